This design comes from an exercise in tuning for a short achievable clock period and few clock cycles per item on the open sky130 flow, not from production work. Function was checked by simulation only, so behaviour that the tests miss may differ from the original. The runs stand in the order in which they began. Some may have run side by side, so a run need not build on the results above it, and the first need not be the original design. Some runs may be left out. An edit can pass the tests and still lose a function that they never use. Power figures rest on the tool's default switching activity, not on a simulated workload.

--- flow/design.v ---
`timescale 1ns/1ps
module ibuf_rdreq_mgmt #(
  parameter int unsigned BW       = 9,
  parameter int unsigned TAG_W    = 5,
  parameter int unsigned MX_OS_RQ = 4
) (
  input  logic             clk,
  input  logic             rst,
  input  logic [2:0]       cfg_max_rd_req_size,
  input  logic [63:0]      lbuf_addr,
  input  logic [31:0]      lbuf_len,
  input  logic             lbuf_en,
  output logic             lbuf_dn,
  input  logic [BW:0]      cons,
  output logic [BW:0]      committed_prod,
  output logic             rd,
  output logic [63:0]      hst_addr,
  output logic [9:0]       rd_qw,
  input  logic             rd_ack,
  input  logic [TAG_W-1:0] rd_tag,
  input  logic [TAG_W-1:0] cpl_tag,
  output logic [BW-1:0]    cpl_base,
  input  logic             cpl_vld,
  input  logic             cpl_last,
  output logic             err
);
  localparam int unsigned N   = MX_OS_RQ;
  localparam int unsigned PtrW = (N > 1) ? $clog2(N) : 1;
  typedef logic [BW:0] ptr_t;
  function automatic logic [PtrW-1:0] ptr_add(input logic [PtrW-1:0] p, input int unsigned k);
    ptr_add = PtrW'((int'(p) + k) % N);
  endfunction
  function automatic logic [9:0] mx_of(input logic [2:0] c);
    unique case (c)
      3'd0:    mx_of = 10'd16;
      3'd1:    mx_of = 10'd32;
      3'd2:    mx_of = 10'd64;
      3'd3:    mx_of = 10'd128;
      3'd4:    mx_of = 10'd256;
      default: mx_of = 10'd512;
    endcase
  endfunction
  function automatic logic [27:0] hm_of(input logic [2:0] c);
    unique case (c)
      3'd0:    hm_of = 28'hFFF_FFFF;
      3'd1:    hm_of = 28'hFFF_FFFE;
      3'd2:    hm_of = 28'hFFF_FFFC;
      3'd3:    hm_of = 28'hFFF_FFF8;
      3'd4:    hm_of = 28'hFFF_FFF0;
      default: hm_of = 28'hFFF_FFE0;
    endcase
  endfunction
  function automatic logic [9:0] pick(input logic [31:0] l, input logic [9:0] b,
                                      input logic [27:0] hm, input logic [9:0] mx);
    logic lt_l, lt_b, l_lt_b;
    lt_l   = ~|(l[31:4] & hm);
    lt_b   = ~|(b[9:4] & hm[5:0]);
    l_lt_b = (l[31:10] == '0) && (l[9:0] < b);
    if (lt_l && (l_lt_b || !lt_b)) pick = l[9:0];
    else if (lt_b)                 pick = b;
    else                           pick = mx;
  endfunction
  function automatic logic fits(input logic [9:0] c, input ptr_t ip, input ptr_t cs);
    ptr_t used;
    used = ip - cs;
    fits = ({1'b0, c} + {1'b0, used}) <= 11'd512;
  endfunction
  logic             busy_q;      
  logic             more_q;      
  logic [63:12]     hi_q;        
  logic [8:0]       lo_q;        
  logic [2:0]       lb_q;        
  logic [9:0]       bnd_q;       
  logic [31:0]      left_q;      
  logic [9:0]       chunk_q;     
  logic [9:0]       mx_q;
  logic [27:0]      hm_q;
  logic             rd_q;
  logic             dn_q;
  ptr_t             iprod_q;
  ptr_t             comm_q;
  logic             err_q;
  logic [N-1:0]     vld_q, done_q;
  logic [TAG_W-1:0] tag_q  [N];
  logic [BW-1:0]    base_q [N];
  ptr_t             end_q  [N];
  logic [PtrW-1:0]  hd_q, wp_q;
  logic [N-1:0] hit, hit_nd;
  logic         legal;
  always_comb begin
    cpl_base = '0;
    for (int i = 0; i < N; i++) begin
      hit[i]    = vld_q[i] && (tag_q[i] == cpl_tag);
      hit_nd[i] = hit[i] && !done_q[i];
      cpl_base  = cpl_base | (hit[i] ? base_q[i] : '0);
    end
  end
  assign legal = |hit_nd;
  logic [N-1:0]    run_mask;
  logic [PtrW:0]   run_len;
  ptr_t            run_end;
  logic            run_all;
  always_comb begin
    logic       go;
    logic [PtrW-1:0] p;
    run_mask = '0;
    run_len  = '0;
    run_end  = end_q[hd_q];
    go       = 1'b1;
    for (int k = 0; k < N; k++) begin
      p = ptr_add(hd_q, k);
      if (k > 0) go = go && vld_q[p] && done_q[p];
      if (go) begin
        run_mask[p] = 1'b1;
        run_len     = run_len + 1'b1;
        run_end     = end_q[p];
      end
    end
    run_all = (vld_q & ~run_mask) == '0;
  end
  logic head_hit;
  assign head_hit = cpl_vld && cpl_last && hit_nd[hd_q];
  logic [PtrW:0] cnt;
  always_comb begin
    cnt = '0;
    for (int i = 0; i < N; i++) cnt = cnt + vld_q[i];
  end
  logic push;
  assign push = rd_q && rd_ack;
  logic full_nx, empty_nx;
  assign full_nx  = !head_hit && (push ? (cnt == (PtrW+1)'(N - 1)) : (cnt == (PtrW+1)'(N)));
  assign empty_nx = !push && ((vld_q == '0) || (head_hit && run_all));
  logic [31:0]  left1;
  logic [9:0]   bnd1, c1;
  logic         wrap4k, more1;
  logic [8:0]   lo1;
  logic [63:12] hi1;
  ptr_t         iprod1;
  assign left1  = left_q - {22'b0, chunk_q};
  assign wrap4k  = bnd_q == chunk_q;
  assign bnd1   = wrap4k ? 10'd512 : bnd_q - chunk_q;
  assign lo1    = lo_q + chunk_q[8:0];
  assign hi1    = hi_q + {51'b0, wrap4k};
  assign c1     = pick(left1, bnd1, hm_q, mx_q);
  assign more1  = left1 != '0;
  assign iprod1 = iprod_q + ptr_t'(chunk_q);
  logic         start;
  logic [9:0]   mx0, bnd0, c0;
  logic [27:0]  hm0;
  logic         more0;
  assign start = lbuf_en && !busy_q;
  assign mx0   = mx_of(cfg_max_rd_req_size);
  assign hm0   = hm_of(cfg_max_rd_req_size);
  assign bnd0  = 10'd512 - {1'b0, lbuf_addr[11:3]};
  assign c0    = pick(lbuf_len, bnd0, hm0, mx0);
  assign more0 = lbuf_len != '0;
  always_ff @(posedge clk or negedge rst) begin
    if (!rst) begin
      busy_q  <= 1'b0;
      more_q  <= 1'b0;
      hi_q    <= '0;
      lo_q    <= '0;
      lb_q    <= '0;
      bnd_q   <= 10'd512;
      left_q  <= '0;
      chunk_q <= '0;
      mx_q    <= 10'd16;
      hm_q    <= 28'hFFF_FFFF;
      rd_q    <= 1'b0;
      dn_q    <= 1'b0;
      iprod_q <= '0;
    end else begin
      if (start) begin
        busy_q  <= more0;
        dn_q    <= !more0;
        more_q  <= more0;
        hi_q    <= lbuf_addr[63:12];
        lo_q    <= lbuf_addr[11:3];
        lb_q    <= lbuf_addr[2:0];
        bnd_q   <= bnd0;
        left_q  <= lbuf_len;
        chunk_q <= c0;
        mx_q    <= mx0;
        hm_q    <= hm0;
        rd_q    <= more0 && fits(c0, iprod_q, cons);
      end else if (push) begin
        more_q  <= more1;
        hi_q    <= hi1;
        lo_q    <= lo1;
        bnd_q   <= bnd1;
        left_q  <= left1;
        chunk_q <= c1;
        iprod_q <= iprod1;
        rd_q    <= more1 && !full_nx && fits(c1, iprod1, cons);
        dn_q    <= 1'b0;
      end else begin
        rd_q    <= busy_q && more_q && !full_nx && fits(chunk_q, iprod_q, cons);
        dn_q    <= busy_q && !more_q && empty_nx;
        if (busy_q && !more_q && empty_nx) begin
          busy_q <= 1'b0;
        end
      end
    end
  end
  always_ff @(posedge clk or negedge rst) begin
    if (!rst) begin
      vld_q  <= '0;
      done_q <= '0;
      for (int i = 0; i < N; i++) begin
        tag_q[i]  <= '0;
        base_q[i] <= '0;
        end_q[i]  <= '0;
      end
      hd_q   <= '0;
      wp_q   <= '0;
      comm_q <= '0;
      err_q  <= 1'b0;
    end else begin
      if (cpl_vld && !legal) begin
        err_q <= 1'b1;
      end
      for (int i = 0; i < N; i++) begin
        if (cpl_vld && cpl_last && hit_nd[i]) begin
          done_q[i] <= 1'b1;
        end
        if (head_hit && run_mask[i]) begin
          vld_q[i]  <= 1'b0;
          done_q[i] <= 1'b0;
        end
      end
      if (head_hit) begin
        comm_q <= run_end;
        hd_q   <= hd_q + run_len[PtrW-1:0];
      end
      if (push) begin
        vld_q[wp_q]  <= 1'b1;
        done_q[wp_q] <= 1'b0;
        tag_q[wp_q]  <= rd_tag;
        base_q[wp_q] <= iprod_q[BW-1:0];
        end_q[wp_q]  <= iprod1;
        wp_q         <= ptr_add(wp_q, 1);
      end
    end
  end
  assign lbuf_dn        = dn_q;
  assign committed_prod = comm_q;
  assign rd             = rd_q;
  assign hst_addr       = {hi_q, lo_q, lb_q};
  assign rd_qw          = chunk_q;
  assign err            = err_q;
endmodule
--- flow/run.sh ---
#!/bin/bash
# synth_recipe.tcl (not shown) runs the flow's synth.tcl, then flattens the netlist and writes it again
# the make line also repeats each setting of config.mk as NAME=value (left out here)
make -C /OpenROAD-flow-scripts/flow DESIGN_CONFIG=/design/flow/config.mk WORK_HOME=/design/flow/orfs CLKGATE_MAP_FILE= SYNTH_SCRIPT=/design/flow/synth_recipe.tcl finish
--- flow/config.mk ---
export PLATFORM = sky130hd
export DESIGN_NAME = ibuf_rdreq_mgmt
export DESIGN_NICKNAME = ibuf_rdreq_mgmt
export VERILOG_FILES = /design/flow/design.v
export SDC_FILE = /design/flow/constraint.sdc
export NUM_CORES = 4
export LEC_CHECK = 0
export CAP_MARGIN = 20
export CORE_MARGIN = 2
export CORE_UTILIZATION = 40
export SLEW_MARGIN = 20
--- flow/constraint.sdc ---
create_clock -name core_clock -period 8.0 [get_ports {clk}]
set_input_delay 1.6000 -clock core_clock [delete_from_list [all_inputs] [get_ports {clk}]]
set_output_delay 1.6000 -clock core_clock [all_outputs]
set_load 0.01 [all_outputs]
==> results.py, run 1 <==
metrics = {
    "routing": {
        "route.final.wire_length_um": 58500,
        "wire_per_inst_um": 19.8,
        "dr_iter_0_viols": 1467,
        "avgViaCountPerCell": 5.73,
        "drt.antenna.violating_nets": 0,
        "route.vias.total": 16900,
        "detailedRoute.firstPassIterationCount": 7,
        "drc": 0,
    },
    "cells_and_area": {
        "drive_gt1_share_pct": 7.79,
        "layout.core_utilization_pct": 49.4,
        "syn2layout_area_growth_pct": 21.4,
        "multiInputGateArea_sq_mm": 0.0112,
        "finalNetCount": 2582,
        "antenna_cells": 0,
        "post-route-cell-area_sq_mm": 0.0224,
        "instances_no_fill": 2948,
        "regArea_sq_mm": 0.00649,
        "fillers": 4428,
    },
    "timing": {
        "rsz0062_at_grt": "no",
        "min_period_ps": 7490,
        "final_max_slew_viols": 0,
        "slew_of_the_pin_with_the_lowest_slew_margin_ps": 1040,
        "finalClockSkew_ps": 16.8,
        "summed_negative_setup_slack_over_all_endpoints_ps": 0,
        "setup_violations": 0,
        "relative_max_transition_margin_pct": 30.4,
        "final_hold_viol_count": 0,
        "timing.final.ws_setup_ps": 505,
        "whs_ps": 472,
        "fin_crit_sh_pct": 93.7,
        "max_clock_freq_mhz": 133,
    },
    "floorplan": {
        "die_h_um": 219,
        "core_sq_mm": 0.0455,
        "count_of_standard_cell_rows": 78,
        "initial_standard_cell_utilization_of_the_core_pct": 40.6,
        "dieArea_sq_mm": 0.0480,
        "design.portCount": 221,
        "floorplan.die.width_um": 219,
    },
    "synth": {
        "netlist_top_cells_area": "dfrtp_1 34%, ha_1 8.3%, nand2_1 6.5%, o21ai_0 6.2%, xnor2_1 4.8%",
        "ys_async_sr_fraction_pct": 100,
        "avgSynthCellArea_sq_um": 8.59,
        "synth_top_flop_cell": "dfrtp_1",
        "postSynthCellCount": 2151,
        "synthDominantAreaCellType": "dfrtp_1",
        "ys.warnings.count": 4,
        "synth_top_cell_area_share_pct": 34.2,
        "yosysSeqAreaShare_pct": 35.1,
        "synthDistinctLibCells": 83,
        "post_synthesis_instance_area_sq_mm": 0.0185,
        "ys_ff_latch": 259,
        "synth-edff-count": 0,
    },
    "pwr": {
        "share_clk_of_total_power_pct": 16.5,
        "irDropWorstVdd_v": 0.000259,
        "power_per_cell_area_mw_per_mm2": 443,
        "p_seq_share_pct": 22.0,
        "netSwitchingFraction_pct": 46.6,
        "power_switching_mw": 4.64,
        "p_int_mw": 5.31,
        "post-layout-total-power_mw": 9.95,
        "share_comb_of_total_power_pct": 61.4,
        "p_leak_nw": 9.63,
    },
    "hold_path": {
        "hold_path.class": "reg2reg",
    },
    "grt": {
        "grt_pass1_vias": 16300,
        "grt_pass1_wl_um": 91900,
        "overflow": 0,
        "initial_antenna_violation_count": 0,
        "grt_max_degree": 156,
        "grtUsageTotal_pct": 24.3,
    },
    "clock_tree": {
        "cts_setup_buffers": 0,
        "tritoncts.num_buffers": 34,
        "cts_repair_resize_count": 0,
        "clock_tree.root_cell": "clkbuf_16",
        "cts.clk_slew.worst_paths_ps": 60,
        "source_to_sink_clock_delay_at_the_later_pin_of_the_worst_skew_pair_ps": 540,
        "cts-htree-levels": 2,
        "cts_tree": "done",
        "cts-hold-fix-buffers": 0,
        "clkSinkCount": 259,
        "cts-root-to-sink-buffers": 3,
    },
    "worst_setup_path": {
        "worst_ep_arrival_time_ps": 7920,
        "r2r-start": "chunk_q[1]",
        "timing.critical_path.required_ps": 8420,
        "endpoint": "rd_q",
        "r2r_slack_ps": 1190,
        "crit_path_start_kind": "input pin",
        "register_to_register_path_depth": 18,
        "critical_path_start_end_classification": "in2reg",
        "cpMostUsedCell": "a21o_1",
        "timing.critical_path.fanout_max": 6,
        "crit_path_end_kind": "register",
        "critPathSlowestCell": "clkdlybuf4s50_1",
        "biggest_cell_delay_along_the_critical_path_ps": 520,
        "regToRegEndpoint": "rd_q",
        "critical_path.startpoint": "lbuf_addr[4]",
    },
    "run_status": {
        "outcome": "complete, no violations",
    },
    "placed_design": {
        "port_buffers": 220,
        "place.gp.congestion": 0.896,
        "place_worst_setup_slack_ps": 51.1,
        "post_dp_cell_area_sq_mm": 0.0212,
        "dpl.hpwl_um": 42600,
        "count_of_placed_standard_cells_including_taps": 2888,
    },
    "job": {
        "max_cap_viol_count": 0,
    },
}
logic make-up (layout without fill, tap and decap cells):
logic type,Yosys count,in the layout,share of synthesized area (%)
buffers and inverters,210,407,4.32
muxes,93,93,5.56
xor gates and xnor gates,174,174,8.24
adders and majority gates,134,134,9.46
and+or+nand+nor,698,698,17.3
AOI/OAI and AO/OA,583,583,20.0
DFF,259,259,35.1
sequential cells by signal, summed over array words and instances (netlist names), 20 cells and up:
signal,cells
tag_q,20
hi_q,52
end_q,40
left_q,32
base_q,36
synth_stat cells (all sizes together) (25+ instances only):
| cell type | n |
|---|---|
| nand3 | 51 |
| clkbuf | 89 |
| a222oi | 40 |
| dfrtp | 253 |
| inv | 105 |
| mux2 | 68 |
| xor2 | 72 |
| nor4 | 25 |
| xnor2 | 102 |
| a211oi | 25 |
| nand2 | 322 |
| nor2 | 137 |
| a21o | 33 |
| ha | 123 |
| nor3 | 37 |
| a21oi | 108 |
| o21ai | 232 |
worst max-delay path, delay by kind of cell:
family / cells / cell delay, ps
AO/OA/AOI/OAI: 18 / 3330
XOR/XNOR: 1 / 160
adder cells (fa/ha/maj): 4 / 1270
buffers and inverters: 4 / 910
multiplexers: 1 / 120
AND/OR/NAND/NOR: 3 / 520
power groups by stage:
stage          logic (mW)  clock network, mW  registers (mW)
6_report             6.11               1.65            2.19
5_1_grt              6.79               1.73            2.26
4_1_cts              6.05               1.68            2.18
2_1_floorplan        4.46                  0            2.07
3_5_place_dp         6.00                  0            2.20
3_3_place_gp         5.86                  0            2.18
final cells by class:
| class | instances | share of cell area (%) |
|---|---|---|
| clock buffer | 46 | 4.40 |
| timing repair buffer | 239 | 10.5 |
| inverter | 108 | 1.81 |
| clock inverter | 14 | 0.920 |
| sequential | 259 | 28.9 |
| multi-input combinational | 1682 | 50.1 |
| tap | 600 | 3.34 |
worst min-delay path by stage:
| stage | start | endpoint | slack, ps | cells past startpoint |
|---|---|---|---|---|
| 2_1_floorplan | mx_q[9] | mx_q[9] | 440 | 1 |
| 3_3_place_gp | mx_q[9] | mx_q[9] | 450 | 1 |
| 3_5_place_dp | mx_q[9] | mx_q[9] | 460 | 1 |
| 4_1_cts | mx_q[9] | mx_q[9] | 470 | 1 |
| 5_1_grt | lb_q[1] | lb_q[1] | 510 | 2 |
| 6_report | mx_q[9] | mx_q[9] | 470 | 1 |
layout by cell type, fill, tap and decap left out, drive strengths merged, types with 68 or more instances in the layout:
cell type / instances
clkdlybuf4s50: 219
nor2: 137
a21oi: 108
dfrtp: 253
inv: 106
xnor2: 102
mux2: 68
nand2: 322
o21ai: 232
ha: 123
xor2: 72
routing by layer:
metal  share of wire (%)  up-vias  GRT usage [%]
li1                    -     8037              -
met1                  44     8212           32.9
met4                 2.6        0           6.67
met5                   0        -              0
met3                 5.6      107           3.74
met2                  48      525           40.3
Testbench counts, summed over its fixed seeds: cycles 27,721, qwords 237,937.
==> inputs of run 2 (changes only) <==
--- a/flow/config.mk
+++ b/flow/config.mk
@@ -7,2 +7,3 @@
 export LEC_CHECK = 0
+export ABC_CLOCK_PERIOD_IN_PS = 3500
 export CAP_MARGIN = 20
@@ -10,2 +11,4 @@
 export CORE_UTILIZATION = 40
+export SETUP_SLACK_MARGIN = 4
 export SLEW_MARGIN = 20
+export TNS_END_PERCENT = 100
==> run 2 against run 1 <==
  * Largest power group unchanged
  * Count of clock-buffer cells in the layout up 4
  * Register-to-register slack better by 990 ps
  * Synthesized cell count unchanged
  * Utilization up 3.8 points
  * Still clean
  * Fmax up 21%
  * Power up 7.1%
==> results.py, run 2 <==
metrics = {
    "run_status": {
        "outcome": "complete, no violations",
    },
    "clock_tree": {
        "source_to_sink_clock_delay_at_the_later_pin_of_the_worst_skew_pair_ps": 550,
        "cts.clk_slew.worst_paths_ps": 60,
        "clock_tree.root_cell": "clkbuf_16",
        "cts-htree-levels": 2,
        "cts_tree": "done",
        "cts-root-to-sink-buffers": 3,
        "tritoncts.num_buffers": 34,
        "clkSinkCount": 259,
    },
    "timing": {
        "setup_violations": 0,
        "rsz0062_at_grt": "yes",
        "final_hold_viol_count": 0,
        "finalClockSkew_ps": 20.1,
        "fin_crit_sh_pct": 77.5,
        "min_period_ps": 6200,
        "final_max_slew_viols": 0,
        "max_clock_freq_mhz": 161,
        "relative_max_transition_margin_pct": 23.2,
        "summed_negative_setup_slack_over_all_endpoints_ps": 0,
        "timing.final.ws_setup_ps": 1800,
        "slew_of_the_pin_with_the_lowest_slew_margin_ps": 1150,
    },
    "grt": {
        "overflow": 0,
        "grt_pass1_wl_um": 94300,
        "grt_pass1_vias": 16700,
        "grt_max_degree": 205,
        "grtUsageTotal_pct": 25.1,
        "initial_antenna_violation_count": 2,
    },
    "synth": {
        "yosysSeqAreaShare_pct": 35.1,
        "avgSynthCellArea_sq_um": 8.59,
        "synth_top_cell_area_share_pct": 34.2,
        "ys_ff_latch": 259,
        "synthDistinctLibCells": 83,
        "synth_top_flop_cell": "dfrtp_1",
        "synth.cells.most_frequent": "322 x nand2_1, 253 x dfrtp_1, 230 x o21ai_0, 137 x nor2_1, 123 x ha_1",
        "synthDominantAreaCellType": "dfrtp_1",
        "netlist_top_cells_area": "dfrtp_1 34%, ha_1 8.3%, nand2_1 6.5%, o21ai_0 6.2%, xnor2_1 4.8%",
        "synth-edff-count": 0,
        "ys_async_sr_fraction_pct": 100,
        "postSynthCellCount": 2151,
        "post_synthesis_instance_area_sq_mm": 0.0185,
        "ys.warnings.count": 4,
        "synth_most_common_cell": "nand2_1",
    },
    "pwr": {
        "p_leak_nw": 10.3,
        "irDropWorstVdd_v": 0.000290,
        "power_per_cell_area_mw_per_mm2": 441,
    },
    "floorplan": {
        "count_of_standard_cell_rows": 78,
        "core_sq_mm": 0.0455,
        "die_h_um": 219,
        "dieArea_sq_mm": 0.0480,
        "initial_standard_cell_utilization_of_the_core_pct": 40.6,
        "design.portCount": 221,
        "floorplan.die.width_um": 219,
    },
    "worst_setup_path": {
        "critical_path_depth": 29,
        "timing.critical_path.fanout_max": 5,
        "critical_path_start_end_classification": "in2reg",
        "crit_path_end_kind": "register",
        "biggest_cell_delay_along_the_critical_path_ps": 360,
        "timing.critical_path.required_ps": 8430,
        "worst_ep_arrival_time_ps": 6630,
        "critical_path.startpoint": "lbuf_addr[4]",
        "regToRegEndpoint": "rd_q",
        "r2r-start": "chunk_q[8]",
        "critPathSlowestCell": "mux2_2",
        "cpMostUsedCell": "a21o_1",
        "r2r_slack_ps": 2180,
        "endpoint": "rd_q",
        "crit_buf_inv": 5,
        "register_to_register_path_depth": 19,
        "crit_path_start_kind": "input pin",
        "cpLargestDelayFamily": "compound AO/OA/AOI/OAI gates",
    },
    "hold_path": {
        "hold_path.class": "reg2reg",
        "hold_depth": 1,
    },
    "routing": {
        "drt.antenna.violating_nets": 0,
        "avgViaCountPerCell": 5.67,
        "route.final.wire_length_um": 61900,
        "drc": 0,
        "detailedRoute.firstPassIterationCount": 9,
        "route.vias.total": 17200,
        "dr_iter_0_viols": 1500,
        "wire_per_inst_um": 20.4,
    },
    "placed_design": {
        "count_of_placed_standard_cells_including_taps": 2885,
        "place.gp.congestion": 0.896,
        "place_worst_setup_slack_ps": 178,
        "dpl.hpwl_um": 43000,
        "port_buffers": 220,
    },
    "cells_and_area": {
        "finalNetCount": 2672,
        "antenna_cells": 0,
        "layout_common_cells": "312 x nand2_1, 245 x dfrtp_1, 223 x o21ai_0, 195 x clkdlybuf4s50_1, 129 x nor2_1",
        "largest-register": "hi_q",
        "largest_register_ff_count": 52,
        "syn2layout_area_growth_pct": 30.7,
        "instances_no_fill": 3035,
        "fillers": 4197,
        "layout.cells.most_common": "nand2_1",
        "top_regs": "hi_q (52), end_q (40), base_q (36)",
        "drive_gt1_share_pct": 17.9,
    },
    "job": {
        "max_cap_viol_count": 0,
    },
}
run 2: cell types whose count changed in the layout (fill, tap and decap cells not counted), moves of 17 or more:
cell | previous run | this run
clkdlybuf4s50_1 | 219 | 195
buf_4 | 17 | 79
buf_6 | 1 | 30
ha_1 | 120 | 103
run 2: metrics by stage:
stage	power, mW	area, sq um	util [%]	hold WS [ps]
after global placement	8.10	21400	47.0	458
after floorplan	6.57	18700	-	441
after detailed placement	8.25	21400	47.0	459
after CTS	10.0	23200	51.1	473
final	10.7	24200	53.1	479
after global routing	11.5	24200	53.1	498
run 2: logic make-up after synthesis:
| logic type | Yosys count | share of synthesized area (%) |
|---|---|---|
| AOI/OAI and AO/OA | 583 | 20.0 |
| xor gates and xnor gates | 174 | 8.24 |
| adders and majority gates | 134 | 9.46 |
| buffers and inverters | 210 | 4.32 |
| DFF | 259 | 35.1 |
| muxes | 93 | 5.56 |
| and+or+nand+nor | 698 | 17.3 |
run 2: layer usage:
layer / part of all wire (%) / global-route usage, % / up-vias
met5: 0.037 / 0 / -
met3: 5.7 / 4.59 / 112
li1: - / - / 8201
met4: 3.4 / 8.76 / 4
met1: 43 / 33.0 / 8395
met2: 48 / 41.6 / 490
run 2: how the worst min path moves through the flow:
stage / from / to / slack (ps)
after CTS: mx_q[9] / mx_q[9] / 470
after global routing: mx_q[9] / mx_q[9] / 500
after detailed placement: mx_q[9] / mx_q[9] / 460
after global placement: mx_q[9] / mx_q[9] / 460
final: mx_q[9] / mx_q[9] / 480
after floorplan: mx_q[9] / mx_q[9] / 440
run 2: final cells by class:
cell class	count	area [sq um]	share of cell area, %
Sequential cell	259	6500	26.9
Inverter	108	435	1.80
Clock buffer	50	992	4.11
Tap cell	600	751	3.11
Clock inverter	7	63.8	0.264
Multi-Input combinational cell	1682	12200	50.3
Timing Repair Buffer	329	3270	13.5
run 2: power by group:
| part | switching (mW) | internal [mW] | total (mW) |
|---|---|---|---|
| combinational | 3.91 | 3.05 | 6.96 |
| sequential | 0.483 | 1.72 | 2.21 |
| clock | 0.603 | 0.887 | 1.49 |
run 2: repair_timing:
item                                    CTS  global route
cloned                                    2             1
setup buffers                            47            43
pin swaps                                47            50
hold buffers                              0             0
gates resized for setup                 187           123
endpoints found under the setup margin   51            34
run 2: worst reg2reg max path: stages, from the launching register on:
cell       delay, ps
dfrtp_1          380
inv_1            240
ha_2             400
and2_1           280
a21o_1           230
a221o_1          360
a211oi_4         320
nand3_2          130
or4b_4           590
nor4_4           210
buf_4            180
nand2_4          110
o21ai_2          180
ha_1             220
inv_1             70
fa_1             420
o311a_1          390
or3_1            360
a2111oi_2        510
o31a_1           190
==> inputs of run 3 (changes only) <==
--- a/flow/design.v
+++ b/flow/design.v
@@ -26,3 +26,3 @@
 );
-  localparam int unsigned N   = MX_OS_RQ;
+  localparam int unsigned N    = MX_OS_RQ;
   localparam int unsigned PtrW = (N > 1) ? $clog2(N) : 1;
@@ -32,2 +32,59 @@
   endfunction
+  function automatic logic [32:0] pp_add32(input logic [31:0] a, input logic [31:0] b,
+                                           input logic ci);
+    logic [31:0] g, p, gg, pp;
+    g  = a & b;
+    p  = a ^ b;
+    gg = g;
+    pp = p;
+    gg[0] = g[0] | (p[0] & ci);
+    for (int d = 1; d < 32; d = d * 2) begin
+      for (int i = 31; i >= d; i--) begin
+        gg[i] = gg[i] | (pp[i] & gg[i-d]);
+        pp[i] = pp[i] & pp[i-d];
+      end
+    end
+    pp_add32 = {gg[31], p ^ {gg[30:0], ci}};
+  endfunction
+  function automatic logic [10:0] pp_add10(input logic [9:0] a, input logic [9:0] b,
+                                           input logic ci);
+    logic [9:0] g, p, gg, pp;
+    g  = a & b;
+    p  = a ^ b;
+    gg = g;
+    pp = p;
+    gg[0] = g[0] | (p[0] & ci);
+    for (int d = 1; d < 10; d = d * 2) begin
+      for (int i = 9; i >= d; i--) begin
+        gg[i] = gg[i] | (pp[i] & gg[i-d]);
+        pp[i] = pp[i] & pp[i-d];
+      end
+    end
+    pp_add10 = {gg[9], p ^ {gg[8:0], ci}};
+  endfunction
+  function automatic logic [51:0] pp_inc52(input logic [51:0] a);
+    logic [51:0] pp;
+    pp = a;
+    for (int d = 1; d < 52; d = d * 2) begin
+      for (int i = 51; i >= d; i--) begin
+        pp[i] = pp[i] & pp[i-d];
+      end
+    end
+    pp_inc52 = a ^ {pp[50:0], 1'b1};
+  endfunction
+  function automatic logic [9:0] sub10(input logic [9:0] a, input logic [9:0] b);
+    logic [10:0] s;
+    s = pp_add10(a, ~b, 1'b1);
+    sub10 = s[9:0];
+  endfunction
+  function automatic logic lt10(input logic [9:0] a, input logic [9:0] b);
+    logic [10:0] s;
+    s = pp_add10(a, ~b, 1'b1);
+    lt10 = !s[10];
+  endfunction
+  function automatic logic fits_y(input ptr_t y, input ptr_t cs);
+    logic [9:0] s;
+    s = sub10(y, cs);
+    fits_y = !s[9];
+  endfunction
   function automatic logic [9:0] mx_of(input logic [2:0] c);
@@ -52,17 +109,2 @@
   endfunction
-  function automatic logic [9:0] pick(input logic [31:0] l, input logic [9:0] b,
-                                      input logic [27:0] hm, input logic [9:0] mx);
-    logic lt_l, lt_b, l_lt_b;
-    lt_l   = ~|(l[31:4] & hm);
-    lt_b   = ~|(b[9:4] & hm[5:0]);
-    l_lt_b = (l[31:10] == '0) && (l[9:0] < b);
-    if (lt_l && (l_lt_b || !lt_b)) pick = l[9:0];
-    else if (lt_b)                 pick = b;
-    else                           pick = mx;
-  endfunction
-  function automatic logic fits(input logic [9:0] c, input ptr_t ip, input ptr_t cs);
-    ptr_t used;
-    used = ip - cs;
-    fits = ({1'b0, c} + {1'b0, used}) <= 11'd512;
-  endfunction
   logic             busy_q;      
@@ -80,2 +122,3 @@
   ptr_t             iprod_q;
+  ptr_t             cons_q;      
   ptr_t             comm_q;
@@ -90,3 +133,2 @@
   always_comb begin
-    cpl_base = '0;
     for (int i = 0; i < N; i++) begin
@@ -94,3 +136,2 @@
       hit_nd[i] = hit[i] && !done_q[i];
-      cpl_base  = cpl_base | (hit[i] ? base_q[i] : '0);
     end
@@ -98,2 +139,25 @@
   assign legal = |hit_nd;
+  logic [N*TAG_W-1:0] tag_flat;
+  always_comb begin
+    for (int i = 0; i < N; i++) begin
+      tag_flat[i*TAG_W +: TAG_W] = tag_q[i];
+    end
+  end
+  localparam int unsigned GW = 3;
+  for (genvar g = 0; g < BW; g += GW) begin : g_cpl_base
+    localparam int unsigned W = (BW - g < GW) ? BW - g : GW;
+    logic [N*W-1:0] bases_g;
+    always_comb begin
+      for (int i = 0; i < N; i++) begin
+        bases_g[i*W +: W] = base_q[i][g +: W];
+      end
+    end
+    ibuf_rdreq_cpl_base #(.N(N), .BW(W), .TAG_W(TAG_W)) u_cpl_base (
+      .cpl_tag  (cpl_tag),
+      .vld      (vld_q),
+      .tags     (tag_flat),
+      .bases    (bases_g),
+      .cpl_base (cpl_base[g +: W])
+    );
+  end
   logic [N-1:0]    run_mask;
@@ -103,3 +167,3 @@
   always_comb begin
-    logic       go;
+    logic            go;
     logic [PtrW-1:0] p;
@@ -122,6 +186,9 @@
   assign head_hit = cpl_vld && cpl_last && hit_nd[hd_q];
-  logic [PtrW:0] cnt;
+  logic full3, full4;
   always_comb begin
+    logic [PtrW:0] cnt;
     cnt = '0;
     for (int i = 0; i < N; i++) cnt = cnt + vld_q[i];
+    full3 = cnt == (PtrW+1)'(N - 1);
+    full4 = cnt == (PtrW+1)'(N);
   end
@@ -130,3 +197,3 @@
   logic full_nx, empty_nx;
-  assign full_nx  = !head_hit && (push ? (cnt == (PtrW+1)'(N - 1)) : (cnt == (PtrW+1)'(N)));
+  assign full_nx  = !head_hit && (push ? full3 : full4);
   assign empty_nx = !push && ((vld_q == '0) || (head_hit && run_all));
@@ -138,10 +205,40 @@
   ptr_t         iprod1;
-  assign left1  = left_q - {22'b0, chunk_q};
-  assign wrap4k  = bnd_q == chunk_q;
-  assign bnd1   = wrap4k ? 10'd512 : bnd_q - chunk_q;
-  assign lo1    = lo_q + chunk_q[8:0];
-  assign hi1    = hi_q + {51'b0, wrap4k};
-  assign c1     = pick(left1, bnd1, hm_q, mx_q);
-  assign more1  = left1 != '0;
-  assign iprod1 = iprod_q + ptr_t'(chunk_q);
+  logic         lt_l, lt_b, l_lt_b, sel1_l, sel1_b;
+  logic         fit1_m, fit1_l, fit1_b, fit1, fit_c;
+  always_comb begin
+    logic [32:0] s32;
+    logic [10:0] s10;
+    s32    = pp_add32(left_q, ~{22'b0, chunk_q}, 1'b1);
+    left1  = s32[31:0];
+    wrap4k = bnd_q == chunk_q;
+    bnd1   = wrap4k ? 10'd512 : sub10(bnd_q, chunk_q);
+    s10    = pp_add10({1'b0, lo_q}, {1'b0, chunk_q[8:0]}, 1'b0);
+    lo1    = s10[8:0];
+    hi1    = wrap4k ? pp_inc52(hi_q) : hi_q;
+    s10    = pp_add10(iprod_q, chunk_q, 1'b0);
+    iprod1 = s10[9:0];
+    more1  = !((left_q[31:10] == '0) && (left_q[9:0] == chunk_q));
+    lt_l   = ~|(left1[31:4] & hm_q);
+    lt_b   = ~|(bnd1[9:4] & hm_q[5:0]);
+    l_lt_b = wrap4k ? (left1[31:9] == '0)
+                    : ((left_q[31:10] == '0) && lt10(left_q[9:0], bnd_q));
+    sel1_l = lt_l && (l_lt_b || !lt_b);
+    sel1_b = !sel1_l && lt_b;
+    if (sel1_l)      c1 = left1[9:0];
+    else if (sel1_b) c1 = bnd1;
+    else             c1 = mx_q;
+  end
+  ptr_t pm_q, pl_q, pb_q, pc_q;
+  ptr_t pm1, pb1, pc1;
+  always_comb begin
+    logic [10:0] s10;
+    s10 = pp_add10(pm_q, chunk_q, 1'b0);
+    pm1 = s10[9:0];
+    pb1 = pb_q ^ {wrap4k, 9'b0};
+  end
+  assign fit1_m = fits_y(pm1, cons);
+  assign fit1_l = (left1[31:10] == '0) && (left1[9:0] <= 10'd512) && fits_y(pl_q, cons);
+  assign fit1_b = fits_y(pb1, cons);
+  assign fit1   = fit1_m || fit1_l || fit1_b;
+  assign fit_c  = fits_y(pc_q, cons);
   logic         start;
@@ -149,9 +246,32 @@
   logic [27:0]  hm0;
-  logic         more0;
-  assign start = lbuf_en && !busy_q;
-  assign mx0   = mx_of(cfg_max_rd_req_size);
-  assign hm0   = hm_of(cfg_max_rd_req_size);
-  assign bnd0  = 10'd512 - {1'b0, lbuf_addr[11:3]};
-  assign c0    = pick(lbuf_len, bnd0, hm0, mx0);
-  assign more0 = lbuf_len != '0;
+  logic         more0, fit0;
+  ptr_t         pm0, pl0, pb0, pc0;
+  always_comb begin
+    logic lt_l0, lt_b0, l_lt_b0, sel0_l, sel0_b;
+    ptr_t used, free;
+    logic [10:0] s10;
+    start   = lbuf_en && !busy_q;
+    mx0     = mx_of(cfg_max_rd_req_size);
+    hm0     = hm_of(cfg_max_rd_req_size);
+    bnd0    = sub10(10'd512, {1'b0, lbuf_addr[11:3]});
+    lt_l0   = ~|(lbuf_len[31:4] & hm0);
+    lt_b0   = ~|(bnd0[9:4] & hm0[5:0]);
+    s10     = pp_add10(lbuf_len[9:0], {1'b0, lbuf_addr[11:3]}, 1'b0);
+    l_lt_b0 = (lbuf_len[31:10] == '0) && (s10[10:9] == 2'b00);
+    sel0_l  = lt_l0 && (l_lt_b0 || !lt_b0);
+    sel0_b  = !sel0_l && lt_b0;
+    if (sel0_l)      c0 = lbuf_len[9:0];
+    else if (sel0_b) c0 = bnd0;
+    else             c0 = mx0;
+    pm0     = sub10(pp_add10(iprod_q, mx0, 1'b0), 10'd1);
+    pl0     = sub10(pp_add10(iprod_q, lbuf_len[9:0], 1'b0), 10'd1);
+    pb0     = pp_add10(iprod_q, {1'b0, ~lbuf_addr[11:3]}, 1'b0);
+    pc0     = sel0_l ? pl0 : sel0_b ? pb0 : pm0;
+    more0   = lbuf_len != '0;
+    used    = sub10(iprod_q, cons_q);
+    free    = sub10(10'd512, used);
+    fit0    = !lt10(free, mx0) ||
+              ((lbuf_len[31:10] == '0) && !lt10(free, lbuf_len[9:0])) ||
+              !lt10(free, bnd0);
+  end
   always_ff @(posedge clk or negedge rst) begin
@@ -171,3 +291,9 @@
       iprod_q <= '0;
+      cons_q  <= '0;
+      pm_q    <= '0;
+      pl_q    <= '0;
+      pb_q    <= '0;
+      pc_q    <= '0;
     end else begin
+      cons_q <= cons;
       if (start) begin
@@ -184,3 +310,7 @@
         hm_q    <= hm0;
-        rd_q    <= more0 && fits(c0, iprod_q, cons);
+        rd_q    <= more0 && fit0;
+        pm_q    <= pm0;
+        pl_q    <= pl0;
+        pb_q    <= pb0;
+        pc_q    <= pc0;
       end else if (push) begin
@@ -193,6 +323,9 @@
         iprod_q <= iprod1;
-        rd_q    <= more1 && !full_nx && fits(c1, iprod1, cons);
+        rd_q    <= more1 && !full_nx && fit1;
+        pm_q    <= pm1;
+        pb_q    <= pb1;
+        pc_q    <= sel1_l ? pl_q : sel1_b ? pb1 : pm1;
         dn_q    <= 1'b0;
       end else begin
-        rd_q    <= busy_q && more_q && !full_nx && fits(chunk_q, iprod_q, cons);
+        rd_q    <= busy_q && more_q && !full_nx && fit_c;
         dn_q    <= busy_q && !more_q && empty_nx;
@@ -251 +384,21 @@
 endmodule
+module ibuf_rdreq_cpl_base #(
+  parameter int unsigned N     = 4,
+  parameter int unsigned BW    = 9,
+  parameter int unsigned TAG_W = 5
+) (
+  input  logic [TAG_W-1:0]   cpl_tag,
+  input  logic [N-1:0]       vld,
+  input  logic [N*TAG_W-1:0] tags,
+  input  logic [N*BW-1:0]    bases,
+  output logic [BW-1:0]      cpl_base
+);
+  always_comb begin
+    cpl_base = '0;
+    for (int i = 0; i < N; i++) begin
+      if (vld[i] && (tags[i*TAG_W +: TAG_W] == cpl_tag)) begin
+        cpl_base = cpl_base | bases[i*BW +: BW];
+      end
+    end
+  end
+endmodule
--- a/flow/config.mk
+++ b/flow/config.mk
@@ -7,3 +7,2 @@
 export LEC_CHECK = 0
-export ABC_CLOCK_PERIOD_IN_PS = 3500
 export CAP_MARGIN = 20
@@ -13,2 +12,4 @@
 export SLEW_MARGIN = 20
+export SYNTH_HIERARCHICAL = 1
+export SYNTH_MINIMUM_KEEP_SIZE = 0
 export TNS_END_PERCENT = 100
==> run 3 against run 2 <==
  * Sequential cell count increased by 50
  * Non-clock buffer count decreased by 3
  * Die area increased by 21%
  * First-iteration DRC count increased by 41%
  * Still clean
==> results.py, run 3 <==
metrics = {
    "run_status": {
        "outcome": "complete, no violations",
    },
    "grt": {
        "grt_pass1_wl_um": 124000,
        "grt_max_degree": 171,
        "grt_pass1_vias": 20800,
        "initial_antenna_violation_count": 1,
        "grtUsageTotal_pct": 27.7,
        "overflow": 0,
    },
    "synth": {
        "synth_top_flop_cell": "dfrtp_1",
        "synth-edff-count": 0,
        "netlist_top_cells_area": "dfrtp_1 34%, ha_1 9.8%, nand2_1 5.8%, xor2_1 5.2%, o21ai_0 4.8%",
        "ys.warnings.count": 11,
        "synth_top_cell_area_share_pct": 33.7,
        "synthDistinctLibCells": 77,
        "synth_xor_xnor_area_share_pct": 9.87,
        "synthDominantAreaCellType": "dfrtp_1",
        "avgSynthCellArea_sq_um": 8.67,
        "compound_cell_area_share_of_the_yosys_netlist_pct": 17.9,
        "largest_family_of_logic_cells_by_synthesized_area": "simple AND/OR/NAND/NOR gates",
        "ys_ff_latch": 309,
        "postSynthCellCount": 2595,
        "synth_adder_area_share_pct": 10.7,
        "post_synth_and_or_nand_nor_area_fraction_pct": 18.6,
        "synth.area.mux_share_pct": 4.62,
        "yosysSeqAreaShare_pct": 34.4,
        "ys_async_sr_fraction_pct": 100,
        "synth.cells.most_frequent": "348 x nand2_1, 303 x dfrtp_1, 218 x o21ai_0, 199 x nor2_1, 176 x ha_1",
        "synth_most_common_cell": "nand2_1",
        "post_synthesis_instance_area_sq_mm": 0.0225,
    },
    "placed_design": {
        "dpl.hpwl_um": 57000,
        "port_buffers": 220,
        "place.gp.congestion": 0.928,
        "post_dp_cell_area_sq_mm": 0.0256,
    },
    "floorplan": {
        "count_of_standard_cell_rows": 86,
        "core_sq_mm": 0.0554,
        "design.portCount": 221,
        "initial_standard_cell_utilization_of_the_core_pct": 40.6,
        "die_h_um": 241,
        "floorplan.die.width_um": 241,
        "dieArea_sq_mm": 0.0582,
    },
    "pwr": {
        "p_leak_nw": 12.1,
        "irDropWorstVdd_v": 0.000223,
        "power_per_cell_area_mw_per_mm2": 433,
        "post-layout-total-power_mw": 12.3,
    },
    "worst_setup_path": {
        "worst_ep_arrival_time_ps": 4890,
        "critical_path_start_end_classification": "reg2reg",
        "crit_path_start_kind": "register",
        "biggest_cell_delay_along_the_critical_path_ps": 560,
        "timing.critical_path.fanout_max": 3,
        "critPathSlowestCell": "a2111oi_4",
        "timing.critical_path.required_ps": 8450,
        "crit_path_end_kind": "register",
        "crit_chain": "clkinv_4, ha_4, inv_2, fa_2, a21o_1, a21oi_2, o21bai_2, a2111oi_2, nor3_1, xor2_1, buf_4, buf_4, xnor2_1, ha_1, a21o_1, a211o_1, a2111oi_4, o32a_1, o211ai_1",
    },
    "timing": {
        "min_period_ps": 4450,
        "fin_crit_sh_pct": 55.6,
        "max_clock_freq_mhz": 225,
        "rsz0062_at_grt": "yes",
        "relative_max_transition_margin_pct": 27.4,
        "final_max_slew_viols": 0,
        "summed_negative_setup_slack_over_all_endpoints_ps": 0,
        "slew_of_the_pin_with_the_lowest_slew_margin_ps": 1090,
        "finalClockSkew_ps": 17.5,
        "setup_violations": 0,
        "final_hold_viol_count": 0,
    },
    "cells_and_area": {
        "post-route-cell-area_sq_mm": 0.0284,
        "multiInputGateArea_sq_mm": 0.0148,
        "largest-register": "hi_q",
        "syn2layout_area_growth_pct": 26.2,
        "layout.cells.most_common": "nand2_1",
        "fillers": 5142,
        "largest_register_ff_count": 52,
        "regArea_sq_mm": 0.00775,
        "top_regs": "hi_q (52), end_q (40), base_q (36)",
        "finalNetCount": 3162,
        "drive_gt1_share_pct": 14.0,
        "layout_common_cells": "340 x nand2_1, 293 x dfrtp_1, 214 x o21ai_0, 195 x nor2_1, 188 x clkdlybuf4s50_1",
    },
    "hold_path": {
        "hold_path.class": "reg2reg",
    },
    "clock_tree": {
        "clkSinkCount": 309,
        "cts-hold-fix-buffers": 0,
        "source_to_sink_clock_delay_at_the_later_pin_of_the_worst_skew_pair_ps": 570,
        "cts-htree-levels": 2,
        "tritoncts.num_buffers": 39,
        "cts_tree": "done",
        "cts.clk_slew.worst_paths_ps": 70,
        "cts-root-to-sink-buffers": 3,
        "clock_tree.root_cell": "clkbuf_16",
    },
    "routing": {
        "drc": 0,
        "route.final.wire_length_um": 81900,
        "drt.antenna.violating_nets": 0,
        "detailedRoute.firstPassIterationCount": 7,
        "avgViaCountPerCell": 5.91,
        "wire_per_inst_um": 22.6,
        "dr_iter_0_viols": 2118,
        "route.vias.total": 21400,
    },
    "job": {
        "max_cap_viol_count": 0,
    },
}
## run 3: cell count changes in the layout (fill, tap and decap cells not counted), moves of 19 or more
cell	before	now
nand2_1	312	340
o211ai_1	14	33
ha_1	103	165
a21oi_1	94	126
nand4_1	17	82
buf_6	30	8
nor2_1	129	195
xor2_1	65	120
dfrtp_1	245	293
## run 3: stage by stage
step	hold slack [ps]	setup slack [ps]	utilization [%]	std cells
global route	504	3410	51.2	3625
CTS	483	3570	50.2	3592
finish	487	3550	51.2	3626
global placement	462	2120	46.2	3469
detailed placement	470	2080	46.2	3469
floorplan	446	3900	-	2595
## run 3: cells by family (layout without fill, tap and decap cells)
logic type	Yosys count	after routing
fa+ha+maj	186	186
buf+inv	234	510
compound gates	628	630
simple gates	894	897
xor+xnor	252	252
other cells	0	2
mux	92	92
flops	309	309
## run 3: repair_timing
item / in CTS / in global routing
cloned: 9 / 1
pin swaps: 51 / 58
gates resized for setup: 189 / 86
setup buffers: 48 / 31
setup endpoints to repair: 74 / 48
## run 3: power breakdown
part | total, mW | switching (mW) | leakage (nW) | internal (mW)
combinational | 7.20 | 4.06 | 7.64 | 3.14
sequential | 3.26 | 0.979 | 3.83 | 2.28
clock | 1.82 | 0.724 | 0.632 | 1.10
total | 12.3 | 5.76 | 12.1 | 6.52
## run 3: metal layers
layer	vias to the layer above	track usage, %	routed length (um)	share of wire [%]
met3	196	4.67	5820	7.1
li1	9853	-	-	-
met1	10500	37.0	34200	42
met2	843	45.3	39000	48
met5	-	0	0	0
met4	0	9.99	2850	3.5
## run 3: cell type report
type,instances,area share [%]
inverters,118,1.61
clock inverters,4,0.260
diodes,2,0.0176
well taps,748,3.30
flip-flops and latches,309,27.3
clock buffers,62,4.28
repair buffers,326,11.2
multi-input cells,2057,52.0
## run 3: worst max-delay path: cells and delay by family, from the launching register on
kind	cells	cell delay, ps
compound gates	9	2060
xor+xnor	2	500
flops	1	470
fa+ha+maj	3	770
buf+inv	4	380
simple gates	1	110
## run 3: worst paths after layout
kind / cells past startpoint / startpoint / slack (ps) / end
worst min register to register: 2 / lb_q[0] / 490 / lb_q[0]
max in group asynchronous: 2 / rst / 5380 / chunk_q[5]
worst max register to register: 19 / iprod_q[0] / 3550 / rd_q
worst min-delay path: 2 / lb_q[0] / 490 / lb_q[0]
worst max-delay path: 19 / iprod_q[0] / 3550 / rd_q
min in group asynchronous: 1 / rst / 1040 / tag_q[0][3]
Testbench counts for the RTL of run 3, summed over its fixed seeds: cycles 27,721, qwords 237,937.
==> inputs of run 4 (changes only) <==
==> flow/design.v (replaced) <==
`timescale 1ns/1ps
module ibuf_rdreq_mgmt #(
  parameter int unsigned BW       = 9,
  parameter int unsigned TAG_W    = 5,
  parameter int unsigned MX_OS_RQ = 4
) (
  input  logic             clk,
  input  logic             rst,
  input  logic [2:0]       cfg_max_rd_req_size,
  input  logic [63:0]      lbuf_addr,
  input  logic [31:0]      lbuf_len,
  input  logic             lbuf_en,
  output logic             lbuf_dn,
  input  logic [BW:0]      cons,
  output logic [BW:0]      committed_prod,
  output logic             rd,
  output logic [63:0]      hst_addr,
  output logic [9:0]       rd_qw,
  input  logic             rd_ack,
  input  logic [TAG_W-1:0] rd_tag,
  input  logic [TAG_W-1:0] cpl_tag,
  output logic [BW-1:0]    cpl_base,
  input  logic             cpl_vld,
  input  logic             cpl_last,
  output logic             err
);
  localparam int unsigned N    = MX_OS_RQ;
  localparam int unsigned PtrW = (N > 1) ? $clog2(N) : 1;
  typedef logic [BW:0] ptr_t;
  function automatic logic [32:0] pp_add32(input logic [31:0] a, input logic [31:0] b,
                                           input logic ci);
    logic [31:0] g, p, gg, pp;
    g  = a & b;
    p  = a ^ b;
    gg = g;
    pp = p;
    gg[0] = g[0] | (p[0] & ci);
    for (int d = 1; d < 32; d = d * 2) begin
      for (int i = 31; i >= d; i--) begin
        gg[i] = gg[i] | (pp[i] & gg[i-d]);
        pp[i] = pp[i] & pp[i-d];
      end
    end
    pp_add32 = {gg[31], p ^ {gg[30:0], ci}};
  endfunction
  function automatic logic [10:0] pp_add10(input logic [9:0] a, input logic [9:0] b,
                                           input logic ci);
    logic [9:0] g, p, gg, pp;
    g  = a & b;
    p  = a ^ b;
    gg = g;
    pp = p;
    gg[0] = g[0] | (p[0] & ci);
    for (int d = 1; d < 10; d = d * 2) begin
      for (int i = 9; i >= d; i--) begin
        gg[i] = gg[i] | (pp[i] & gg[i-d]);
        pp[i] = pp[i] & pp[i-d];
      end
    end
    pp_add10 = {gg[9], p ^ {gg[8:0], ci}};
  endfunction
  function automatic logic [31:0] sub32(input logic [31:0] a, input logic [31:0] b);
    logic [32:0] s;
    s = pp_add32(a, ~b, 1'b1);
    sub32 = s[31:0];
  endfunction
  function automatic logic [9:0] add10(input logic [9:0] a, input logic [9:0] b);
    logic [10:0] s;
    s = pp_add10(a, b, 1'b0);
    add10 = s[9:0];
  endfunction
  function automatic logic [9:0] sub10(input logic [9:0] a, input logic [9:0] b);
    logic [10:0] s;
    s = pp_add10(a, ~b, 1'b1);
    sub10 = s[9:0];
  endfunction
  function automatic logic lt10(input logic [9:0] a, input logic [9:0] b);
    logic [10:0] s;
    s = pp_add10(a, ~b, 1'b1);
    lt10 = !s[10];
  endfunction
  function automatic logic le512(input logic [31:0] x);
    le512 = (x[31:10] == '0) && (!x[9] || (x[8:0] == '0));
  endfunction
  function automatic logic fits_y(input logic [9:0] y, input logic [9:0] cs);
    logic [9:0] s;
    s = sub10(y, cs);
    fits_y = !s[9];
  endfunction
  function automatic logic [PtrW-1:0] ptr_add(input logic [PtrW-1:0] p, input int unsigned k);
    ptr_add = PtrW'((int'(p) + k) % N);
  endfunction
  logic             busy_q;      
  logic             more_q;      
  logic [63:12]     hi_q;        
  logic [8:0]       lo_q;        
  logic [2:0]       lb_q;        
  logic [9:0]       chunk_q;     
  logic             rd_q;
  logic             dn_q;
  logic [31:0]      la_q;        
  logic [9:0]       ba_q;        
  logic             wrap_q;      
  logic             la_nz_q;     
  logic [9:0]       mx_q;        
  logic [27:0]      hm_q;        
  ptr_t             iprod_q;     
  ptr_t             ip1_q;       
  ptr_t             im1_q;       
  ptr_t             used_q;      
  ptr_t             comm_q;
  logic             err_q;
  logic [N-1:0]     vld_q, done_q;
  logic [TAG_W-1:0] tag_q  [N];
  logic [BW-1:0]    base_q [N];
  ptr_t             end_q  [N];
  logic [PtrW-1:0]  hd_q, wp_q;
  logic [N*TAG_W-1:0] tag_flat;
  always_comb begin
    for (int i = 0; i < N; i++) tag_flat[i*TAG_W +: TAG_W] = tag_q[i];
  end
  logic [N-1:0] done_set;
  logic         legal, head_hit;
  ibuf_rdreq_cpl #(.N(N), .PtrW(PtrW), .TAG_W(TAG_W)) u_cpl (
    .cpl_tag  (cpl_tag),
    .cpl_vld  (cpl_vld),
    .cpl_last (cpl_last),
    .tags     (tag_flat),
    .vld      (vld_q),
    .done     (done_q),
    .hd       (hd_q),
    .done_set (done_set),
    .legal    (legal),
    .head_hit (head_hit)
  );
  localparam int unsigned GW = 3;
  localparam int unsigned NG = (BW + GW - 1) / GW;
  logic [BW-1:0] base_v [N];
  logic [BW-1:0] sel_n  [N];
  for (genvar i = 0; i < N; i++) begin : g_cam
    logic [3:0] x;
    assign base_v[i] = vld_q[i] ? base_q[i] : '0;
    for (genvar b = 0; b < 4; b++) begin : g_x
      ibuf_rdreq_xor2 u_x (.a(tag_q[i][b]), .b(cpl_tag[b]), .y(x[b]));
    end
    for (genvar g = 0; g < NG; g++) begin : g_grp
      logic n01, n23, xn4;
      ibuf_rdreq_nor2  u_n01 (.a(x[0]), .b(x[1]), .y(n01));
      ibuf_rdreq_nor2  u_n23 (.a(x[2]), .b(x[3]), .y(n23));
      ibuf_rdreq_xnor2 u_xn4 (.a(tag_q[i][4]), .b(cpl_tag[4]), .y(xn4));
      for (genvar j = g * GW; j < BW && j < (g + 1) * GW; j++) begin : g_bit
        ibuf_rdreq_nand4 u_sel (.a(n01), .b(n23), .c(xn4), .d(base_v[i][j]), .y(sel_n[i][j]));
      end
    end
  end
  for (genvar j = 0; j < BW; j++) begin : g_out
    ibuf_rdreq_nand4 u_or (.a(sel_n[0][j]), .b(sel_n[1][j]), .c(sel_n[2][j]), .d(sel_n[3][j]),
                           .y(cpl_base[j]));
  end
  logic [N-1:0]    run_mask;
  logic [PtrW:0]   run_len;
  ptr_t            run_end;
  logic            run_all;
  always_comb begin
    logic            go;
    logic [PtrW-1:0] p;
    run_mask = '0;
    run_len  = '0;
    run_end  = end_q[hd_q];
    go       = 1'b1;
    for (int k = 0; k < N; k++) begin
      p = ptr_add(hd_q, k);
      if (k > 0) go = go && vld_q[p] && done_q[p];
      if (go) begin
        run_mask[p] = 1'b1;
        run_len     = run_len + 1'b1;
        run_end     = end_q[p];
      end
    end
    run_all = (vld_q & ~run_mask) == '0;
  end
  logic full3, full4;
  always_comb begin
    logic [PtrW:0] cnt;
    cnt = '0;
    for (int i = 0; i < N; i++) cnt = cnt + vld_q[i];
    full3 = cnt == (PtrW+1)'(N - 1);
    full4 = cnt == (PtrW+1)'(N);
  end
  logic push;
  assign push = rd_q && rd_ack;
  logic full_nx, empty_nx;
  assign full_nx  = !head_hit && (push ? full3 : full4);
  assign empty_nx = !push && ((vld_q == '0) || (head_hit && run_all));
  logic [9:0]   c1, ba1;
  logic [31:0]  la1;
  logic         wrap1, la_nz1;
  ptr_t         ip1_1, im1_1;
  logic [8:0]   lo1;
  logic [63:12] hi1;
  ibuf_rdreq_next u_next (
    .la     (la_q),
    .ba     (ba_q),
    .mx     (mx_q),
    .hm     (hm_q),
    .ip1    (ip1_q),
    .im1    (im1_q),
    .chunk  (chunk_q),
    .lo     (lo_q),
    .hi     (hi_q),
    .wrap   (wrap_q),
    .c1     (c1),
    .la1    (la1),
    .ba1    (ba1),
    .wrap1  (wrap1),
    .la_nz1 (la_nz1),
    .ip1_1  (ip1_1),
    .im1_1  (im1_1),
    .lo1    (lo1),
    .hi1    (hi1)
  );
  logic fit1, fit_c;
  ibuf_rdreq_fit u_fit (
    .cons   (cons),
    .im1    (im1_q),
    .mx     (mx_q),
    .la     (la_q),
    .ba     (ba_q),
    .fit1   (fit1),
    .fit_c  (fit_c)
  );
  logic         start;
  logic [9:0]   mx0, c0, ba0;
  logic [27:0]  hm0;
  logic [31:0]  la0;
  logic         wrap0, la_nz0, more0, fit0;
  ptr_t         ip1_0, im1_0;
  assign start = lbuf_en && !busy_q;
  ibuf_rdreq_first u_first (
    .cfg    (cfg_max_rd_req_size),
    .addr   (lbuf_addr[11:3]),
    .len    (lbuf_len),
    .iprod  (iprod_q),
    .used   (used_q),
    .mx0    (mx0),
    .hm0    (hm0),
    .c0     (c0),
    .la0    (la0),
    .ba0    (ba0),
    .wrap0  (wrap0),
    .la_nz0 (la_nz0),
    .ip1_0  (ip1_0),
    .im1_0  (im1_0),
    .more0  (more0),
    .fit0   (fit0)
  );
  always_ff @(posedge clk or negedge rst) begin
    if (!rst) begin
      busy_q  <= 1'b0;
      more_q  <= 1'b0;
      hi_q    <= '0;
      lo_q    <= '0;
      lb_q    <= '0;
      chunk_q <= '0;
      rd_q    <= 1'b0;
      dn_q    <= 1'b0;
      la_q    <= '0;
      ba_q    <= 10'd512;
      wrap_q  <= 1'b0;
      la_nz_q <= 1'b0;
      mx_q    <= 10'd16;
      hm_q    <= 28'hFFF_FFFF;
      iprod_q <= '0;
      ip1_q   <= '0;
      im1_q   <= '0;
      used_q  <= '0;
    end else begin
      used_q <= sub10(push ? ip1_q : iprod_q, cons);
      if (start) begin
        busy_q  <= more0;
        dn_q    <= !more0;
        more_q  <= more0;
        hi_q    <= lbuf_addr[63:12];
        lo_q    <= lbuf_addr[11:3];
        lb_q    <= lbuf_addr[2:0];
        chunk_q <= c0;
        rd_q    <= more0 && fit0;
        la_q    <= la0;
        ba_q    <= ba0;
        wrap_q  <= wrap0;
        la_nz_q <= la_nz0;
        mx_q    <= mx0;
        hm_q    <= hm0;
        ip1_q   <= ip1_0;
        im1_q   <= im1_0;
      end else if (push) begin
        more_q  <= la_nz_q;
        hi_q    <= hi1;
        lo_q    <= lo1;
        chunk_q <= c1;
        rd_q    <= la_nz_q && !full_nx && fit1;
        dn_q    <= 1'b0;
        la_q    <= la1;
        ba_q    <= ba1;
        wrap_q  <= wrap1;
        la_nz_q <= la_nz1;
        iprod_q <= ip1_q;
        ip1_q   <= ip1_1;
        im1_q   <= im1_1;
      end else begin
        rd_q    <= busy_q && more_q && !full_nx && fit_c;
        dn_q    <= busy_q && !more_q && empty_nx;
        if (busy_q && !more_q && empty_nx) begin
          busy_q <= 1'b0;
        end
      end
    end
  end
  always_ff @(posedge clk or negedge rst) begin
    if (!rst) begin
      vld_q  <= '0;
      done_q <= '0;
      for (int i = 0; i < N; i++) begin
        tag_q[i]  <= '0;
        base_q[i] <= '0;
        end_q[i]  <= '0;
      end
      hd_q   <= '0;
      wp_q   <= '0;
      comm_q <= '0;
      err_q  <= 1'b0;
    end else begin
      if (cpl_vld && !legal) begin
        err_q <= 1'b1;
      end
      for (int i = 0; i < N; i++) begin
        if (done_set[i]) begin
          done_q[i] <= 1'b1;
        end
        if (head_hit && run_mask[i]) begin
          vld_q[i]  <= 1'b0;
          done_q[i] <= 1'b0;
        end
      end
      if (head_hit) begin
        comm_q <= run_end;
        hd_q   <= hd_q + run_len[PtrW-1:0];
      end
      if (push) begin
        vld_q[wp_q]  <= 1'b1;
        done_q[wp_q] <= 1'b0;
        tag_q[wp_q]  <= rd_tag;
        base_q[wp_q] <= iprod_q[BW-1:0];
        end_q[wp_q]  <= ip1_q;
        wp_q         <= ptr_add(wp_q, 1);
      end
    end
  end
  assign lbuf_dn        = dn_q;
  assign committed_prod = comm_q;
  assign rd             = rd_q;
  assign hst_addr       = {hi_q, lo_q, lb_q};
  assign rd_qw          = chunk_q;
  assign err            = err_q;
endmodule
module ibuf_rdreq_cpl #(
  parameter int unsigned N     = 4,
  parameter int unsigned PtrW  = 2,
  parameter int unsigned TAG_W = 5
) (
  input  logic [TAG_W-1:0]   cpl_tag,
  input  logic               cpl_vld,
  input  logic               cpl_last,
  input  logic [N*TAG_W-1:0] tags,
  input  logic [N-1:0]       vld,
  input  logic [N-1:0]       done,
  input  logic [PtrW-1:0]    hd,
  output logic [N-1:0]       done_set,
  output logic               legal,
  output logic               head_hit
);
  logic [N-1:0] hit_nd;
  always_comb begin
    for (int i = 0; i < N; i++) begin
      hit_nd[i]   = vld[i] && !done[i] && (tags[i*TAG_W +: TAG_W] == cpl_tag);
      done_set[i] = cpl_vld && cpl_last && hit_nd[i];
    end
  end
  assign legal    = |hit_nd;
  assign head_hit = done_set[hd];
endmodule
module ibuf_rdreq_next (
  input  logic [31:0]  la,
  input  logic [9:0]   ba,
  input  logic [9:0]   mx,
  input  logic [27:0]  hm,
  input  logic [9:0]   ip1,
  input  logic [9:0]   im1,
  input  logic [9:0]   chunk,
  input  logic [8:0]   lo,
  input  logic [63:12] hi,
  input  logic         wrap,
  output logic [9:0]   c1,
  output logic [31:0]  la1,
  output logic [9:0]   ba1,
  output logic         wrap1,
  output logic         la_nz1,
  output logic [9:0]   ip1_1,
  output logic [9:0]   im1_1,
  output logic [8:0]   lo1,
  output logic [63:12] hi1
);
  function automatic logic [32:0] pp_add32(input logic [31:0] a, input logic [31:0] b,
                                           input logic ci);
    logic [31:0] g, p, gg, pp;
    g  = a & b;
    p  = a ^ b;
    gg = g;
    pp = p;
    gg[0] = g[0] | (p[0] & ci);
    for (int d = 1; d < 32; d = d * 2) begin
      for (int i = 31; i >= d; i--) begin
        gg[i] = gg[i] | (pp[i] & gg[i-d]);
        pp[i] = pp[i] & pp[i-d];
      end
    end
    pp_add32 = {gg[31], p ^ {gg[30:0], ci}};
  endfunction
  function automatic logic [10:0] pp_add10(input logic [9:0] a, input logic [9:0] b,
                                           input logic ci);
    logic [9:0] g, p, gg, pp;
    g  = a & b;
    p  = a ^ b;
    gg = g;
    pp = p;
    gg[0] = g[0] | (p[0] & ci);
    for (int d = 1; d < 10; d = d * 2) begin
      for (int i = 9; i >= d; i--) begin
        gg[i] = gg[i] | (pp[i] & gg[i-d]);
        pp[i] = pp[i] & pp[i-d];
      end
    end
    pp_add10 = {gg[9], p ^ {gg[8:0], ci}};
  endfunction
  function automatic logic [31:0] sub32(input logic [31:0] a, input logic [31:0] b);
    logic [32:0] s;
    s = pp_add32(a, ~b, 1'b1);
    sub32 = s[31:0];
  endfunction
  function automatic logic [9:0] add10(input logic [9:0] a, input logic [9:0] b);
    logic [10:0] s;
    s = pp_add10(a, b, 1'b0);
    add10 = s[9:0];
  endfunction
  function automatic logic [9:0] sub10(input logic [9:0] a, input logic [9:0] b);
    logic [10:0] s;
    s = pp_add10(a, ~b, 1'b1);
    sub10 = s[9:0];
  endfunction
  function automatic logic lt10(input logic [9:0] a, input logic [9:0] b);
    logic [10:0] s;
    s = pp_add10(a, ~b, 1'b1);
    lt10 = !s[10];
  endfunction
  function automatic logic le512(input logic [31:0] x);
    le512 = (x[31:10] == '0) && (!x[9] || (x[8:0] == '0));
  endfunction
  function automatic logic fits_y(input logic [9:0] y, input logic [9:0] cs);
    logic [9:0] s;
    s = sub10(y, cs);
    fits_y = !s[9];
  endfunction
  always_comb begin
    logic        lt_l, lt_b, l_lt_b, sel_l, sel_b, b_eq_m;
    logic [31:0] la_b, la_m;
    logic [51:0] hp;
    lt_l   = ~|(la[31:4] & hm);
    lt_b   = ~|(ba[9:4] & hm[5:0]);
    l_lt_b = (la[31:10] == '0) && lt10(la[9:0], ba);
    sel_l  = lt_l && (l_lt_b || !lt_b);
    sel_b  = !sel_l && lt_b;
    b_eq_m = ba == mx;
    la_b   = sub32(la, {22'b0, ba});
    la_m   = sub32(la, {22'b0, mx});
    if (sel_l) begin
      c1     = la[9:0];
      la1    = '0;
      ba1    = sub10(ba, la[9:0]);
      wrap1  = 1'b0;
      la_nz1 = 1'b0;
      ip1_1  = add10(ip1, la[9:0]);
      im1_1  = add10(im1, la[9:0]);
    end else if (sel_b) begin
      c1     = ba;
      la1    = la_b;
      ba1    = 10'd512;
      wrap1  = 1'b1;
      la_nz1 = !((la[31:10] == '0) && (la[9:0] == ba));
      ip1_1  = add10(ip1, ba);
      im1_1  = add10(im1, ba);
    end else begin
      c1     = mx;
      la1    = la_m;
      ba1    = b_eq_m ? 10'd512 : sub10(ba, mx);
      wrap1  = b_eq_m;
      la_nz1 = !((la[31:10] == '0) && (la[9:0] == mx));
      ip1_1  = add10(ip1, mx);
      im1_1  = add10(im1, mx);
    end
    lo1 = 9'(add10({1'b0, lo}, {1'b0, chunk[8:0]}));
    hp  = hi;
    for (int d = 1; d < 52; d = d * 2) begin
      for (int i = 51; i >= d; i--) begin
        hp[i] = hp[i] & hp[i-d];
      end
    end
    hi1 = wrap ? (hi ^ {hp[50:0], 1'b1}) : hi;
  end
endmodule
module ibuf_rdreq_fit (
  input  logic [9:0] cons,
  input  logic [9:0] im1,
  input  logic [9:0] mx,
  input  logic [31:0] la,
  input  logic [9:0] ba,
  output logic       fit1,
  output logic       fit_c
);
  function automatic logic [32:0] pp_add32(input logic [31:0] a, input logic [31:0] b,
                                           input logic ci);
    logic [31:0] g, p, gg, pp;
    g  = a & b;
    p  = a ^ b;
    gg = g;
    pp = p;
    gg[0] = g[0] | (p[0] & ci);
    for (int d = 1; d < 32; d = d * 2) begin
      for (int i = 31; i >= d; i--) begin
        gg[i] = gg[i] | (pp[i] & gg[i-d]);
        pp[i] = pp[i] & pp[i-d];
      end
    end
    pp_add32 = {gg[31], p ^ {gg[30:0], ci}};
  endfunction
  function automatic logic [10:0] pp_add10(input logic [9:0] a, input logic [9:0] b,
                                           input logic ci);
    logic [9:0] g, p, gg, pp;
    g  = a & b;
    p  = a ^ b;
    gg = g;
    pp = p;
    gg[0] = g[0] | (p[0] & ci);
    for (int d = 1; d < 10; d = d * 2) begin
      for (int i = 9; i >= d; i--) begin
        gg[i] = gg[i] | (pp[i] & gg[i-d]);
        pp[i] = pp[i] & pp[i-d];
      end
    end
    pp_add10 = {gg[9], p ^ {gg[8:0], ci}};
  endfunction
  function automatic logic [31:0] sub32(input logic [31:0] a, input logic [31:0] b);
    logic [32:0] s;
    s = pp_add32(a, ~b, 1'b1);
    sub32 = s[31:0];
  endfunction
  function automatic logic [9:0] add10(input logic [9:0] a, input logic [9:0] b);
    logic [10:0] s;
    s = pp_add10(a, b, 1'b0);
    add10 = s[9:0];
  endfunction
  function automatic logic [9:0] sub10(input logic [9:0] a, input logic [9:0] b);
    logic [10:0] s;
    s = pp_add10(a, ~b, 1'b1);
    sub10 = s[9:0];
  endfunction
  function automatic logic lt10(input logic [9:0] a, input logic [9:0] b);
    logic [10:0] s;
    s = pp_add10(a, ~b, 1'b1);
    lt10 = !s[10];
  endfunction
  function automatic logic le512(input logic [31:0] x);
    le512 = (x[31:10] == '0) && (!x[9] || (x[8:0] == '0));
  endfunction
  function automatic logic fits_y(input logic [9:0] y, input logic [9:0] cs);
    logic [9:0] s;
    s = sub10(y, cs);
    fits_y = !s[9];
  endfunction
  assign fit1  = fits_y(add10(im1, mx), cons) ||
                 (le512(la) && fits_y(add10(im1, la[9:0]), cons)) ||
                 fits_y(add10(im1, ba), cons);
  assign fit_c = fits_y(im1, cons);
endmodule
module ibuf_rdreq_first (
  input  logic [2:0]  cfg,
  input  logic [8:0]  addr,      
  input  logic [31:0] len,
  input  logic [9:0]  iprod,
  input  logic [9:0]  used,      
  output logic [9:0]  mx0,
  output logic [27:0] hm0,
  output logic [9:0]  c0,
  output logic [31:0] la0,
  output logic [9:0]  ba0,
  output logic        wrap0,
  output logic        la_nz0,
  output logic [9:0]  ip1_0,
  output logic [9:0]  im1_0,
  output logic        more0,
  output logic        fit0
);
  function automatic logic [32:0] pp_add32(input logic [31:0] a, input logic [31:0] b,
                                           input logic ci);
    logic [31:0] g, p, gg, pp;
    g  = a & b;
    p  = a ^ b;
    gg = g;
    pp = p;
    gg[0] = g[0] | (p[0] & ci);
    for (int d = 1; d < 32; d = d * 2) begin
      for (int i = 31; i >= d; i--) begin
        gg[i] = gg[i] | (pp[i] & gg[i-d]);
        pp[i] = pp[i] & pp[i-d];
      end
    end
    pp_add32 = {gg[31], p ^ {gg[30:0], ci}};
  endfunction
  function automatic logic [10:0] pp_add10(input logic [9:0] a, input logic [9:0] b,
                                           input logic ci);
    logic [9:0] g, p, gg, pp;
    g  = a & b;
    p  = a ^ b;
    gg = g;
    pp = p;
    gg[0] = g[0] | (p[0] & ci);
    for (int d = 1; d < 10; d = d * 2) begin
      for (int i = 9; i >= d; i--) begin
        gg[i] = gg[i] | (pp[i] & gg[i-d]);
        pp[i] = pp[i] & pp[i-d];
      end
    end
    pp_add10 = {gg[9], p ^ {gg[8:0], ci}};
  endfunction
  function automatic logic [31:0] sub32(input logic [31:0] a, input logic [31:0] b);
    logic [32:0] s;
    s = pp_add32(a, ~b, 1'b1);
    sub32 = s[31:0];
  endfunction
  function automatic logic [9:0] add10(input logic [9:0] a, input logic [9:0] b);
    logic [10:0] s;
    s = pp_add10(a, b, 1'b0);
    add10 = s[9:0];
  endfunction
  function automatic logic [9:0] sub10(input logic [9:0] a, input logic [9:0] b);
    logic [10:0] s;
    s = pp_add10(a, ~b, 1'b1);
    sub10 = s[9:0];
  endfunction
  function automatic logic lt10(input logic [9:0] a, input logic [9:0] b);
    logic [10:0] s;
    s = pp_add10(a, ~b, 1'b1);
    lt10 = !s[10];
  endfunction
  function automatic logic le512(input logic [31:0] x);
    le512 = (x[31:10] == '0) && (!x[9] || (x[8:0] == '0));
  endfunction
  function automatic logic fits_y(input logic [9:0] y, input logic [9:0] cs);
    logic [9:0] s;
    s = sub10(y, cs);
    fits_y = !s[9];
  endfunction
  always_comb begin
    logic        lt_l, lt_b, l_lt_b, sel_l, sel_b, b_eq_m;
    logic [9:0]  bnd0, ipm1, free;
    logic [10:0] s10;
    logic [31:0] len_b, len_m;
    logic [32:0] s33;
    unique case (cfg)
      3'd0:    begin mx0 = 10'd16;  hm0 = 28'hFFF_FFFF; end
      3'd1:    begin mx0 = 10'd32;  hm0 = 28'hFFF_FFFE; end
      3'd2:    begin mx0 = 10'd64;  hm0 = 28'hFFF_FFFC; end
      3'd3:    begin mx0 = 10'd128; hm0 = 28'hFFF_FFF8; end
      3'd4:    begin mx0 = 10'd256; hm0 = 28'hFFF_FFF0; end
      default: begin mx0 = 10'd512; hm0 = 28'hFFF_FFE0; end
    endcase
    bnd0   = sub10(10'd512, {1'b0, addr});
    lt_l   = ~|(len[31:4] & hm0);
    lt_b   = ~|(bnd0[9:4] & hm0[5:0]);
    s10    = pp_add10(len[9:0], {1'b0, addr}, 1'b0);
    l_lt_b = (len[31:10] == '0) && (s10[10:9] == 2'b00);
    sel_l  = lt_l && (l_lt_b || !lt_b);
    sel_b  = !sel_l && lt_b;
    b_eq_m = bnd0 == mx0;
    s33    = pp_add32(len, {23'h7F_FFFF, addr}, 1'b0);
    len_b  = s33[31:0];
    len_m  = sub32(len, {22'b0, mx0});
    ipm1   = sub10(iprod, 10'd1);
    if (sel_l) begin
      c0     = len[9:0];
      la0    = '0;
      ba0    = sub10(bnd0, len[9:0]);
      wrap0  = 1'b0;
      la_nz0 = 1'b0;
      ip1_0  = add10(iprod, len[9:0]);
      im1_0  = add10(ipm1, len[9:0]);
    end else if (sel_b) begin
      c0     = bnd0;
      la0    = len_b;
      ba0    = 10'd512;
      wrap0  = 1'b1;
      la_nz0 = !((len[31:10] == '0) && (len[9:0] == bnd0));
      ip1_0  = add10(iprod, bnd0);
      im1_0  = add10(ipm1, bnd0);
    end else begin
      c0     = mx0;
      la0    = len_m;
      ba0    = b_eq_m ? 10'd512 : sub10(bnd0, mx0);
      wrap0  = b_eq_m;
      la_nz0 = !((len[31:10] == '0) && (len[9:0] == mx0));
      ip1_0  = add10(iprod, mx0);
      im1_0  = add10(ipm1, mx0);
    end
    more0 = len != '0;
    free  = sub10(10'd512, used);
    fit0  = !lt10(free, mx0) || ((len[31:10] == '0) && !lt10(free, len[9:0])) ||
            !lt10({1'b0, addr}, used);
  end
endmodule
module ibuf_rdreq_xor2 (input logic a, input logic b, output logic y);
  assign y = a ^ b;
endmodule
module ibuf_rdreq_xnor2 (input logic a, input logic b, output logic y);
  assign y = ~(a ^ b);
endmodule
module ibuf_rdreq_nor2 (input logic a, input logic b, output logic y);
  assign y = ~(a | b);
endmodule
module ibuf_rdreq_nand4 (input logic a, input logic b, input logic c, input logic d,
                         output logic y);
  assign y = ~(a & b & c & d);
endmodule
==> run 4 against run 3 <==
  * Non-clock buffer count decreased by 2
  * Register-to-register slack improved by 330 ps
  * First-iteration DRC count increased by 39%
  * Critical path depth decreased by 13
  * Wire length increased by 39%
  * Via count increased by 41%
  * Global-route usage decreased by 0.19 points
  * Power increased by 17%
  * Largest cell class unchanged
==> results.py, run 4 <==
metrics = {
    "run_status": {
        "outcome": "complete, no violations",
    },
    "cells_and_area": {
        "fillers": 7568,
        "finalNetCount": 4456,
        "antenna_cells": 0,
        "syn2layout_area_growth_pct": 20.1,
        "instances_no_fill": 5079,
        "top_regs": "hi_q (52), end_q (40), base_q (36)",
        "largest-register": "hi_q",
        "layout_common_cells": "584 x nand2_1, 326 x nor2_1, 282 x ha_1, 282 x dfrtp_1, 180 x a21oi_1",
        "largest_register_ff_count": 52,
        "drive_gt1_share_pct": 14.6,
        "layout.cells.most_common": "nand2_1",
    },
    "timing": {
        "min_period_ps": 4180,
        "summed_negative_setup_slack_over_all_endpoints_ps": 0,
        "finalClockSkew_ps": 22.2,
        "setup_violations": 0,
        "slew_of_the_pin_with_the_lowest_slew_margin_ps": 1110,
        "fin_crit_sh_pct": 52.3,
        "relative_max_transition_margin_pct": 25.9,
        "max_clock_freq_mhz": 239,
        "final_max_slew_viols": 0,
        "rsz0062_at_grt": "yes",
        "final_hold_viol_count": 0,
    },
    "routing": {
        "wire_per_inst_um": 22.4,
        "avgViaCountPerCell": 5.93,
        "dr_iter_0_viols": 2937,
        "drc": 0,
        "detailedRoute.firstPassIterationCount": 10,
        "route.vias.total": 30100,
        "route.final.wire_length_um": 114000,
        "drt.antenna.violating_nets": 0,
    },
    "synth": {
        "ys_ff_latch": 319,
        "ys_async_sr_fraction_pct": 100,
        "post_synth_and_or_nand_nor_area_fraction_pct": 21.6,
        "synth_top_cell_area_share_pct": 23.3,
        "synth.area.mux_share_pct": 4.24,
        "synth_top_flop_cell": "dfrtp_1",
        "yosysSeqAreaShare_pct": 25.9,
        "largest_family_of_logic_cells_by_synthesized_area": "simple AND/OR/NAND/NOR gates",
        "avgSynthCellArea_sq_um": 8.13,
        "post_synthesis_instance_area_sq_mm": 0.0310,
        "compound_cell_area_share_of_the_yosys_netlist_pct": 20.3,
        "synth_adder_area_share_pct": 13.6,
        "synth.cells.most_frequent": "590 x nand2_1, 359 x nor2_1, 298 x ha_1, 289 x dfrtp_1, 190 x a21oi_1",
        "netlist_top_cells_area": "dfrtp_1 23%, ha_1 12%, nand2_1 7.1%, xnor2_1 5.3%, nor2_1 4.3%",
        "postSynthCellCount": 3810,
        "synthDistinctLibCells": 110,
        "synth_most_common_cell": "nand2_1",
        "synthDominantAreaCellType": "dfrtp_1",
        "synth-edff-count": 0,
        "ys.warnings.count": 20,
        "synth_xor_xnor_area_share_pct": 9.22,
    },
    "pwr": {
        "post-layout-total-power_mw": 14.3,
        "power_per_cell_area_mw_per_mm2": 385,
        "p_seq_share_pct": 24.9,
        "netSwitchingFraction_pct": 49.2,
        "share_comb_of_total_power_pct": 62.1,
        "power_switching_mw": 7.05,
        "share_clk_of_total_power_pct": 13.0,
        "p_leak_nw": 16.1,
        "irDropWorstVdd_v": 0.000236,
        "p_int_mw": 7.28,
    },
    "placed_design": {
        "count_of_placed_standard_cells_including_taps": 4930,
        "place.gp.congestion": 0.936,
        "port_buffers": 220,
        "dpl.hpwl_um": 79000,
    },
    "floorplan": {
        "floorplan.die.width_um": 282,
        "dieArea_sq_mm": 0.0797,
        "core_sq_mm": 0.0771,
        "initial_standard_cell_utilization_of_the_core_pct": 40.2,
        "count_of_standard_cell_rows": 102,
        "design.portCount": 221,
        "die_h_um": 282,
    },
    "worst_setup_path": {
        "crit_path_start_kind": "input pin",
        "biggest_cell_delay_along_the_critical_path_ps": 290,
        "cpMostUsedCell": "nand4_1",
        "crit_chain": "buf_16, xor2_4, nor2_4, nand4_1, nand4_1, buf_2",
        "timing.critical_path.required_ps": 6400,
        "crit_buf_inv": 2,
        "timing.critical_path.fanout_max": 7,
        "critical_path_start_end_classification": "in2out",
        "crit_path_end_kind": "output pin",
        "worst_ep_arrival_time_ps": 2580,
        "critPathSlowestCell": "xor2_4",
        "cpLargestDelayFamily": "simple AND/OR/NAND/NOR gates",
    },
    "grt": {
        "initial_antenna_violation_count": 2,
        "grt_pass1_vias": 28400,
        "overflow": 0,
        "grtUsageTotal_pct": 27.5,
        "grt_pass1_wl_um": 170000,
        "grt_max_degree": 214,
    },
    "clock_tree": {
        "source_to_sink_clock_delay_at_the_later_pin_of_the_worst_skew_pair_ps": 590,
        "clkSinkCount": 319,
        "cts-htree-levels": 2,
        "tritoncts.num_buffers": 39,
        "cts.clk_slew.worst_paths_ps": 60,
        "clock_tree.root_cell": "clkbuf_16",
        "cts_tree": "done",
        "cts-root-to-sink-buffers": 3,
    },
    "hold_path": {
        "hold_path.class": "reg2reg",
    },
    "job": {
        "max_cap_viol_count": 0,
    },
}
[run 4: stage by stage]
| step | worst slack (ps) | utilization (%) | area, sq um | hold slack, ps |
|---|---|---|---|---|
| 5_1_grt | 3700 | 48.3 | 37200 | 476 |
| 6_report | 3820 | 48.3 | 37200 | 453 |
| 4_1_cts | 3860 | 47.4 | 36500 | 458 |
| 3_3_place_gp | 1920 | 44.1 | 34000 | 437 |
| 3_5_place_dp | 1860 | 44.1 | 34000 | 446 |
| 2_1_floorplan | 3890 | - | 31200 | 439 |
[run 4: area by class of cell]
type                       instances  area [sq um]  area share [%]
multi-input combinational       3161         22800            61.3
sequential                       319          8030            21.6
timing repair buffer             324          3130            8.42
tap                             1040          1300            3.50
clock buffer                      56          1080            2.90
inverter                         164           627            1.68
clock inverter                    15           225           0.605
[run 4: cells by family after synthesis]
| family | count (synthesis) |
|---|---|
| AND/OR/NAND/NOR | 1443 |
| AO/OA/AOI/OAI | 925 |
| buffers and inverters | 361 |
| adder cells (fa/ha/maj) | 322 |
| XOR/XNOR | 321 |
| flip-flops | 319 |
| multiplexers | 117 |
| other | 2 |
[run 4: routing by layer]
layer  share of wire, %  vias up  track usage, %
met5                  0        -               0
met1                 43    14500            36.9
met3                6.7      272            3.71
li1                   -    14100               -
met2                 46     1210            44.9
met4                4.3        0            10.9
[run 4: power groups by stage]
| stage | Sequential [mW] | Clock, mW | Combinational [mW] |
|---|---|---|---|
| final | 3.58 | 1.86 | 8.90 |
| after global routing | 3.66 | 1.96 | 9.78 |
| after CTS | 3.53 | 1.90 | 8.66 |
| after detailed placement | 3.50 | 0 | 8.40 |
| after global placement | 3.50 | 0 | 8.32 |
| after floorplan | 3.03 | 0 | 6.21 |
[run 4: worst paths after layout]
kind,cells past startpoint,startpoint,slack (ps),to
max reg2reg,20,im1_q[0],3880,rd_q
max,6,cpl_tag[0],3820,cpl_base[5]
min in group asynchronous,1,rst,1020,end_q[1][4]
min reg2reg,1,err_q,450,err_q
max in group asynchronous,2,rst,5360,im1_q[1]
min,1,err_q,450,err_q
[run 4: Yosys stat by module (local to each module, per instance), excerpt]
module	area, sq um	flip-flops and latches	copies in the design
ibuf_rdreq_first	6040	0	1
ibuf_rdreq_fit	1920	0	1
ibuf_rdreq_mgmt	15200	319	1
ibuf_rdreq_nand4	6.26	0	45
ibuf_rdreq_next	6910	0	1
ibuf_rdreq_nor2	3.75	0	24
ibuf_rdreq_xnor2	8.76	0	12
ibuf_rdreq_xor2	8.76	0	16
[run 4: timing repair]
action | CTS | global route
pin swaps | 63 | 48
setup endpoints to repair | 136 | 88
resized for setup | 313 | 121
setup buffers | 39 | 29
cloned | 5 | 5
hold buffers | 0 | 0
Testbench counts for the RTL of run 4, summed over its fixed seeds: cycles 27,721, qwords 237,937.
==> inputs of run 5 (changes only) <==
--- a/flow/design.v
+++ b/flow/design.v
@@ -89,2 +89,12 @@
   endfunction
+  function automatic logic fits_ab(input logic [9:0] a, input logic [9:0] b,
+                                   input logic [9:0] cs);
+    logic [9:0]  s, c, ncs;
+    logic [10:0] t;
+    ncs = ~cs;
+    s   = a ^ b ^ ncs;
+    c   = (a & b) | (a & ncs) | (b & ncs);
+    t   = pp_add10(s, {c[8:0], 1'b0}, 1'b1);
+    fits_ab = !t[9];
+  endfunction
   function automatic logic [PtrW-1:0] ptr_add(input logic [PtrW-1:0] p, input int unsigned k);
@@ -472,2 +482,12 @@
   endfunction
+  function automatic logic fits_ab(input logic [9:0] a, input logic [9:0] b,
+                                   input logic [9:0] cs);
+    logic [9:0]  s, c, ncs;
+    logic [10:0] t;
+    ncs = ~cs;
+    s   = a ^ b ^ ncs;
+    c   = (a & b) | (a & ncs) | (b & ncs);
+    t   = pp_add10(s, {c[8:0], 1'b0}, 1'b1);
+    fits_ab = !t[9];
+  endfunction
   always_comb begin
@@ -588,5 +608,14 @@
   endfunction
-  assign fit1  = fits_y(add10(im1, mx), cons) ||
-                 (le512(la) && fits_y(add10(im1, la[9:0]), cons)) ||
-                 fits_y(add10(im1, ba), cons);
+  function automatic logic fits_ab(input logic [9:0] a, input logic [9:0] b,
+                                   input logic [9:0] cs);
+    logic [9:0]  s, c, ncs;
+    logic [10:0] t;
+    ncs = ~cs;
+    s   = a ^ b ^ ncs;
+    c   = (a & b) | (a & ncs) | (b & ncs);
+    t   = pp_add10(s, {c[8:0], 1'b0}, 1'b1);
+    fits_ab = !t[9];
+  endfunction
+  assign fit1  = fits_ab(im1, mx, cons) || (le512(la) && fits_ab(im1, la[9:0], cons)) ||
+                 fits_ab(im1, ba, cons);
   assign fit_c = fits_y(im1, cons);
@@ -671,2 +700,12 @@
   endfunction
+  function automatic logic fits_ab(input logic [9:0] a, input logic [9:0] b,
+                                   input logic [9:0] cs);
+    logic [9:0]  s, c, ncs;
+    logic [10:0] t;
+    ncs = ~cs;
+    s   = a ^ b ^ ncs;
+    c   = (a & b) | (a & ncs) | (b & ncs);
+    t   = pp_add10(s, {c[8:0], 1'b0}, 1'b1);
+    fits_ab = !t[9];
+  endfunction
   always_comb begin
==> run 5 against run 4 <==
  * Worst setup slack got worse by 9.0 ps
  * Hold slack improved by 2.4 ps
  * Clock power increased by 2%
  * Count of clock-buffer cells in the layout unchanged
  * First-iteration DRC count increased by 3.2%
  * Die area decreased by 2.2%
  * Register-to-register slack improved by 270 ps
  * Critical path depth increased by 1
  * Still clean
  * Fmax decreased by 0.21%
==> results.py, run 5 <==
metrics = {
    "floorplan": {
        "core_sq_mm": 0.0747,
        "floorplan.die.width_um": 279,
        "dieArea_sq_mm": 0.0780,
        "initial_standard_cell_utilization_of_the_core_pct": 40.6,
        "die_h_um": 279,
        "count_of_standard_cell_rows": 100,
        "design.portCount": 221,
    },
    "worst_setup_path": {
        "timing.critical_path.fanout_max": 8,
        "worst_ep_arrival_time_ps": 2590,
        "crit_path_end_kind": "output pin",
        "critical_path_start_end_classification": "in2out",
        "timing.critical_path.required_ps": 6400,
        "register_to_register_path_depth": 14,
        "crit_path_start_kind": "input pin",
        "r2r-start": "la_q[0]",
        "regToRegEndpoint": "la_q[24]",
        "r2r_slack_ps": 4150,
    },
    "cells_and_area": {
        "layout_common_cells": "574 x nand2_1, 288 x dfrtp_1, 286 x nor2_1, 254 x ha_1, 182 x inv_1",
        "instances_no_fill": 4939,
        "antenna_cells": 0,
        "largest_register_ff_count": 52,
        "finalNetCount": 4383,
        "drive_gt1_share_pct": 15.6,
        "syn2layout_area_growth_pct": 21.1,
        "layout.cells.most_common": "nand2_1",
        "top_regs": "hi_q (52), end_q (40), base_q (36)",
        "largest-register": "hi_q",
    },
    "clock_tree": {
        "clkSinkCount": 319,
        "source_to_sink_clock_delay_at_the_later_pin_of_the_worst_skew_pair_ps": 600,
        "cts-htree-levels": 2,
        "cts-root-to-sink-buffers": 3,
        "cts.clk_slew.worst_paths_ps": 50,
        "clock_tree.root_cell": "clkbuf_16",
        "cts-hold-fix-buffers": 0,
        "tritoncts.num_buffers": 40,
        "cts_tree": "done",
    },
    "grt": {
        "grtUsageTotal_pct": 28.1,
        "grt_pass1_vias": 27900,
        "grt_max_degree": 207,
        "grt_pass1_wl_um": 170000,
        "overflow": 0,
        "initial_antenna_violation_count": 1,
    },
    "synth": {
        "netlist_top_cells_area": "dfrtp_1 24%, ha_1 11%, nand2_1 7.2%, xnor2_1 5.4%, nor2_1 3.9%",
        "yosysSeqAreaShare_pct": 26.5,
        "synth_top_flop_cell": "dfrtp_1",
        "avgSynthCellArea_sq_um": 8.14,
        "synth.cells.most_frequent": "584 x nand2_1, 318 x nor2_1, 289 x dfrtp_1, 271 x ha_1, 195 x a21oi_1",
        "synth_top_cell_area_share_pct": 23.9,
        "synth-edff-count": 0,
        "ys_async_sr_fraction_pct": 100,
        "synth_most_common_cell": "nand2_1",
        "synthDominantAreaCellType": "dfrtp_1",
        "post_synthesis_instance_area_sq_mm": 0.0303,
        "ys.warnings.count": 20,
        "ys_ff_latch": 319,
        "synthDistinctLibCells": 97,
        "postSynthCellCount": 3725,
    },
    "hold_path": {
        "whs_endpoint": "err_q",
        "hold_path.class": "reg2reg",
        "min_from": "err_q",
        "hold_depth": 1,
    },
    "run_status": {
        "outcome": "complete, no violations",
    },
    "timing": {
        "rsz0062_at_grt": "yes",
        "slew_of_the_pin_with_the_lowest_slew_margin_ps": 1140,
        "max_clock_freq_mhz": 239,
        "timing.final.ws_setup_ps": 3810,
        "min_period_ps": 4190,
        "summed_negative_setup_slack_over_all_endpoints_ps": 0,
        "fin_crit_sh_pct": 52.4,
        "final_hold_viol_count": 0,
        "finalClockSkew_ps": 26.5,
        "relative_max_transition_margin_pct": 24.1,
        "setup_violations": 0,
        "whs_ps": 456,
        "final_max_slew_viols": 0,
    },
    "routing": {
        "wire_per_inst_um": 22.8,
        "route.final.wire_length_um": 113000,
        "dr_iter_0_viols": 3031,
        "drc": 0,
        "avgViaCountPerCell": 5.94,
        "route.vias.total": 29400,
        "drt.antenna.violating_nets": 0,
        "detailedRoute.firstPassIterationCount": 6,
    },
    "job": {
        "max_cap_viol_count": 0,
    },
    "pwr": {
        "p_leak_nw": 16.1,
        "post-layout-total-power_mw": 13.9,
        "power_per_cell_area_mw_per_mm2": 379,
        "irDropWorstVdd_v": 0.000187,
    },
    "placed_design": {
        "dpl.hpwl_um": 79100,
        "place_worst_setup_slack_ps": 1890,
        "port_buffers": 220,
        "count_of_placed_standard_cells_including_taps": 4770,
        "place.gp.congestion": 0.941,
    },
}
run 5: worst max-delay path by stage:
| stage | start | to | slack, ps |
|---|---|---|---|
| 2_1_floorplan | lbuf_len[25] | chunk_q[4] | 3620 |
| 3_3_place_gp | lbuf_addr[3] | la_q[24] | 2100 |
| 3_5_place_dp | lbuf_addr[3] | la_q[24] | 1890 |
| 4_1_cts | cpl_tag[2] | cpl_base[1] | 3810 |
| 5_1_grt | cpl_tag[2] | cpl_base[8] | 3770 |
| 6_report | cpl_tag[3] | cpl_base[0] | 3810 |
run 5: what timing repair did:
action,CTS,global route
pin swaps,61,50
gates resized for setup,374,135
setup buffers,61,27
cloned,6,2
endpoints found under the setup margin,161,75
run 5: report_power, final:
group	switching [mW]	internal [mW]	total (mW)
clock	0.803	1.10	1.90
sequential	1.28	2.25	3.53
combinational	4.68	3.79	8.48
total	6.76	7.14	13.9
run 5: metal layers:
layer / vias up / part of all wire (%) / track usage [%]
li1: 13700 / - / -
met1: 14200 / 43 / 37.5
met2: 1131 / 46 / 45.8
met3: 278 / 5.8 / 3.11
met4: 0 / 5.2 / 12.4
met5: - / 0 / 0
run 5: modules after synthesis (local to each module, per instance), excerpt:
module / cell area, sq um / flip-flops and latches / cells inside
ibuf_rdreq_first: 5890 / 0 / 845
ibuf_rdreq_fit: 1630 / 0 / 190
ibuf_rdreq_nand4: 6.26 / 0 / 1
ibuf_rdreq_nor2: 3.75 / 0 / 1
ibuf_rdreq_xnor2: 8.76 / 0 / 1
ibuf_rdreq_xor2: 8.76 / 0 / 1
run 5: cell type report:
class	count	area, sq um
sequential	319	8020
fill	7236	38000
clock buffer	56	1100
tap	969	1210
timing repair buffer	344	3280
clock inverter	17	223
multi-input combinational	3042	22100
inverter	192	736
run 5: logic make-up after synthesis:
logic type / Yosys count / share of synthesized area, %
other: 2 / 0.0248
muxes: 114 / 4.24
DFF: 319 / 26.5
adders and majority gates: 319 / 14.4
buffers and inverters: 392 / 5.49
and+or+nand+nor: 1387 / 21.2
xor gates and xnor gates: 300 / 8.69
AOI/OAI and AO/OA: 892 / 19.6
run 5: worst max-delay path: stages:
cell	delay [ps]
buf_12	140
xor2_4	240
nor2_4	70
buf_4	140
nand4_1	60
nand4_1	150
buf_2	190
run 5: stage by stage:
step | utilization, % | cell area, sq um
final | 49.1 | 36700
after global placement | 44.6 | 33300
after global routing | 49.1 | 36700
after floorplan | - | 30700
after CTS | 48.3 | 36100
after detailed placement | 44.6 | 33300
Testbench counts for the RTL of run 5, summed over its fixed seeds: cycles 27,721, qwords 237,937.
==> inputs of run 6 (changes only) <==
--- a/flow/config.mk
+++ b/flow/config.mk
@@ -10,3 +10,3 @@
 export CORE_UTILIZATION = 40
-export SETUP_SLACK_MARGIN = 4
+export SETUP_SLACK_MARGIN = 4.5
 export SLEW_MARGIN = 20
==> run 6 against run 5 <==
  * Via count increased by 3.1%
  * Largest cell class unchanged
  * Synthesized area is the same
  * Count of clock-buffer cells in the layout fell by 1
  * Clock skew decreased by 2.8 ps
  * Power up 4.6%
  * Clock power rose by 6%
  * First-iteration DRC count grew 1.1%
==> results.py, run 6 <==
metrics = {
    "pwr": {
        "irDropWorstVdd_v": 0.000257,
        "power_per_cell_area_mw_per_mm2": 374,
        "p_leak_nw": 16.7,
    },
    "timing": {
        "finalClockSkew_ps": 23.7,
        "final_max_slew_viols": 0,
        "setup_violations": 0,
        "max_clock_freq_mhz": 238,
        "relative_max_transition_margin_pct": 27.1,
        "min_period_ps": 4210,
        "rsz0062_at_grt": "yes",
        "summed_negative_setup_slack_over_all_endpoints_ps": 0,
        "timing.final.ws_setup_ps": 3790,
        "slew_of_the_pin_with_the_lowest_slew_margin_ps": 1090,
        "fin_crit_sh_pct": 52.6,
        "final_hold_viol_count": 0,
    },
    "synth": {
        "netlist_top_cells_area": "dfrtp_1 24%, ha_1 11%, nand2_1 7.2%, xnor2_1 5.4%, nor2_1 3.9%",
        "yosysSeqAreaShare_pct": 26.5,
        "avgSynthCellArea_sq_um": 8.14,
        "synth_top_cell_area_share_pct": 23.9,
        "ys_async_sr_fraction_pct": 100,
        "ys_ff_latch": 319,
        "synthDominantAreaCellType": "dfrtp_1",
        "synth_most_common_cell": "nand2_1",
        "synth_top_flop_cell": "dfrtp_1",
        "synth-edff-count": 0,
        "postSynthCellCount": 3725,
        "post_synthesis_instance_area_sq_mm": 0.0303,
        "synth.cells.most_frequent": "584 x nand2_1, 318 x nor2_1, 289 x dfrtp_1, 271 x ha_1, 195 x a21oi_1",
        "ys.warnings.count": 20,
        "synthDistinctLibCells": 97,
    },
    "job": {
        "max_cap_viol_count": 0,
    },
    "hold_path": {
        "hold_path.class": "reg2reg",
        "hold_depth": 2,
    },
    "grt": {
        "grt_max_degree": 184,
        "grt_pass1_wl_um": 175000,
        "grt_pass1_vias": 28900,
        "overflow": 0,
        "grtUsageTotal_pct": 29.0,
        "initial_antenna_violation_count": 3,
    },
    "routing": {
        "drc": 0,
        "avgViaCountPerCell": 6.07,
        "route.vias.total": 30300,
        "wire_per_inst_um": 23.5,
        "route.final.wire_length_um": 117000,
        "drt.antenna.violating_nets": 0,
        "dr_iter_0_viols": 3064,
        "detailedRoute.firstPassIterationCount": 10,
    },
    "clock_tree": {
        "cts-hold-fix-buffers": 0,
        "cts_tree": "done",
        "clkSinkCount": 319,
        "source_to_sink_clock_delay_at_the_later_pin_of_the_worst_skew_pair_ps": 600,
        "tritoncts.num_buffers": 41,
        "cts-root-to-sink-buffers": 3,
        "clock_tree.root_cell": "clkbuf_16",
        "cts.clk_slew.worst_paths_ps": 60,
        "cts-htree-levels": 2,
    },
    "worst_setup_path": {
        "critPathSlowestCell": "xor2_4",
        "critical_path_start_end_classification": "in2out",
        "timing.critical_path.required_ps": 6400,
        "crit_path_start_kind": "input pin",
        "critical_path_depth": 6,
        "biggest_cell_delay_along_the_critical_path_ps": 210,
        "worst_ep_arrival_time_ps": 2610,
        "r2r_slack_ps": 4070,
        "crit_path_end_kind": "output pin",
        "crit_chain": "buf_16, xor2_4, nor2_2, nand4_1, nand4_1, buf_2",
        "cpLargestDelayFamily": "simple AND/OR/NAND/NOR gates",
        "register_to_register_path_depth": 10,
        "cpMostUsedCell": "nand4_1",
        "crit_buf_inv": 2,
        "timing.critical_path.fanout_max": 6,
    },
    "floorplan": {
        "floorplan.die.width_um": 279,
        "die_h_um": 279,
        "initial_standard_cell_utilization_of_the_core_pct": 40.6,
        "dieArea_sq_mm": 0.0780,
        "core_sq_mm": 0.0747,
        "design.portCount": 221,
        "count_of_standard_cell_rows": 100,
    },
    "cells_and_area": {
        "syn2layout_area_growth_pct": 28.1,
        "layout_common_cells": "557 x nand2_1, 284 x dfrtp_1, 259 x nor2_1, 248 x ha_1, 179 x inv_1",
        "drive_gt1_share_pct": 20.5,
        "top_regs": "hi_q (52), end_q (40), base_q (36)",
        "largest_register_ff_count": 52,
        "finalNetCount": 4427,
        "layout.cells.most_common": "nand2_1",
        "largest-register": "hi_q",
    },
    "placed_design": {
        "place.gp.congestion": 0.939,
        "port_buffers": 220,
        "dpl.hpwl_um": 78000,
        "place_worst_setup_slack_ps": 2140,
    },
    "run_status": {
        "outcome": "complete, no violations",
    },
}
-- run 6: worst min-delay path: stages (launching register included) --
cell and delay, ps:
dfstp_2 360, nand2_1 50, nand2_1 50
-- run 6: logic make-up (layout without fill, tap and decap cells) --
group | count (synthesis) | in the layout | share of synthesized area, %
AOI/OAI and AO/OA | 892 | 894 | 19.6
buffers and inverters | 392 | 650 | 5.49
other | 2 | 29 | 0.0248
adders and majority gates | 319 | 319 | 14.4
xor gates and xnor gates | 300 | 300 | 8.69
DFF | 319 | 319 | 26.5
muxes | 114 | 114 | 4.24
and+or+nand+nor | 1387 | 1392 | 21.2
-- run 6: routing by layer --
metal | GRT usage, % | vias up | share of wire [%]
met5 | 0 | - | 0
met4 | 17.3 | 0 | 7.0
met3 | 4.59 | 425 | 7.4
met2 | 44.8 | 1404 | 44
met1 | 38.3 | 14600 | 41
li1 | - | 13800 | -
-- run 6: through the flow --
step           power [mW]  instances  hold slack (ps)  utilization [%]  instance area, sq um
6_report             14.5       4986              456             52.0                 38800
3_5_place_dp         11.5       4767              450             44.9                 33600
2_1_floorplan        8.95       3750              439                -                 31000
3_3_place_gp         11.4       4767              441             44.9                 33600
5_1_grt              15.6       4985              472             52.0                 38800
4_1_cts              14.1       4943              460             50.6                 37800
-- run 6: final cells by class --
| type | count | area, sq um |
|---|---|---|
| clock buffer | 55 | 1180 |
| timing repair buffer | 383 | 4100 |
| antenna | 2 | 5.00 |
| tap | 969 | 1210 |
| clock inverter | 20 | 284 |
| multi-input combinational | 3046 | 23300 |
| sequential | 319 | 8030 |
| fill | 6905 | 35900 |
| inverter | 192 | 751 |
-- run 6: where the power goes --
part           internal, mW  switching, mW  leakage, nW
logic                  4.04           4.94         12.0
registers              2.25           1.30         4.01
clock network          1.21          0.803        0.711
total                  7.50           7.04         16.7
-- run 6: worst paths after layout --
kind / start / endpoint
max reg2reg: la_q[24] / la_q[21]
max in group asynchronous: rst / la_q[4]
max: cpl_tag[3] / cpl_base[7]
min reg2reg: hm_q[13] / hm_q[13]
min: hm_q[13] / hm_q[13]
min in group asynchronous: rst / comm_q[3]
-- run 6: timing repair --
item / 4_1_cts / 5_1_grt
pin swaps: 180 / 104
endpoints found under the setup margin: 174 / 107
gates resized for setup: 635 / 163
gates cloned: 19 / 2
setup buffers: 82 / 39
-- run 6: modules after synthesis (local to each module, per instance), excerpt --
module            flops+latches  times used  area (sq um)  cells inside
ibuf_rdreq_mgmt             319           1         15200          1588
ibuf_rdreq_next               0           1          6680           963
ibuf_rdreq_first              0           1          5890           845
ibuf_rdreq_fit                0           1          1630           190
ibuf_rdreq_xnor2              0          12          8.76             1
ibuf_rdreq_xor2               0          16          8.76             1
ibuf_rdreq_nand4              0          45          6.26             1
ibuf_rdreq_nor2               0          24          3.75             1

-- static timing again, ports no longer ideal --
The results above use ideal ports. As a check the final layouts listed here were re-extracted and re-timed, cells and wires unchanged.
Step 1, drivers: a clkbuf_16 drives clk and a buf_2 each remaining input, both assumed.
Step 2 adds t to the input delays and takes it off the output delays; t is the mean of the earliest and latest rising clock arrival at the registers after step 1. Input paths then give back, and output paths get back, about the clock's delay inside the block.
Slacks: ideal / step 1 / step 2; pairs: ideal / step 1.
run	t, ns	slack for setup (ns)	cell pins on the clock port's net
run 1	0.595	0.505 / 0.531 / -0.065	1
run 2	0.599	1.797 / 1.788 / 1.189	1
run 3	0.627	3.552 / 3.452 / 3.241	1
run 4	0.648	3.819 / 3.741 / 3.332	1
run 5	0.657	3.810 / 3.742 / 3.282	1
run 6	0.657	3.790 / 3.714 / 3.188	1
Met with ideal ports but missed after step 2: setup timing in run 1. The setup slack of run 2, which loses most, moves by -0.009 ns with the drivers and by -0.608 ns with both steps.
